This is an optimization exercise on Yosys and OpenROAD, whose aim is a short achievable clock period and few clock cycles, not a production implementation. In this exercise RTL edits were held to simulation tests only and were not proved equivalent to the original. Runs are listed by start time; runs that overlapped did not see each other's results, and the first one shown may already differ from the original design. Not every run is shown, and edits may drop behaviour that the tests do not exercise.

## design.v

```verilog
package phaseCpuPkg;
  typedef logic [9-1:0] word_t;      
  typedef logic [24-1:0] instr_t;    
  typedef logic signed [7:0] pc_t;             
  typedef logic [2:0] regAddr_t;               
  typedef logic [3:0] dataAddr_t;              
  typedef logic [6-1:0] phase_t;    
  typedef enum logic [3:0] {
    NOP  = 4'h0,
    LD   = 4'h1,    
    ADD  = 4'h2,
    SUB  = 4'h3,
    INC  = 4'h4,
    DEC  = 4'h5,
    COP  = 4'h6,    
    MUL  = 4'h7,
    AND  = 4'h8,
    XOR  = 4'h9,
    JUMP = 4'hA,    
    JZ   = 4'hB,    
    JG   = 4'hC,
    JL   = 4'hD
  } opcode_t;
  typedef struct packed {
    logic z;    
    logic l;    
    logic g;    
  } flags_t;
endpackage
`timescale 1ns/1ps
module fetchUnit (
  input  logic                             clk,
  input  logic                             rst,
  input  logic                             run,
  input  logic                             progWrite,
  input  logic [$clog2(32)-1:0]   progAddr,
  input  phaseCpuPkg::instr_t              progData,
  input  phaseCpuPkg::flags_t              flags,
  output phaseCpuPkg::phase_t              phase,
  output phaseCpuPkg::instr_t              instr
);
  localparam int ProgAddrBits = $clog2(32);
  phaseCpuPkg::instr_t  progMem [32];    
  phaseCpuPkg::pc_t     pc;                       
  logic    pass;                     
  phaseCpuPkg::instr_t  fetched;
  phaseCpuPkg::opcode_t fetchedOp;
  phaseCpuPkg::pc_t     offset;                   
  logic    condTaken;
  assign fetched   = progMem[pc[ProgAddrBits-1:0]];   
  assign fetchedOp = phaseCpuPkg::opcode_t'(fetched[23:20]);
  assign offset    = phaseCpuPkg::pc_t'(fetched[19:12]);
  always_comb
  begin
    case (fetchedOp)
      phaseCpuPkg::JZ:      condTaken = flags.z;
      phaseCpuPkg::JL:      condTaken = flags.l;
      phaseCpuPkg::JG:      condTaken = flags.g;
      default: condTaken = 1'b0;
    endcase
  end
  always_ff @(posedge clk or posedge rst)
  begin
    if (rst)
      phase <= phaseCpuPkg::phase_t'(1);
    else if (run || !phase[0])
      phase <= {phase[6-2:0], phase[6-1]};
  end
  always_ff @(posedge clk)
  begin
    if (progWrite && !run)
      progMem[progAddr] <= progData;    
  end
  always_ff @(posedge clk)
  begin
    if (run && phase[0])
      instr <= fetched;    
  end
  always_ff @(posedge clk or posedge rst)
  begin
    if (rst)
    begin
      pc   <= '0;
      pass <= 1'b0;
    end
    else if (run && phase[0])
    begin
      case (fetchedOp)
        phaseCpuPkg::JUMP: pc <= pc + offset;    
        phaseCpuPkg::JZ, phaseCpuPkg::JL, phaseCpuPkg::JG:
        begin
          if (!pass)
            pass <= 1'b1;           
          else if (condTaken)
          begin
            pc   <= pc + offset;
            pass <= 1'b0;
          end
          else
            pc <= pc + phaseCpuPkg::pc_t'(1);    
        end
        default:
        begin
          pc   <= pc + phaseCpuPkg::pc_t'(1);
          pass <= 1'b0;
        end
      endcase
    end
  end
endmodule
`timescale 1ns/1ps
module decodeUnit (
  input  logic                   clk,
  input  logic                   rst,
  input  phaseCpuPkg::phase_t    phase,
  input  phaseCpuPkg::instr_t    instr,
  output phaseCpuPkg::regAddr_t  wAddr,
  output phaseCpuPkg::regAddr_t  rAddr,
  output phaseCpuPkg::dataAddr_t dAddr,
  output logic                   regDat,
  output logic                   regOp,
  output logic                   rdNwrt,
  output phaseCpuPkg::opcode_t   aluControl
);
  phaseCpuPkg::opcode_t instrOp;
  phaseCpuPkg::opcode_t opcode;    
  logic    isJump;
  assign instrOp = phaseCpuPkg::opcode_t'(instr[23:20]);
  assign isJump  = (instrOp == phaseCpuPkg::JUMP) || (instrOp == phaseCpuPkg::JZ) ||
                   (instrOp == phaseCpuPkg::JG) || (instrOp == phaseCpuPkg::JL);
  always_ff @(posedge clk)
  begin
    if (phase[1])
    begin
      wAddr  <= instr[18:16];    
      rAddr  <= instr[14:12];    
      regDat <= instr[15];       
      dAddr  <= instr[11:8];
    end
  end
  always_ff @(posedge clk or posedge rst)
  begin
    if (rst)
    begin
      opcode     <= phaseCpuPkg::NOP;
      regOp      <= 1'b0;
      rdNwrt     <= 1'b1;
      aluControl <= phaseCpuPkg::NOP;
    end
    else
    begin
      if (phase[1])
      begin
        opcode <= instrOp;
        regOp  <= isJump ? 1'b0 : instr[6];    
        rdNwrt <= isJump ? 1'b1 : instr[5];    
      end
      if (phase[2])
      begin
        case (opcode)
          phaseCpuPkg::ADD, phaseCpuPkg::SUB, phaseCpuPkg::INC, phaseCpuPkg::DEC,
          phaseCpuPkg::COP, phaseCpuPkg::MUL, phaseCpuPkg::AND, phaseCpuPkg::XOR:
            aluControl <= opcode;
          default: aluControl <= phaseCpuPkg::NOP;    
        endcase
      end
    end
  end
endmodule
`timescale 1ns/1ps
module registerFile (
  input  logic                  clk,
  input  phaseCpuPkg::phase_t   phase,
  input  phaseCpuPkg::regAddr_t wAddr,
  input  phaseCpuPkg::regAddr_t rAddr,
  input  logic                  regDat,
  input  logic                  regOp,
  input  phaseCpuPkg::word_t    result,
  input  phaseCpuPkg::word_t    dataWord,
  output phaseCpuPkg::word_t    opA,
  output phaseCpuPkg::word_t    opB
);
  phaseCpuPkg::word_t regs [8];    
  always_ff @(posedge clk)
  begin
    if (phase[2])
    begin
      opA <= regs[wAddr];    
      opB <= regs[rAddr];
    end
  end
  always_ff @(posedge clk)
  begin
    if (phase[5] && regOp)
      regs[wAddr] <= regDat ? result : dataWord;
  end
endmodule
`timescale 1ns/1ps
module alu (
  input  logic                 clk,
  input  logic                 rst,
  input  phaseCpuPkg::phase_t  phase,
  input  phaseCpuPkg::opcode_t aluControl,
  input  phaseCpuPkg::word_t   opA,
  input  phaseCpuPkg::word_t   opB,
  output phaseCpuPkg::word_t   result,
  output phaseCpuPkg::flags_t  flags
);
  phaseCpuPkg::word_t nextResult;
  always_comb
  begin
    case (aluControl)
      phaseCpuPkg::ADD:     nextResult = opA + opB;
      phaseCpuPkg::SUB:     nextResult = opA - opB;
      phaseCpuPkg::INC:     nextResult = opA + phaseCpuPkg::word_t'(1);
      phaseCpuPkg::DEC:     nextResult = opA - phaseCpuPkg::word_t'(1);
      phaseCpuPkg::COP:     nextResult = opB;
      phaseCpuPkg::MUL:     nextResult = opA * opB;    
      phaseCpuPkg::AND:     nextResult = opA & opB;
      phaseCpuPkg::XOR:     nextResult = opA ^ opB;
      default: nextResult = result;       
    endcase
  end
  always_ff @(posedge clk or posedge rst)
  begin
    if (rst)
    begin
      result <= '0;
      flags  <= '0;
    end
    else if (phase[3])
    begin
      result <= nextResult;
      if (aluControl != phaseCpuPkg::NOP)
      begin
        flags.z <= (nextResult == '0);
        flags.l <= $signed(opA) < $signed(opB);    
        flags.g <= $signed(opA) > $signed(opB);
      end
    end
  end
endmodule
`timescale 1ns/1ps
module dataMemory (
  input  logic                   clk,
  input  logic                   rst,
  input  phaseCpuPkg::phase_t    phase,
  input  phaseCpuPkg::dataAddr_t dAddr,
  input  logic                   rdNwrt,
  input  phaseCpuPkg::word_t     storeData,
  input  phaseCpuPkg::word_t     portIn,
  output phaseCpuPkg::word_t     dataWord,
  output phaseCpuPkg::word_t     portOut,
  output logic                   portWrite
);
  phaseCpuPkg::word_t mem [16];
  logic  isPort;    
  assign isPort = (dAddr == 4'hF);
  always_ff @(posedge clk)
  begin
    if (phase[3])
    begin
      if (rdNwrt)
        dataWord <= isPort ? portIn : mem[dAddr];
      else if (!isPort)
        mem[dAddr] <= storeData;
    end
  end
  always_ff @(posedge clk or posedge rst)
  begin
    if (rst)
    begin
      portOut   <= '0;
      portWrite <= 1'b0;
    end
    else
    begin
      portWrite <= phase[3] && !rdNwrt && isPort;
      if (phase[3] && !rdNwrt && isPort)
        portOut <= storeData;    
    end
  end
endmodule
`timescale 1ns/1ps
module phaseCpu (
  input  logic                             clk,
  input  logic                             rst,
  input  logic                             run,
  input  logic                             progWrite,
  input  logic [$clog2(32)-1:0]   progAddr,
  input  phaseCpuPkg::instr_t              progData,
  input  phaseCpuPkg::word_t               portIn,
  output phaseCpuPkg::word_t               portOut,
  output logic                             portWrite
);
  phaseCpuPkg::phase_t    phase;        
  phaseCpuPkg::instr_t    instr;        
  phaseCpuPkg::regAddr_t  wAddr;
  phaseCpuPkg::regAddr_t  rAddr;
  phaseCpuPkg::dataAddr_t dAddr;
  logic      regDat;
  logic      regOp;
  logic      rdNwrt;
  phaseCpuPkg::opcode_t   aluControl;
  phaseCpuPkg::word_t     opA;
  phaseCpuPkg::word_t     opB;          
  phaseCpuPkg::word_t     result;
  phaseCpuPkg::word_t     dataWord;     
  phaseCpuPkg::flags_t    flags;
  fetchUnit i_fetch (
    .clk(clk), .rst(rst), .run(run),
    .progWrite(progWrite), .progAddr(progAddr), .progData(progData),
    .flags(flags), .phase(phase), .instr(instr)
  );
  decodeUnit i_decode (
    .clk(clk), .rst(rst), .phase(phase), .instr(instr),
    .wAddr(wAddr), .rAddr(rAddr), .dAddr(dAddr),
    .regDat(regDat), .regOp(regOp), .rdNwrt(rdNwrt), .aluControl(aluControl)
  );
  registerFile i_regs (
    .clk(clk), .phase(phase), .wAddr(wAddr), .rAddr(rAddr),
    .regDat(regDat), .regOp(regOp), .result(result), .dataWord(dataWord),
    .opA(opA), .opB(opB)
  );
  alu i_alu (
    .clk(clk), .rst(rst), .phase(phase), .aluControl(aluControl),
    .opA(opA), .opB(opB), .result(result), .flags(flags)
  );
  dataMemory i_dmem (
    .clk(clk), .rst(rst), .phase(phase), .dAddr(dAddr), .rdNwrt(rdNwrt),
    .storeData(opB), .portIn(portIn), .dataWord(dataWord),
    .portOut(portOut), .portWrite(portWrite)
  );
endmodule
```

## run.sh

```bash
#!/bin/bash
# synth_recipe.tcl (not shown) runs the flow's synth.tcl, then flattens the netlist and writes it again
# the make line also repeats each setting of config.mk as NAME=value (left out here)
make -C /OpenROAD-flow-scripts/flow DESIGN_CONFIG=/design/flow/config.mk WORK_HOME=/design/flow/orfs CLKGATE_MAP_FILE= SYNTH_SCRIPT=/design/flow/synth_recipe.tcl finish
```

## config.mk

```make
export PLATFORM = sky130hd
export DESIGN_NAME = phaseCpu
export DESIGN_NICKNAME = phaseCpu
export VERILOG_FILES = /design/flow/design.v
export SDC_FILE = /design/flow/constraint.sdc
export NUM_CORES = 4
export LEC_CHECK = 0
export CAP_MARGIN = 20
export CORE_MARGIN = 2
export CORE_UTILIZATION = 40
export SLEW_MARGIN = 20
```

## constraint.sdc

```tcl
create_clock -name core_clock -period 10.0 [get_ports {clk}]
set_input_delay 2.0000 -clock core_clock [delete_from_list [all_inputs] [get_ports {clk}]]
set_output_delay 2.0000 -clock core_clock [all_outputs]
set_load 0.01 [all_outputs]
```

==> results.toml, run 1 <==
[finish]
drive_above_1_share = 0.249
finalCoreUtilization = 0.457
filler_cell_count = 7663
area_delta_synth_final_pct = 13.7
nets = 2199

[worst_setup_path]
path_buf_inv = 6
crit_family = "adder cells"
cp_slowest_cell = "edfxtp_1"
criticalPathCategory = "flip-flop to flip-flop"
cp.arrival_ns = 5.79
worst_path_most_repeated_cell = "inv_1"
slowest_delay_ns = 1.00
worstSetupStartpointType = "flip-flop"
crit_path_max_fanout = 27
crit_cells = 20
worst_ep_required_time_ns = 10.58
crit_chain = "ha_1, inv_1, fa_1, inv_1, ha_1, ha_1, inv_1, fa_1, inv_1, ha_1, inv_1, fa_1, inv_1, a21o_1, a21oi_1, xnor2_1, xnor2_1, or3_1, a31oi_1, mux2_2"
worstSetupEndpointType = "flip-flop"
rr_worst_depth = 20

[synthesis]
async_flop_share = 0.0510
synth.most_common_cell = "edfxtp_1"
synth-edff-count = 815
syn-cell-area_um2 = 36700
ys_seq_elements = 863
synth_common_cells = "edfxtp_1, mux4_2, nand2_1"
synthFlopType = "edfxtp_1"
synth_area_leaders = "edfxtp_1, mux4_2, dfrtp_1"
syn_inst = 1985
yosysSeqAreaShare = 0.700
postSynthAreaPerCell_um2 = 18.5
synth_top_cell_by_area = "edfxtp_1"
synth_top_area_share = 0.668
yosys_warnings = 5
synth_cell_types = 77

[timing]
rsz0062_at_grt = "no"
fin_crit_ns = 5.21
worst_pin_slew_ns = 1.10
period_share = 0.521
finalMaxSlewViolations = 0
hold_viol = 0
fmaxAchievable_mhz = 192
timing.hold.ws_ns = 0.415
setup_tns_ns = 0
max_slew_margin = 0.263
setup_viol = 0
fin_skew_ns = 0.0514

[floorplanning]
rows = 111
core_area_um2 = 91200
die_w_um = 307
ioPinCount = 52
die_h_um = 307
start_util = 0.402
die_area_um2 = 94100

[run]
maxCapViolations = 0

[detailed_routing]
vias = 18700
drt-vias-per-instance = 5.59
ant_nets = 0
post_drt_wl_per_cell_um = 25.0
firstDrtPassIters = 5
drt_iter0_drc = 1824
drc = 0
drt_wl_total_mm = 83.8

[clock_tree]
ctsHoldBuffers = 0
clockBufferDepth = 3
cts_tree = "done"
path_clk_slew_ns = 0.06
cts_buffers = 90
root_buffer = "clkbuf_16"
post_cts_buffers = 0
cts_resized = 0
htreeDepth = 3
clock-sinks = 863
clk_latency_ns = 0.67

[placed_design]
portBuffers = 44
gp_congestion = 0.863
dp_hpwl_mm = 51.8

[min_path]
min_path_type = "flip-flop to flip-flop"
min_path_cells = 0

[global_route]
grt_overflow = 0
grt_pass1_wl_mm = 126
grt_pass1_vias = 19400
antenna_found_initial = 1
grt_max_degree = 107
grt_use_total = 0.180

[status]
status = "timing/DRC/antenna clean"
==> worst register-to-register path: cells and delay by family, from the launching register on <==
family	cells	cell delay, ns
AOI/OAI and AO/OA	3	0.50
xor gates and xnor gates	2	0.31
adders and majority gates	7	2.43
buffers and inverters	6	0.37
DFF	1	1.00
muxes	1	0.22
and+or+nand+nor	1	0.33
==> per-layer routing <==
metal	vias up	track usage	wire, um
met1	9860	0.248	36400
met5	-	0	13
met2	538	0.296	41000
met3	132	0.0306	4260
met4	2	0.0553	2110
li1	8178	-	-
==> area by class of cell <==
cell class                      count  area, um2  share of cell area
Sequential cell                   863      25700               0.616
Multi-Input combinational cell    972      10500               0.252
Clock buffer                      108       2360              0.0567
Tap cell                         1186       1480              0.0356
Timing Repair Buffer               96        783              0.0188
Clock inverter                     57        629              0.0151
Inverter                           64        241             0.00579
Antenna cell                        1       2.50           0.0000601
==> path summary, 6_finish.rpt <==
| check | from | end | slack, ns |
|---|---|---|---|
| worst min register to register | i_fetch.instr[14]$_DFFE_PP_ | i_decode.rAddr[2]$_DFFE_PP_ | 0.41 |
| min in group asynchronous | rst | i_decode.aluControl[0]$_DFFE_PP0P_ | 1.83 |
| worst min-delay path | i_fetch.instr[14]$_DFFE_PP_ | i_decode.rAddr[2]$_DFFE_PP_ | 0.41 |
| max in group asynchronous | rst | i_fetch.pc[2]$_DFFE_PP0P_ | 7.59 |
| worst max-delay path | i_regs.opB[2]$_DFFE_PP_ | i_alu.result[8]$_DFFE_PP0P_ | 4.79 |
| worst max register to register | i_regs.opB[2]$_DFFE_PP_ | i_alu.result[8]$_DFFE_PP0P_ | 4.79 |
==> registers in the layout (all words and copies together) (netlist names), 3 cells and up, named ones only <==
name,count
i_alu.flags,3
i_fetch.pc,5
i_decode.wAddr,3
i_fetch.progMem,544
i_decode.rAddr,3
i_dmem.dataWord,9
i_alu.result,9
i_fetch.phase,6
i_decode.aluControl,4
i_decode.opcode,4
i_fetch.instr,17
i_regs.regs,72
i_dmem.mem,144
i_decode.dAddr,4
i_dmem.portOut,9
i_regs.opB,9
i_regs.opA,9
==> metrics by stage <==
| stage | worst slack (ns) | instances | cell area (um2) |
|---|---|---|---|
| floorplan | 5.61 | 1993 | 36700 |
| global placement | 4.84 | 3181 | 38700 |
| detailed placement | 4.83 | 3181 | 38700 |
| CTS | 4.80 | 3346 | 41700 |
| global route | 4.45 | 3346 | 41700 |
| finish | 4.79 | 3347 | 41700 |
==> cells in the final DEF, fill, tap and decap left out, types with 12 or more instances in the layout <==
cell,n
ha_1,49
clkbuf_1,15
a22oi_1,14
mux2_2,61
nand2_1,118
fa_1,21
nor2_2,35
nand4_1,12
clkbuf_16,91
nand2b_1,16
mux2i_1,42
nor2_1,70
dfrtp_1,37
clkdlybuf4s50_1,32
inv_1,62
buf_2,12
nor2b_1,12
buf_4,51
nand3_1,19
mux4_2,207
o21ai_0,31
clkinv_2,16
a21oi_1,43
a31oi_1,13
clkinv_1,23
edfxtp_1,815
xnor2_1,28
==> logic make-up after synthesis <==
group                    count (synthesis)  synth area share
AND/OR/NAND/NOR                        355            0.0472
XOR/XNOR                                36           0.00860
flip-flops                             863             0.700
AO/OA/AOI/OAI                          185            0.0352
buffers and inverters                  158            0.0184
multiplexers                           317             0.162
adder cells (fa/ha/maj)                 70            0.0282
other                                    1          0.000102
Testbench counts, summed over its fixed seeds: cycles 219,234.
Power of run 1 is not shown: the default activity estimate is doubtful for this run.
==> inputs of run 2 (changes only) <==
==> design.v (replaced) <==
package phaseCpuPkg;
  typedef logic [9-1:0] word_t;      
  typedef logic [24-1:0] instr_t;    
  typedef logic signed [7:0] pc_t;             
  typedef logic [2:0] regAddr_t;               
  typedef logic [3:0] dataAddr_t;              
  typedef logic [6-1:0] phase_t;    
  typedef enum logic [3:0] {
    NOP  = 4'h0,
    LD   = 4'h1,    
    ADD  = 4'h2,
    SUB  = 4'h3,
    INC  = 4'h4,
    DEC  = 4'h5,
    COP  = 4'h6,    
    MUL  = 4'h7,
    AND  = 4'h8,
    XOR  = 4'h9,
    JUMP = 4'hA,    
    JZ   = 4'hB,    
    JG   = 4'hC,
    JL   = 4'hD
  } opcode_t;
  typedef struct packed {
    logic z;    
    logic l;    
    logic g;    
  } flags_t;
endpackage
`timescale 1ns/1ps
module phaseCpu (
  input  logic              clk,
  input  logic              rst,
  input  logic              run,
  input  logic              progWrite,
  input  logic [4:0]        progAddr,
  input  logic [23:0]       progData,
  input  logic [8:0]        portIn,
  output logic [8:0]        portOut,
  output logic              portWrite
);
  logic [3:0] inOp;
  logic       inJmpAny;
  logic [7:0] inAlu;     
  logic [3:0] inJ;       
  logic       inWb, inRd;
  logic [4:0] inTgt;
  assign inOp     = progData[23:20];
  assign inJmpAny = (inOp == 4'hA) || (inOp == 4'hB) || (inOp == 4'hC) || (inOp == 4'hD);
  always_comb
  begin
    for (int k = 0; k < 8; k++)
      inAlu[k] = (inOp == 4'(k + 2));
    inJ[0] = (inOp == 4'hA);
    inJ[1] = (inOp == 4'hB);
    inJ[2] = (inOp == 4'hC);
    inJ[3] = (inOp == 4'hD);
  end
  assign inWb  = inJmpAny ? 1'b0 : progData[6];
  assign inRd  = inJmpAny ? 1'b1 : progData[5];
  assign inTgt = progAddr + progData[16:12];
  logic [7:0] pmAlu [32];
  logic [3:0] pmJ   [32];
  logic [2:0] pmW   [32];
  logic [2:0] pmR   [32];
  logic [3:0] pmD   [32];
  logic       pmDw  [32];
  logic       pmWb  [32];
  logic       pmRd  [32];
  logic [4:0] pmTgt [32];
  always_ff @(posedge clk)
  begin
    if (progWrite && !run)
    begin
      pmAlu[progAddr] <= inAlu;
      pmJ[progAddr]   <= inJ;
      pmW[progAddr]   <= progData[18:16];
      pmR[progAddr]   <= progData[14:12];
      pmD[progAddr]   <= progData[11:8];
      pmDw[progAddr]  <= progData[15];
      pmWb[progAddr]  <= inWb;
      pmRd[progAddr]  <= inRd;
      pmTgt[progAddr] <= inTgt;
    end
  end
  logic       started;        
  logic [7:0] eAlu;
  logic [3:0] eJ;
  logic [2:0] eW;
  logic [3:0] eD;
  logic       eDw, eWb, eRd;
  logic [4:0] eTgt;
  logic [4:0] eFall;          
  logic [8:0] opA, opB;       
  logic [8:0] memVal;         
  logic [8:0] regs [8];
  logic [8:0] mem  [15];
  logic [8:0] res, dw;
  logic       fz, fl, fg;
  logic [8:0] portInQ;
  logic       eIsAlu;
  logic [8:0] aluRes;
  logic [8:0] resNew, dwNew, wbVal;
  logic       eMemSt, ePortSt, ePortRd;
  logic       taken;
  assign eIsAlu  = |eAlu;
  assign eMemSt  = !eRd && (eD != 4'hF);
  assign ePortSt = !eRd && (eD == 4'hF);
  assign ePortRd = eRd && (eD == 4'hF);
  always_comb
  begin
    aluRes = '0;
    if (eAlu[0]) aluRes = aluRes | (opA + opB);
    if (eAlu[1]) aluRes = aluRes | (opA - opB);
    if (eAlu[2]) aluRes = aluRes | (opA + 9'd1);
    if (eAlu[3]) aluRes = aluRes | (opA - 9'd1);
    if (eAlu[4]) aluRes = aluRes | opB;
    if (eAlu[5]) aluRes = aluRes | 9'(opA * opB);
    if (eAlu[6]) aluRes = aluRes | (opA & opB);
    if (eAlu[7]) aluRes = aluRes | (opA ^ opB);
  end
  assign resNew = eIsAlu ? aluRes : res;
  assign dwNew  = eRd ? (ePortRd ? portInQ : memVal) : dw;
  assign wbVal  = eDw ? resNew : dwNew;
  assign taken = eJ[0] | (eJ[1] & fz) | (eJ[2] & fg) | (eJ[3] & fl);
  always_ff @(posedge clk)
  begin
    if (run)
    begin
      if (eIsAlu)
      begin
        res <= aluRes;
        fz  <= (aluRes == 9'd0);
        fl  <= $signed(opA) < $signed(opB);
        fg  <= $signed(opA) > $signed(opB);
      end
      if (eRd)
        dw <= ePortRd ? portInQ : memVal;
      if (eWb)
        regs[eW] <= wbVal;
      if (eMemSt)
        mem[eD] <= opB;
    end
  end
  always_ff @(posedge clk)
  begin
    portInQ <= portIn;    
    portOut <= opB;
  end
  always_ff @(posedge clk or posedge rst)
  begin
    if (rst)
    begin
      portWrite <= 1'b0;
      started   <= 1'b0;
    end
    else
    begin
      portWrite <= run && ePortSt;
      started   <= started || run;
    end
  end
  logic [4:0] nAddr;
  logic [7:0] nAlu;
  logic [3:0] nJ;
  logic [2:0] nW, nR;
  logic [3:0] nD;
  logic       nDw, nWb, nRd;
  logic [4:0] nTgt, nFall;
  logic [8:0] nA, nB, nM;
  logic       load0;
  assign nAddr = taken ? eTgt : eFall;
  assign nAlu  = pmAlu[nAddr];
  assign nJ    = pmJ[nAddr];
  assign nW    = pmW[nAddr];
  assign nR    = pmR[nAddr];
  assign nD    = pmD[nAddr];
  assign nDw   = pmDw[nAddr];
  assign nWb   = pmWb[nAddr];
  assign nRd   = pmRd[nAddr];
  assign nTgt  = pmTgt[nAddr];
  assign nFall = nAddr + 5'd1;
  assign nA = (eWb && eW == nW) ? wbVal : regs[nW];
  assign nB = (eWb && eW == nR) ? wbVal : regs[nR];
  assign nM = (eMemSt && eD == nD) ? opB : ((nD == 4'hF) ? 9'd0 : mem[nD]);
  assign load0 = progWrite && (progAddr == 5'd0);
  always_ff @(posedge clk)
  begin
    if (run)
    begin
      eAlu   <= nAlu;
      eJ     <= nJ;
      eW     <= nW;
      eD     <= nD;
      eDw    <= nDw;
      eWb    <= nWb;
      eRd    <= nRd;
      eTgt   <= nTgt;
      eFall  <= nFall;
      opA    <= nA;
      opB    <= nB;
      memVal <= nM;
    end
    else if (!started)
    begin
      eAlu   <= load0 ? inAlu : pmAlu[0];
      eJ     <= load0 ? inJ : pmJ[0];
      eW     <= load0 ? progData[18:16] : pmW[0];
      eD     <= load0 ? progData[11:8] : pmD[0];
      eDw    <= load0 ? progData[15] : pmDw[0];
      eWb    <= load0 ? inWb : pmWb[0];
      eRd    <= load0 ? inRd : pmRd[0];
      eTgt   <= load0 ? inTgt : pmTgt[0];
      eFall  <= 5'd1;
    end
  end
endmodule
==> run 2 against run 1 <==
Still clean; wire length is 87% higher; register-to-register slack worse by 1.5 ns; via count is 94% higher; first-iteration DRC count is 130% higher; non-clock buffer count is 64 higher; worst setup slack worse by 1.5 ns; cell count is 87% higher; global-route usage is 3.9 points higher; final area is 49% higher; synthesized cell count is 120% higher; clock skew is 0.020 ns lower; synthesized area is 50% higher; critical path type unchanged; largest cell class unchanged.
==> results.toml, run 2 <==
[synthesis]
async_flop_share = 0.00158
synth_cell_types = 97
synth_area_leaders = "edfxtp_1, nand2_1, mux2i_1"
ys_seq_elements = 1267
synth.most_common_cell = "edfxtp_1"
synth_top_area_share = 0.680
synth_top_cell_by_area = "edfxtp_1"
syn-cell-area_um2 = 55100
yosys_warnings = 1
syn_inst = 4338
synth-edff-count = 1247
postSynthAreaPerCell_um2 = 12.7
yosysSeqAreaShare = 0.687
synth_common_cells = "edfxtp_1, nand2_1, nand3_1"
synthFlopType = "edfxtp_1"

[timing]
finalMaxSlewViolations = 0
rsz0062_at_grt = "no"
setup_viol = 0
fin_crit_ns = 6.76
setup_tns_ns = 0
max_slew_margin = 0.180
hold_viol = 0
fmaxAchievable_mhz = 148
period_share = 0.676
worst_pin_slew_ns = 1.23
fin_skew_ns = 0.0316

[run]
maxCapViolations = 0

[global_route]
antenna_found_initial = 4
grt_use_total = 0.220
grt_pass1_wl_mm = 229
grt_pass1_vias = 34500
grt_max_degree = 185
grt_overflow = 0

[min_path]
hp-start = "res[6]$_DFFE_PP_"
min_path_type = "flip-flop to flip-flop"
hold_end = "res[6]$_DFFE_PP_"
min_path_cells = 1

[detailed_routing]
ant_nets = 0
drt-vias-per-instance = 5.77
drc = 0
vias = 36200
post_drt_wl_per_cell_um = 25.0
firstDrtPassIters = 6
drt_iter0_drc = 4237
drt_wl_total_mm = 157

[clock_tree]
post_cts_buffers = 0
cts_buffers = 135
root_buffer = "clkbuf_16"
htreeDepth = 4
clk_latency_ns = 0.79
cts_tree = "done"
clockBufferDepth = 3
path_clk_slew_ns = 0.06
ctsHoldBuffers = 0
cts_resized = 0
clock-sinks = 1267

[worst_setup_path]
crit_path_max_fanout = 77
cp_slowest_cell = "or4_1"
crit_chain = "a21oi_4, buf_4, and3_1, nor2_4, buf_4, inv_6, buf_4, nand2_1, nand3_1, nand2_1, a2111o_2, nand2_1, xor2_1, or4_1, mux2_1"
rr_worst_depth = 15
rrSetupSlack_ns = 3.24
criticalPathCategory = "flip-flop to flip-flop"
worstSetupEndpointType = "flip-flop"
r2r-start = "fg$_DFFE_PP_"
cp.arrival_ns = 7.26
slowest_delay_ns = 0.80
r2r-end = "opA[4]$_DFFE_PP_"
worstSetupStartpointType = "flip-flop"
worst_ep_required_time_ns = 10.50

[placed_design]
gp_congestion = 0.853
portBuffers = 44
dp_hpwl_mm = 88.4

[finish]
nets = 4472
mostFrequentLayoutCells = "edfxtp_1, nand2_1, nand3_1, a21oi_1, mux2i_1"
drive_above_1_share = 0.0950
top_register = "pmAlu"
largest_reg_flops = 256
layout_commonest_cell = "edfxtp_1"
area_delta_synth_final_pct = 13.0

[floorplanning]
ioPinCount = 52
start_util = 0.402
rows = 136
die_w_um = 375
die_area_um2 = 141000
die_h_um = 375
core_area_um2 = 137000

[status]
status = "timing/DRC/antenna clean"
-- run 2: changes by cell type in the layout (fill, tap and decap cells not counted), sizes merged, moves of 48 or more --
cell and change:
a211oi +51, a21oi +187, a22oi +81, buf +55, clkbuf +70, edfxtp +432, inv +48, mux2i +121
mux4 -214, nand2 +817, nand3 +286, nor3 +98, o21ai +97
-- run 2: stage by stage --
step / util / cell area, um2 / setup WS [ns] / std cells / hold slack [ns]
after floorplan: - / 55100 / 5.25 / 4338 / 0.437
after global placement: 0.422 / 57900 / 3.39 / 6021 / 0.529
after detailed placement: 0.422 / 57900 / 3.32 / 6022 / 0.534
after CTS: 0.454 / 62200 / 3.28 / 6267 / 0.548
after global routing: 0.454 / 62200 / 3.09 / 6269 / 0.558
final: 0.454 / 62200 / 3.24 / 6270 / 0.550
-- run 2: how the worst max path moves through the flow --
stage,from,endpoint,depth (start not counted)
global route,fg$_DFFE_PP_,opA[0]$_DFFE_PP_,15
finish,fg$_DFFE_PP_,opA[4]$_DFFE_PP_,15
detailed placement,fg$_DFFE_PP_,opA[4]$_DFFE_PP_,15
CTS,fg$_DFFE_PP_,opA[4]$_DFFE_PP_,15
floorplan,opB[0]$_DFFE_PP_,regs[0][5]$_DFFE_PP_,19
global placement,fg$_DFFE_PP_,opA[4]$_DFFE_PP_,15
-- run 2: per-layer routing --
metal	GRT usage	vias up	wire [um]
met5	0	-	25
met1	0.305	18100	65900
met4	0.0751	4	5110
met2	0.344	1634	71900
li1	-	16200	-
met3	0.0438	300	13600
-- run 2: logic make-up after synthesis --
family                   count (synthesis)  share of synthesized area
adder cells (fa/ha/maj)                 63                     0.0172
AND/OR/NAND/NOR                       1630                      0.129
buffers and inverters                  373                     0.0292
AO/OA/AOI/OAI                          759                     0.0928
multiplexers                           194                     0.0363
flip-flops                            1267                      0.687
XOR/XNOR                                52                    0.00827
-- run 2: layout make-up --
class	instances	area (um2)
Timing Repair Buffer	160	1350
Multi-Input combinational cell	2698	16100
Tap cell	1794	2240
Clock buffer	178	3630
Clock inverter	67	688
Fill cell	12200	74900
Antenna cell	1	2.50
Inverter	105	412
Sequential cell	1267	37900
-- run 2: worst max-delay path, delay by kind of cell, from the launching register on --
family,cells,cell delay (ns)
AOI/OAI and AO/OA,2,1.03
buffers and inverters,4,2.05
xor gates and xnor gates,1,0.12
and+or+nand+nor,7,2.18
muxes,1,0.44
DFF,1,0.50
Testbench counts for the RTL of run 2, summed over its fixed seeds: cycles 42,002.
Power of run 2 is not shown: the default activity estimate is doubtful for this run.
==> inputs of run 3 (changes only) <==
==> design.v (replaced) <==
package phaseCpuPkg;
  typedef logic [9-1:0] word_t;      
  typedef logic [24-1:0] instr_t;    
  typedef logic signed [7:0] pc_t;             
  typedef logic [2:0] regAddr_t;               
  typedef logic [3:0] dataAddr_t;              
  typedef logic [6-1:0] phase_t;    
  typedef enum logic [3:0] {
    NOP  = 4'h0,
    LD   = 4'h1,    
    ADD  = 4'h2,
    SUB  = 4'h3,
    INC  = 4'h4,
    DEC  = 4'h5,
    COP  = 4'h6,    
    MUL  = 4'h7,
    AND  = 4'h8,
    XOR  = 4'h9,
    JUMP = 4'hA,    
    JZ   = 4'hB,    
    JG   = 4'hC,
    JL   = 4'hD
  } opcode_t;
  typedef struct packed {
    logic z;    
    logic l;    
    logic g;    
  } flags_t;
endpackage
`timescale 1ns/1ps
module bundleForm #(
  parameter int PW = 37,
  parameter int F_J = 8,
  parameter int F_TGT = 25,
  parameter int F_ISBR = 35
) (
  input  logic [PW-1:0] w,
  input  logic [PW-1:0] w1,
  input  logic [31:0]   aOH,
  output logic          fold,
  output logic [3:0]    j,
  output logic [31:0]   fallOH,
  output logic [31:0]   tgtOH
);
  logic [4:0] tgt;
  assign fold   = !w[F_ISBR] && w1[F_ISBR];
  assign j      = fold ? w1[F_J +: 4] : w[F_J +: 4];
  assign tgt    = fold ? w1[F_TGT +: 5] : w[F_TGT +: 5];
  assign fallOH = fold ? {aOH[29:0], aOH[31:30]} : {aOH[30:0], aOH[31]};
  always_comb
  begin
    for (int k = 0; k < 32; k++)
      tgtOH[k] = (tgt == 5'(k));
  end
endmodule
module phaseCpu (
  input  logic              clk,
  input  logic              rst,
  input  logic              run,
  input  logic              progWrite,
  input  logic [4:0]        progAddr,
  input  logic [23:0]       progData,
  input  logic [8:0]        portIn,
  output logic [8:0]        portOut,
  output logic              portWrite
);
  localparam int F_ALU   = 0;     
  localparam int F_J     = 8;     
  localparam int F_W     = 12;    
  localparam int F_R     = 15;    
  localparam int F_D     = 18;    
  localparam int F_DW    = 22;
  localparam int F_WB    = 23;
  localparam int F_RD    = 24;
  localparam int F_TGT   = 25;    
  localparam int F_ISALU = 30;
  localparam int F_MEMST = 31;
  localparam int F_PORTS = 32;
  localparam int F_PORTR = 33;
  localparam int F_WBALU = 34;    
  localparam int F_ISBR  = 35;    
  localparam int PW      = 36;
  logic [3:0]    inOp;
  logic          inJmpAny, inWb, inRd, inIsAlu;
  logic [PW-1:0] inWord;
  assign inOp     = progData[23:20];
  assign inJmpAny = (inOp == 4'hA) || (inOp == 4'hB) || (inOp == 4'hC) || (inOp == 4'hD);
  assign inWb     = inJmpAny ? 1'b0 : progData[6];
  assign inRd     = inJmpAny ? 1'b1 : progData[5];
  assign inIsAlu  = (inOp >= 4'h2) && (inOp <= 4'h9);
  always_comb
  begin
    for (int k = 0; k < 8; k++)
      inWord[F_ALU + k] = (inOp == 4'(k + 2));
    inWord[F_J + 0]        = (inOp == 4'hA);
    inWord[F_J + 1]        = (inOp == 4'hB);
    inWord[F_J + 2]        = (inOp == 4'hC);
    inWord[F_J + 3]        = (inOp == 4'hD);
    inWord[F_W +: 3]       = progData[18:16];
    inWord[F_R +: 3]       = progData[14:12];
    inWord[F_D +: 4]       = progData[11:8];
    inWord[F_DW]           = progData[15];
    inWord[F_WB]           = inWb;
    inWord[F_RD]           = inRd;
    inWord[F_TGT +: 5]     = progAddr + progData[16:12];
    inWord[F_ISALU]        = inIsAlu;
    inWord[F_MEMST]        = !inRd && (progData[11:8] != 4'hF);
    inWord[F_PORTS]        = !inRd && (progData[11:8] == 4'hF);
    inWord[F_PORTR]        = inRd && (progData[11:8] == 4'hF);
    inWord[F_WBALU]        = progData[15] && inIsAlu && inWb;
    inWord[F_ISBR]         = inJmpAny;
  end
  logic [PW-1:0] pm [32];
  always_ff @(posedge clk)
  begin
    if (progWrite && !run)
      pm[progAddr] <= inWord;
  end
  logic          started;       
  logic [PW-1:0] e;             
  logic [3:0]    eJ;            
  logic          hasFb;         
  logic          fbPortRd;      
  logic          fbSameSt;      
  logic [31:0]   eFallOH;       
  logic [31:0]   eTgtOH;        
  logic [8:0]    opA, opB;      
  logic [8:0]    memVal;        
  logic [8:0]    fbMemVal;      
  logic [8:0]    regs [8];
  logic [8:0]    mem  [15];
  logic [8:0]    res, dw;
  logic          fz, fl, fg;
  logic [8:0]    portInQ;
  logic [8:0] aluRes;
  logic [8:0] prod;
  logic [8:0] dwMain, dwFb, wbEarly;
  logic       taken;
  logic       zNew, lNew, gNew;
  logic       zE, lE, gE;
  logic [9:0] az, bz;           
  assign prod = 9'(opA * opB);
  logic       mulDone;          
  logic [8:0] prodQ;
  logic       adv;              
  assign adv = run && !(e[F_ALU + 5] && !mulDone);
  always_ff @(posedge clk)
  begin
    prodQ <= prod;
    if (run)
      mulDone <= e[F_ALU + 5] && !mulDone;
    else if (!started)
      mulDone <= 1'b0;
  end
  always_comb
  begin
    aluRes = '0;
    if (e[F_ALU + 0]) aluRes = aluRes | (opA + opB);
    if (e[F_ALU + 1]) aluRes = aluRes | (opA - opB);
    if (e[F_ALU + 2]) aluRes = aluRes | (opA + 9'd1);
    if (e[F_ALU + 3]) aluRes = aluRes | (opA - 9'd1);
    if (e[F_ALU + 4]) aluRes = aluRes | opB;
    if (e[F_ALU + 5]) aluRes = aluRes | prodQ;
    if (e[F_ALU + 6]) aluRes = aluRes | (opA & opB);
    if (e[F_ALU + 7]) aluRes = aluRes | (opA ^ opB);
  end
  always_comb
  begin
    for (int i = 0; i <= 9; i++)
    begin
      az[i] = 1'b1;
      bz[i] = 1'b1;
      for (int j = 0; j < i; j++)
      begin
        az[i] = az[i] & !opA[j];
        bz[i] = bz[i] & !opB[j];
      end
    end
    zNew = 1'b0;
    if (e[F_ALU + 0]) zNew = zNew | ((opA ^ opB) == {opA[7:0] | opB[7:0], 1'b0});
    if (e[F_ALU + 1]) zNew = zNew | (opA == opB);
    if (e[F_ALU + 2]) zNew = zNew | (opA == 9'h1FF);
    if (e[F_ALU + 3]) zNew = zNew | (opA == 9'h001);
    if (e[F_ALU + 4]) zNew = zNew | (opB == 9'h000);
    if (e[F_ALU + 5])
      for (int i = 0; i <= 9; i++)
        zNew = zNew | (az[i] & bz[9 - i]);
    if (e[F_ALU + 6]) zNew = zNew | ((opA & opB) == 9'h000);
    if (e[F_ALU + 7]) zNew = zNew | (opA == opB);
  end
  assign lNew = $signed(opA) < $signed(opB);
  assign gNew = $signed(opA) > $signed(opB);
  assign zE = e[F_ISALU] ? zNew : fz;
  assign lE = e[F_ISALU] ? lNew : fl;
  assign gE = e[F_ISALU] ? gNew : fg;
  assign taken = eJ[0] | (eJ[1] & zE) | (eJ[2] & gE) | (eJ[3] & lE);
  assign dwMain  = e[F_RD] ? (e[F_PORTR] ? portInQ : memVal) : dw;
  assign dwFb    = fbPortRd ? portInQ : (fbSameSt ? opB : fbMemVal);
  assign wbEarly = e[F_DW] ? res : dwMain;    
  always_ff @(posedge clk)
  begin
    if (adv)
    begin
      if (e[F_ISALU])
      begin
        res <= aluRes;
        fz  <= zNew;
        fl  <= lNew;
        fg  <= gNew;
      end
      if (e[F_RD] || hasFb)
        dw <= hasFb ? dwFb : dwMain;
      if (e[F_WB])
        regs[e[F_W +: 3]] <= e[F_WBALU] ? aluRes : wbEarly;
      if (e[F_MEMST])
        mem[e[F_D +: 4]] <= opB;
    end
  end
  always_ff @(posedge clk)
  begin
    portInQ <= portIn;    
    portOut <= opB;
  end
  always_ff @(posedge clk or posedge rst)
  begin
    if (rst)
    begin
      portWrite <= 1'b0;
      started   <= 1'b0;
    end
    else
    begin
      portWrite <= adv && e[F_PORTS];
      started   <= started || run;
    end
  end
  logic [31:0]   cOH   [2];
  logic [PW-1:0] cw    [2];
  logic [PW-1:0] cw1   [2];
  logic          cFold [2];
  logic [3:0]    cJ    [2];
  logic [31:0]   cFall [2];
  logic [31:0]   cTgt  [2];
  logic          cFwdA [2];
  logic          cFwdB [2];
  logic [8:0]    cA    [2];     
  logic [8:0]    cB    [2];
  logic [8:0]    cM    [2];
  logic [8:0]    cFM   [2];
  logic          cSame [2];
  assign cOH[0] = eFallOH;
  assign cOH[1] = eTgtOH;
  for (genvar c = 0; c < 2; c++)
  begin : g_cand
    logic [31:0] oh1;
    logic [2:0]  wA, wB;
    logic [3:0]  d, d1;
    assign oh1 = {cOH[c][30:0], cOH[c][31]};
    always_comb
    begin
      cw[c]  = '0;
      cw1[c] = '0;
      for (int k = 0; k < 32; k++)
      begin
        cw[c]  = cw[c]  | (pm[k] & {PW{cOH[c][k]}});
        cw1[c] = cw1[c] | (pm[k] & {PW{oh1[k]}});
      end
    end
    bundleForm #(.PW(PW), .F_J(F_J), .F_TGT(F_TGT), .F_ISBR(F_ISBR)) i_form (
      .w(cw[c]), .w1(cw1[c]), .aOH(cOH[c]),
      .fold(cFold[c]), .j(cJ[c]), .fallOH(cFall[c]), .tgtOH(cTgt[c])
    );
    assign wA = cw[c][F_W +: 3];
    assign wB = cw[c][F_R +: 3];
    assign d  = cw[c][F_D +: 4];
    assign d1 = cw1[c][F_D +: 4];
    assign cFwdA[c] = e[F_WB] && (e[F_W +: 3] == wA);
    assign cFwdB[c] = e[F_WB] && (e[F_W +: 3] == wB);
    assign cA[c]    = cFwdA[c] ? wbEarly : regs[wA];
    assign cB[c]    = cFwdB[c] ? wbEarly : regs[wB];
    assign cM[c]    = (e[F_MEMST] && e[F_D +: 4] == d) ? opB :
                      ((d == 4'hF) ? 9'd0 : mem[d]);
    assign cFM[c]   = (e[F_MEMST] && e[F_D +: 4] == d1) ? opB :
                      ((d1 == 4'hF) ? 9'd0 : mem[d1]);
    assign cSame[c] = cw[c][F_MEMST] && (d == d1);
  end
  logic nAluA, nAluB;
  logic [8:0] nA, nB;
  assign nAluA = e[F_WBALU] && (taken ? cFwdA[1] : cFwdA[0]);
  assign nAluB = e[F_WBALU] && (taken ? cFwdB[1] : cFwdB[0]);
  assign nA    = nAluA ? aluRes : (taken ? cA[1] : cA[0]);
  assign nB    = nAluB ? aluRes : (taken ? cB[1] : cB[0]);
  logic [PW-1:0] lw, lw1;
  logic          lFold;
  logic [3:0]    lJ;
  logic [31:0]   lFall, lTgt;
  assign lw  = (progWrite && progAddr == 5'd0) ? inWord : pm[0];
  assign lw1 = (progWrite && progAddr == 5'd1) ? inWord : pm[1];
  bundleForm #(.PW(PW), .F_J(F_J), .F_TGT(F_TGT), .F_ISBR(F_ISBR)) i_form0 (
    .w(lw), .w1(lw1), .aOH(32'd1),
    .fold(lFold), .j(lJ), .fallOH(lFall), .tgtOH(lTgt)
  );
  always_ff @(posedge clk)
  begin
    if (adv)
    begin
      e        <= taken ? cw[1] : cw[0];
      eJ       <= taken ? cJ[1] : cJ[0];
      hasFb    <= taken ? cFold[1] : cFold[0];
      fbPortRd <= taken ? cw1[1][F_PORTR] : cw1[0][F_PORTR];
      fbSameSt <= taken ? cSame[1] : cSame[0];
      eFallOH  <= taken ? cFall[1] : cFall[0];
      eTgtOH   <= taken ? cTgt[1] : cTgt[0];
      opA      <= nA;
      opB      <= nB;
      memVal   <= taken ? cM[1] : cM[0];
      fbMemVal <= taken ? cFM[1] : cFM[0];
    end
    else if (!run && !started)
    begin
      e        <= lw;
      eJ       <= lJ;
      hasFb    <= lFold;
      fbPortRd <= lw1[F_PORTR];
      fbSameSt <= lw[F_MEMST] && (lw[F_D +: 4] == lw1[F_D +: 4]);
      eFallOH  <= lFall;
      eTgtOH   <= lTgt;
    end
  end
endmodule
==> flow/run.sh (new file) <==
#!/bin/bash
set -euo pipefail
bash standard.sh SETUP_SLACK_MARGIN=6.7 finish > standard_flow.log 2>&1
==> standard.sh (new file) <==
#!/bin/bash
# synth_recipe.tcl (not shown) runs the flow's synth.tcl, then flattens the netlist and writes it again
# the make line also repeats each setting of config.mk as NAME=value (left out here)
make -C /OpenROAD-flow-scripts/flow DESIGN_CONFIG=/design/flow/config.mk WORK_HOME=/design/flow/orfs CLKGATE_MAP_FILE= SYNTH_SCRIPT=/design/flow/synth_recipe.tcl "${@:-finish}"
--- a/config.mk
+++ b/config.mk
@@ -5,6 +5,7 @@
 export SDC_FILE = /design/flow/constraint.sdc
 export NUM_CORES = 4
 export LEC_CHECK = 0
+export ABC_CLOCK_PERIOD_IN_PS = 3000
 export CAP_MARGIN = 20
 export CORE_MARGIN = 2
 export CORE_UTILIZATION = 40
removed: run.sh
==> run 3 against run 2 <==
Still clean; sequential share of layout area decreased by 13 points; synthesized area increased by 44%; clock skew increased by 0.020 ns; die area increased by 43%; non-clock buffer count increased by 494; largest cell class unchanged.
==> results.toml, run 3 <==
[detailed_routing]
firstDrtPassIters = 17
drt_iter0_drc = 19000
drt_wl_total_mm = 424
post_drt_wl_per_cell_um = 45.6
vias = 73800
drc = 0
ant_nets = 0
drt-vias-per-instance = 7.93

[timing]
fmaxAchievable_mhz = 248
fin_skew_ns = 0.0513
setup_tns_ns = 0
rsz0062_at_grt = "yes"
worst_pin_slew_ns = 1.15
timing.hold.ws_ns = 0.576
finalMaxSlewViolations = 0
hold_viol = 0
setup_viol = 0
fin_ws_ns = 5.97
fin_crit_ns = 4.03
period_share = 0.403
max_slew_margin = 0.230

[finish]
area_delta_synth_final_pct = 22.0
nets = 6623
mostFrequentLayoutCells = "edfxtp_1, a22oi_1, mux2i_1, buf_4, nand4_1"
finalCoreUtilization = 0.490
layout_commonest_cell = "edfxtp_1"
filler_cell_count = 17000
drive_above_1_share = 0.223
largest_reg_flops = 1152
top_register = "pm"

[clock_tree]
clock-sinks = 1540
htreeDepth = 4
cts_tree = "done"
clk_latency_ns = 0.85
clockBufferDepth = 3
root_buffer = "clkbuf_16"
path_clk_slew_ns = 0.07
cts_buffers = 167

[floorplanning]
rows = 163
start_util = 0.402
die_h_um = 449
ioPinCount = 52
die_area_um2 = 202000
die_w_um = 449
core_area_um2 = 197000

[min_path]
min_path_type = "flip-flop to flip-flop"
min_path_cells = 1

[global_route]
grtUsageMet2 = 0.560
grt_use_total = 0.404
grt_overflow = 0
use_met3 = 0.190
antenna_found_initial = 15
grt_pass1_vias = 69400
grt_max_degree = 75
grt_pass1_wl_mm = 571
grtUsageMet1 = 0.483
top_usage_layer = "met2"

[synthesis]
yosys_warnings = 26
synth.most_common_cell = "edfxtp_1"
synth_top_area_share = 0.573
syn-cell-area_um2 = 79200
synth_cell_types = 81
async_flop_share = 0.00130
syn_inst = 6252
synthFlopType = "edfxtp_1"
yosysSeqAreaShare = 0.580
synth_area_leaders = "edfxtp_1, a22oi_1, mux2i_1"
ys_seq_elements = 1540
postSynthAreaPerCell_um2 = 12.7
synth_common_cells = "edfxtp_1, a22oi_1, mux2i_1"
synth_top_cell_by_area = "edfxtp_1"
synth-edff-count = 1511

[placed_design]
gp_congestion = 0.996
dp_hpwl_mm = 221
portBuffers = 44
preCtsSetupSlack_ns = 3.80

[worst_setup_path]
worst_ep_required_time_ns = 10.69
rr_worst_depth = 13
cp.arrival_ns = 4.72
crit_path_max_fanout = 30
worstSetupStartpointType = "flip-flop"
worstSetupEndpointType = "flip-flop"
criticalPathCategory = "flip-flop to flip-flop"

[status]
status = "timing/DRC/antenna clean"

[run]
maxCapViolations = 0
## run 3: cell count changes in the layout (fill, tap and decap cells not counted), sizes merged, moves of 229 or more
cell / before / now
mux2i: 163 / 455
a22o: 2 / 271
nand4: 10 / 318
a221oi: 18 / 264
nand3: 308 / 79
edfxtp: 1247 / 1511
a22oi: 99 / 1124
buf: 119 / 613
nand2: 935 / 190
## run 3: path summary, 6_finish.rpt
path | from | endpoint | slack, ns
max in group asynchronous | rst | portWrite$_DFF_PP0_ | 8.29
min in group asynchronous | rst | portWrite$_DFF_PP0_ | 1.56
min reg2reg | started$_DFF_PP0_ | started$_DFF_PP0_ | 0.58
max reg2reg | eTgtOH[10]$_DFFE_PP_ | eTgtOH[13]$_DFFE_PP_ | 5.97
min | started$_DFF_PP0_ | started$_DFF_PP0_ | 0.58
max | eTgtOH[10]$_DFFE_PP_ | eTgtOH[13]$_DFFE_PP_ | 5.97
## run 3: layout make-up
cell class / count / area, um2 / area share
diodes: 12 / 30.0 / 0.000311
clock buffers: 200 / 4370 / 0.0453
repair buffers: 654 / 7690 / 0.0796
clock inverters: 108 / 1010 / 0.0104
inverters: 76 / 384 / 0.00398
flip-flops and latches: 1540 / 46000 / 0.476
repair inverters: 3 / 22.5 / 0.000233
multi-input cells: 4066 / 33800 / 0.350
well taps: 2640 / 3300 / 0.0342
## run 3: timing repair
item                                    in CTS  in global routing
hold buffers                                 0                  0
gates resized for setup                    735                200
setup buffers                              280                 28
endpoints found under the setup margin    2179               1077
cloned                                      43                  6
pin swaps                                  172                 93
## run 3: worst max-delay path, cell delays in order (launching register included)
cell,delay (ns)
edfxtp_1,0.35
buf_6,0.53
buf_6,0.47
a22oi_1,0.17
nand4_1,0.16
nor4_1,0.07
or4_4,0.49
buf_16,0.22
mux2_4,0.42
a21oi_4,0.18
o31a_1,0.19
buf_6,0.14
nand3_2,0.15
nor2_1,0.16
## run 3: cells by family (layout without fill, tap and decap cells)
logic type | after synthesis | count (layout) | synth area share
xor+xnor | 93 | 97 | 0.0103
other cells | 0 | 12 | 0
compound gates | 2214 | 2215 | 0.213
simple gates | 1062 | 1073 | 0.0699
flops | 1540 | 1540 | 0.580
mux | 608 | 608 | 0.0793
buf+inv | 662 | 1041 | 0.0338
fa+ha+maj | 73 | 73 | 0.0135
## run 3: per-layer routing
layer,up-vias,wire length [um],share of wire
met1,35300,136000,0.32
met3,3024,74900,0.18
met5,-,505,0.0012
met2,8766,168000,0.40
li1,26600,-,-
met4,21,45200,0.11
## run 3: per-stage QoR
step,cell area (um2),instances
after floorplan,80200,6252
after global placement,83600,8621
after detailed placement,83600,8622
after CTS,95300,9253
after global routing,96600,9288
final,96600,9299
Testbench counts for the RTL of run 3, summed over its fixed seeds: cycles 38,077.
Power of run 3 is not shown: the default activity estimate is doubtful for this run.
==> inputs of run 4 (changes only) <==
==> design.v (replaced) <==
package phaseCpuPkg;
  typedef logic [9-1:0] word_t;      
  typedef logic [24-1:0] instr_t;    
  typedef logic signed [7:0] pc_t;             
  typedef logic [2:0] regAddr_t;               
  typedef logic [3:0] dataAddr_t;              
  typedef logic [6-1:0] phase_t;    
  typedef enum logic [3:0] {
    NOP  = 4'h0,
    LD   = 4'h1,    
    ADD  = 4'h2,
    SUB  = 4'h3,
    INC  = 4'h4,
    DEC  = 4'h5,
    COP  = 4'h6,    
    MUL  = 4'h7,
    AND  = 4'h8,
    XOR  = 4'h9,
    JUMP = 4'hA,    
    JZ   = 4'hB,    
    JG   = 4'hC,
    JL   = 4'hD
  } opcode_t;
  typedef struct packed {
    logic z;    
    logic l;    
    logic g;    
  } flags_t;
endpackage
`timescale 1ns/1ps
module wordExpand (
  input  logic [24-1:0] c,
  output logic [40-1:0] w
);
  logic [3:0] op;
  logic       rd, wb, dw, isAlu, port;
  assign op    = c[0 +: 4];
  assign rd    = c[16];
  assign wb    = c[15];
  assign dw    = c[14];
  assign isAlu = c[22];
  assign port  = (c[10 +: 4] == 4'hF);
  always_comb
  begin
    for (int k = 0; k < 8; k++)
      w[0 + k] = (op == 4'(k + 2));
    w[8 + 0]    = (op == 4'hA);
    w[8 + 1]    = (op == 4'hB);
    w[8 + 2]    = (op == 4'hC);
    w[8 + 3]    = (op == 4'hD);
    w[12 +: 3]   = c[4 +: 3];
    w[15 +: 3]   = c[7 +: 3];
    w[18 +: 4]   = c[10 +: 4];
    w[22]       = dw;
    w[23]       = wb;
    w[24]       = rd;
    w[25 +: 5] = c[17 +: 5];
    w[30]    = isAlu;
    w[31]    = !rd && !port;
    w[32]    = !rd && port;
    w[33]    = rd && port;
    w[34]    = dw && isAlu && wb;
    w[35]     = c[23];
    w[36]    = isAlu;              
    w[37]    = isAlu || !rd;
    w[38]    = dw && !isAlu && wb;
    w[39]       = !rd;
  end
endmodule
module pairCheck (
  input  logic [40-1:0] w0,
  input  logic [40-1:0] w1,
  output logic           ok
);
  assign ok = !w0[35] && !w1[35] &&
              !(w0[30] && w1[30]) &&
              !(w0[32] && w1[32]) &&
              !(w0[23] && ((w1[36] && w1[12 +: 3] == w0[12 +: 3]) ||
                              (w1[37] && w1[15 +: 3] == w0[12 +: 3]))) &&
              !(w0[30] && w1[38]) &&
              !(w0[0 + 5] && w0[34] && w1[23] &&
                w1[12 +: 3] == w0[12 +: 3]);
endmodule
module bundleForm (
  input  logic [40-1:0] w0,
  input  logic [40-1:0] w1,
  input  logic [40-1:0] w2,
  input  logic           pair,      
  input  logic [31:0]    aOH,
  output logic           hasFb,     
  output logic           fbSel2,    
  output logic [7:0]     aluOH,     
  output logic           aluY,      
  output logic [13:0]    tk,        
  output logic [31:0]    fallOH,
  output logic [31:0]    tgtOH
);
  logic       fold1, fold2, afterAlu;
  logic [3:0] j;
  logic [4:0] tgt;
  assign fold1 = !w0[35] && w1[35];
  assign fold2  = pair && w2[35];
  assign hasFb  = fold1 || fold2;
  assign fbSel2 = fold2;
  assign j      = fold1 ? w1[8 +: 4] : (fold2 ? w2[8 +: 4] : w0[8 +: 4]);
  assign tgt    = fold1 ? w1[25 +: 5] : (fold2 ? w2[25 +: 5] : w0[25 +: 5]);
  assign fallOH = fold2 ? {aOH[28:0], aOH[31:29]} :
                  ((fold1 || pair) ? {aOH[29:0], aOH[31:30]} : {aOH[30:0], aOH[31]});
  assign aluY   = pair && w1[30];
  assign aluOH  = w0[30] ? w0[0 +: 8] : (aluY ? w1[0 +: 8] : 8'd0);
  assign afterAlu = hasFb && (w0[30] || aluY);
  always_comb
  begin
    tk[0] = j[0];
    tk[1] = j[1] && !afterAlu;
    tk[2] = j[2] && !afterAlu;
    tk[3] = j[3] && !afterAlu;
    tk[4] = j[2] && afterAlu;
    tk[5] = j[3] && afterAlu;
    for (int k = 0; k < 8; k++)
      tk[6 + k] = j[1] && afterAlu && aluOH[k];
    for (int k = 0; k < 32; k++)
      tgtOH[k] = (tgt == 5'(k));
  end
endmodule
module phaseCpu (
  input  logic              clk,
  input  logic              rst,
  input  logic              run,
  input  logic              progWrite,
  input  logic [4:0]        progAddr,
  input  logic [23:0]       progData,
  input  logic [8:0]        portIn,
  output logic [8:0]        portOut,
  output logic              portWrite
);
  logic [3:0]     inOp;
  logic           inJmpAny, inWb, inRd, inIsAlu;
  logic [24-1:0] inC;
  assign inOp     = progData[23:20];
  assign inJmpAny = (inOp == 4'hA) || (inOp == 4'hB) || (inOp == 4'hC) || (inOp == 4'hD);
  assign inWb     = inJmpAny ? 1'b0 : progData[6];
  assign inRd     = inJmpAny ? 1'b1 : progData[5];
  assign inIsAlu  = (inOp >= 4'h2) && (inOp <= 4'h9);
  always_comb
  begin
    inC[0 +: 4]  = inOp;
    inC[4 +: 3]   = progData[18:16];
    inC[7 +: 3]   = progData[14:12];
    inC[10 +: 4]   = progData[11:8];
    inC[14]       = progData[15];
    inC[15]       = inWb;
    inC[16]       = inRd;
    inC[17 +: 5] = progAddr + progData[16:12];
    inC[22]    = inIsAlu;
    inC[23]     = inJmpAny;
  end
  logic [24-1:0] pm [32];
  logic [40-1:0] pmx [32];      
  logic           qW;
  logic [4:0]     qA;
  logic [24-1:0] qD;
  always_ff @(posedge clk or posedge rst)
  begin
    if (rst)
      qW <= 1'b0;
    else
      qW <= progWrite && !run;
  end
  always_ff @(posedge clk)
  begin
    qA <= progAddr;
    qD <= inC;
    if (qW)
      pm[qA] <= qD;
  end
  logic [31:0] pairOk;
  logic [31:0] pairQ;
  for (genvar k = 0; k < 32; k++)
  begin : g_pair
    wordExpand i_exp (.c(pm[k]), .w(pmx[k]));
    pairCheck i_pair (.w0(pmx[k]), .w1(pmx[(k + 1) % 32]), .ok(pairOk[k]));
  end
  always_ff @(posedge clk)
  begin
    for (int k = 0; k < 32; k++)
      pairQ[k] <= pairOk[k] && !(qW && (qA == 5'(k) || qA == 5'(k + 1)));
  end
  logic           started;       
  logic [40-1:0] eX, eY;        
  logic [7:0]     eAluOH;        
  logic [13:0]    eTk;           
  logic           eHasFb;        
  logic           eFbPortR;      
  logic           eYSameX;       
  logic           eFSameX;       
  logic           eFSameY;       
  logic [31:0]    eFallOH;       
  logic [31:0]    eTgtOH;        
  logic [8:0]     opA, opB;      
  logic [8:0]     fAn, fBn;      
  logic [8:0]     sdX, sdY;      
  logic [8:0]     memX, memY, memF;    
  logic [8:0]     regs [8];
  logic [8:0]     mem  [15];
  logic [8:0]     res, dw;
  logic           fz, fl, fg;
  logic [8:0]     portInQ;
  logic [8:0] aluRes;
  logic [8:0] prod;
  logic       taken;
  logic       zNew, lNew, gNew;
  logic [9:0] az, bz;           
  logic [8:0] prodQ;            
  logic       pend;             
  logic       pendWr;
  logic [2:0] pendW;
  logic       fixA, fixB, fixSX, fixSY;    
  logic       adv;              
  logic       firstWait;        
  logic       eMul, eAnyAlu;
  logic [8:0] resEff;           
  assign prod    = 9'(opA * opB);
  assign eMul    = eAluOH[5];
  assign eAnyAlu = eX[30] || eY[30];
  assign adv     = run && !fixA && !fixB && !fixSX && !fixSY && (started || !firstWait);
  assign resEff  = pend ? prodQ : res;
  always_comb
  begin
    aluRes = '0;
    if (eAluOH[0]) aluRes = aluRes | (opA + opB);
    if (eAluOH[1]) aluRes = aluRes | (opA - opB);
    if (eAluOH[2]) aluRes = aluRes | (opA + 9'd1);
    if (eAluOH[3]) aluRes = aluRes | (opA - 9'd1);
    if (eAluOH[4]) aluRes = aluRes | opB;
    if (eAluOH[6]) aluRes = aluRes | (opA & opB);
    if (eAluOH[7]) aluRes = aluRes | (opA ^ opB);
  end
  logic [8:0]  fa, fb;
  assign fa = ~fAn;
  assign fb = ~fBn;
  logic [7:0]  zOp;             
  logic [15:0] cg0, cl0;        
  logic [7:0]  cg1, cl1;
  logic [3:0]  cg2, cl2;
  logic [1:0]  cg3, cl3;
  always_comb
  begin
    for (int i = 0; i <= 9; i++)
    begin
      az[i] = 1'b1;
      bz[i] = 1'b1;
      for (int j = 0; j < i; j++)
      begin
        az[i] = az[i] & !fa[j];
        bz[i] = bz[i] & !fb[j];
      end
    end
    zOp[0] = ((fa ^ fb) == {fa[7:0] | fb[7:0], 1'b0});
    zOp[1] = (fa == fb);
    zOp[2] = (fa == 9'h1FF);
    zOp[3] = (fa == 9'h001);
    zOp[4] = (fb == 9'h000);
    zOp[5] = 1'b0;
    for (int i = 0; i <= 9; i++)
      zOp[5] = zOp[5] | (az[i] & bz[9 - i]);
    zOp[6] = ((fa & fb) == 9'h000);
    zOp[7] = (fa == fb);
  end
  assign zNew = |(eAluOH & zOp);
  always_comb
  begin
    cg0 = '0;
    cl0 = '0;
    for (int i = 0; i < 8; i++)
    begin
      cg0[i] = fa[i] & !fb[i];
      cl0[i] = !fa[i] & fb[i];
    end
    cg0[8] = !fa[8] & fb[8];
    cl0[8] = fa[8] & !fb[8];
    for (int i = 0; i < 8; i++)
    begin
      cg1[i] = cg0[2*i+1] | (!cl0[2*i+1] & cg0[2*i]);
      cl1[i] = cl0[2*i+1] | (!cg0[2*i+1] & cl0[2*i]);
    end
    for (int i = 0; i < 4; i++)
    begin
      cg2[i] = cg1[2*i+1] | (!cl1[2*i+1] & cg1[2*i]);
      cl2[i] = cl1[2*i+1] | (!cg1[2*i+1] & cl1[2*i]);
    end
    for (int i = 0; i < 2; i++)
    begin
      cg3[i] = cg2[2*i+1] | (!cl2[2*i+1] & cg2[2*i]);
      cl3[i] = cl2[2*i+1] | (!cg2[2*i+1] & cl2[2*i]);
    end
  end
  assign gNew = cg3[1] | (!cl3[1] & cg3[0]);
  assign lNew = cl3[1] | (!cg3[1] & cl3[0]);
  assign taken = eTk[0] | (eTk[1] & fz) | (eTk[2] & fg) | (eTk[3] & fl) |
                 (eTk[4] & gNew) | (eTk[5] & lNew) | (|(eTk[13:6] & zOp));
  logic [8:0] dwAfterX, readY, dwAfterY, readF, dwNew;
  logic [8:0] wbEarlyX, wbEarlyY, wbX, wbY;
  logic       deferX, deferY;   
  assign dwAfterX = eX[24] ? (eX[33] ? portInQ : memX) : dw;
  assign readY    = eY[33] ? portInQ : (eYSameX ? sdX : memY);
  assign dwAfterY = eY[24] ? readY : dwAfterX;
  assign readF    = eFbPortR ? portInQ : (eFSameY ? sdY : (eFSameX ? sdX : memF));
  assign dwNew    = eHasFb ? readF : dwAfterY;
  assign wbEarlyX = eX[22] ? resEff : dwAfterX;
  assign wbEarlyY = eY[22] ? resEff : dwAfterY;
  assign wbX      = eX[34] ? aluRes : wbEarlyX;
  assign wbY      = eY[34] ? aluRes : wbEarlyY;
  assign deferX   = eMul && eX[34];
  assign deferY   = eMul && eY[34];
  always_ff @(posedge clk)
  begin
    if (adv)
    begin
      if (eAnyAlu)
      begin
        fz  <= zNew;
        fl  <= lNew;
        fg  <= gNew;
      end
      dw <= dwNew;
      for (int k = 0; k < 15; k++)
      begin
        if (eY[31] && eY[18 +: 4] == 4'(k))
          mem[k] <= sdY;
        else if (eX[31] && eX[18 +: 4] == 4'(k))
          mem[k] <= sdX;
      end
    end
  end
  always_ff @(posedge clk)
  begin
    if (adv && eAnyAlu && !eMul)
      res <= aluRes;
    else if (pend)
      res <= prodQ;
    for (int k = 0; k < 8; k++)
    begin
      if (adv && eY[23] && !deferY && eY[12 +: 3] == 3'(k))
        regs[k] <= wbY;
      else if (adv && eX[23] && !deferX && eX[12 +: 3] == 3'(k))
        regs[k] <= wbX;
      else if (pend && pendWr && pendW == 3'(k))
        regs[k] <= prodQ;
    end
  end
  always_ff @(posedge clk)
  begin
    if (adv && eMul)
      prodQ <= prod;
    if (adv)
    begin
      pend   <= eMul;
      pendWr <= eX[34] || eY[34];
      pendW  <= eX[30] ? eX[12 +: 3] : eY[12 +: 3];
    end
    else
      pend <= 1'b0;    
  end
  always_ff @(posedge clk)
  begin
    portInQ <= portIn;    
    portOut <= eY[32] ? sdY : sdX;
  end
  always_ff @(posedge clk or posedge rst)
  begin
    if (rst)
    begin
      portWrite <= 1'b0;
      started   <= 1'b0;
    end
    else
    begin
      portWrite <= adv && (eX[32] || eY[32]);
      started   <= started || adv;
    end
  end
  logic [31:0]    cOH    [2];
  logic [40-1:0] cw0    [2];
  logic [40-1:0] cw1    [2];
  logic [40-1:0] cw2    [2];
  logic [40-1:0] cY     [2];
  logic           cPair  [2];
  logic           cHasFb [2];
  logic           cSel2  [2];
  logic [7:0]     cAlu   [2];
  logic           cAluY  [2];
  logic [13:0]    cTk    [2];
  logic [31:0]    cFall  [2];
  logic [31:0]    cTgt   [2];
  logic [8:0]     cAE    [2];   
  logic [8:0]     cBE    [2];
  logic [8:0]     cSXE   [2];
  logic [8:0]     cSYE   [2];
  logic           cAL    [2];   
  logic           cBL    [2];
  logic           cSXL   [2];
  logic           cSYL   [2];
  logic           cFixA  [2];
  logic           cFixB  [2];
  logic           cFixSX [2];
  logic           cFixSY [2];
  logic [8:0]     cMX    [2];
  logic [8:0]     cMY    [2];
  logic [8:0]     cMF    [2];
  logic           cFbPR  [2];
  logic           cYSX   [2];
  logic           cFSX   [2];
  logic           cFSY   [2];
  logic [8:0] rvE [8];
  logic       rvL [8];
  logic [8:0] mv  [16];
  always_comb
  begin
    for (int k = 0; k < 8; k++)
    begin
      if (eY[23] && eY[12 +: 3] == 3'(k))
      begin
        rvE[k] = wbEarlyY;
        rvL[k] = eY[34];
      end
      else if (eX[23] && eX[12 +: 3] == 3'(k))
      begin
        rvE[k] = wbEarlyX;
        rvL[k] = eX[34];
      end
      else
      begin
        rvE[k] = (pend && pendWr && pendW == 3'(k)) ? prodQ : regs[k];
        rvL[k] = 1'b0;
      end
    end
    for (int k = 0; k < 15; k++)
    begin
      if (eY[31] && eY[18 +: 4] == 4'(k))
        mv[k] = sdY;
      else if (eX[31] && eX[18 +: 4] == 4'(k))
        mv[k] = sdX;
      else
        mv[k] = mem[k];
    end
    mv[15] = 9'd0;
  end
  logic [31:0] eFallOHn, eTgtOHn;
  logic [31:0] cOHn [2];
  assign cOH[0]  = eFallOH;
  assign cOH[1]  = eTgtOH;
  assign cOHn[0] = eFallOHn;
  assign cOHn[1] = eTgtOHn;
  for (genvar c = 0; c < 2; c++)
  begin : g_cand
    logic [31:0] oh1, oh2;
    logic [8:0]  vE [4];        
    logic        vL [4];
    logic [2:0]  q  [4];
    logic [3:0]  dX, dY, dZ, dF;
    logic [8:0]  mZ;
    logic        anyAlu;
    logic        pr;
    assign oh1 = ~{cOHn[c][30:0], cOHn[c][31]};
    assign oh2 = {cOH[c][29:0], cOH[c][31:30]};
    logic [24-1:0] r0, r1, r2;
    always_comb
    begin
      r0 = '0;
      r1 = '0;
      r2 = '0;
      for (int k = 0; k < 32; k++)
      begin
        r0 = r0 | (pm[k] & {24{cOH[c][k]}});
        r1 = r1 | (pm[k] & {24{oh1[k]}});
        r2 = r2 | (pm[k] & {24{oh2[k]}});
      end
    end
    wordExpand i_e0 (.c(r0), .w(cw0[c]));
    wordExpand i_e1 (.c(r1), .w(cw1[c]));
    wordExpand i_e2 (.c(r2), .w(cw2[c]));
    assign pr = |(pairQ & cOH[c]);
    bundleForm i_form (
      .w0(cw0[c]), .w1(cw1[c]), .w2(cw2[c]), .pair(pr), .aOH(cOH[c]), .hasFb(cHasFb[c]), .fbSel2(cSel2[c]), .aluOH(cAlu[c]),
      .aluY(cAluY[c]), .tk(cTk[c]), .fallOH(cFall[c]), .tgtOH(cTgt[c])
    );
    assign cPair[c] = pr;
    assign cY[c]    = cw1[c] & {40{pr}};
    assign q[0] = cw0[c][12 +: 3];
    assign q[1] = cw0[c][15 +: 3];
    assign q[2] = cw1[c][12 +: 3];
    assign q[3] = cw1[c][15 +: 3];
    for (genvar i = 0; i < 4; i++)
    begin : g_rd
      assign vE[i] = rvE[q[i]];
      assign vL[i] = rvL[q[i]];
    end
    assign anyAlu   = cw0[c][30] || cAluY[c];
    assign cAE[c]   = cw0[c][30] ? vE[0] : vE[2];
    assign cAL[c]   = cw0[c][30] ? vL[0] : vL[2];
    assign cBE[c]   = cw0[c][30] ? vE[1] : vE[3];
    assign cBL[c]   = cw0[c][30] ? vL[1] : vL[3];
    assign cSXE[c]  = vE[1];
    assign cSXL[c]  = vL[1];
    assign cSYE[c]  = vE[3];
    assign cSYL[c]  = vL[3];
    assign cFixA[c]  = eMul && cAL[c] && anyAlu;
    assign cFixB[c]  = eMul && cBL[c] && anyAlu;
    assign cFixSX[c] = eMul && cSXL[c] && cw0[c][39];
    assign cFixSY[c] = eMul && cSYL[c] && cY[c][39];
    assign dX = cw0[c][18 +: 4];
    assign dY = cw1[c][18 +: 4];
    assign dZ = cw2[c][18 +: 4];
    assign dF = cSel2[c] ? dZ : dY;
    assign cMX[c] = mv[dX];
    assign cMY[c] = mv[dY];
    assign mZ     = mv[dZ];
    assign cMF[c] = cSel2[c] ? mZ : cMY[c];
    assign cFbPR[c] = cSel2[c] ? cw2[c][33] : cw1[c][33];
    assign cYSX[c]  = cw0[c][31] && (dX == dY);
    assign cFSX[c]  = cw0[c][31] && (dX == dF);
    assign cFSY[c]  = cY[c][31] && (dY == dF);
  end
  logic [40-1:0] lw0, lw1, lw2, lY;
  logic           lPair, lHasFb, lSel2, lAluY;
  logic           dirty;
  logic [7:0]     lAlu;
  logic [13:0]    lTk;
  logic [31:0]    lFall, lTgt;
  logic [3:0]     ldF;
  assign lw0 = pmx[0];
  assign lw1 = pmx[1];
  assign lw2 = pmx[2];
  always_ff @(posedge clk)
  begin
    dirty <= qW && (qA <= 5'd2);
  end
  logic [31:0] qAOH;
  logic [31:0] firstWin;         
  always_comb
  begin
    for (int k = 0; k < 32; k++)
      qAOH[k] = (qA == 5'(k));
  end
  assign firstWin  = eFallOH | {eFallOH[30:0], eFallOH[31]} | {eFallOH[29:0], eFallOH[31:30]} |
                     eTgtOH | {eTgtOH[30:0], eTgtOH[31]} | {eTgtOH[29:0], eTgtOH[31:30]};
  assign firstWait = dirty || (qW && ((qA <= 5'd2) || |(qAOH & firstWin)));
  pairCheck i_pair0 (.w0(lw0), .w1(lw1), .ok(lPair));
  bundleForm i_form0 (
    .w0(lw0), .w1(lw1), .w2(lw2), .pair(lPair), .aOH(32'd1), .hasFb(lHasFb), .fbSel2(lSel2), .aluOH(lAlu),
    .aluY(lAluY), .tk(lTk), .fallOH(lFall), .tgtOH(lTgt)
  );
  assign lY  = lw1 & {40{lPair}};
  assign ldF = lSel2 ? lw2[18 +: 4] : lw1[18 +: 4];
  always_ff @(posedge clk)
  begin
    if (adv)
    begin
      eX       <= taken ? cw0[1] : cw0[0];
      eY       <= taken ? cY[1] : cY[0];
      eAluOH   <= taken ? cAlu[1] : cAlu[0];
      eTk      <= taken ? cTk[1] : cTk[0];
      eHasFb   <= taken ? cHasFb[1] : cHasFb[0];
      eFbPortR <= taken ? cFbPR[1] : cFbPR[0];
      eYSameX  <= taken ? cYSX[1] : cYSX[0];
      eFSameX  <= taken ? cFSX[1] : cFSX[0];
      eFSameY  <= taken ? cFSY[1] : cFSY[0];
      eFallOH  <= taken ? cFall[1] : cFall[0];
      eTgtOH   <= taken ? cTgt[1] : cTgt[0];
      eFallOHn <= ~(taken ? cFall[1] : cFall[0]);
      eTgtOHn  <= ~(taken ? cTgt[1] : cTgt[0]);
      opA      <= (taken ? cAL[1] : cAL[0]) ? aluRes : (taken ? cAE[1] : cAE[0]);
      opB      <= (taken ? cBL[1] : cBL[0]) ? aluRes : (taken ? cBE[1] : cBE[0]);
      fAn      <= ~((taken ? cAL[1] : cAL[0]) ? aluRes : (taken ? cAE[1] : cAE[0]));
      fBn      <= ~((taken ? cBL[1] : cBL[0]) ? aluRes : (taken ? cBE[1] : cBE[0]));
      sdX      <= (taken ? cSXL[1] : cSXL[0]) ? aluRes : (taken ? cSXE[1] : cSXE[0]);
      sdY      <= (taken ? cSYL[1] : cSYL[0]) ? aluRes : (taken ? cSYE[1] : cSYE[0]);
      fixA     <= taken ? cFixA[1] : cFixA[0];
      fixB     <= taken ? cFixB[1] : cFixB[0];
      fixSX    <= taken ? cFixSX[1] : cFixSX[0];
      fixSY    <= taken ? cFixSY[1] : cFixSY[0];
      memX     <= taken ? cMX[1] : cMX[0];
      memY     <= taken ? cMY[1] : cMY[0];
      memF     <= taken ? cMF[1] : cMF[0];
    end
    else
    begin
      if (fixA)
      begin
        opA <= prodQ;
        fAn <= ~prodQ;
      end
      if (fixB)
      begin
        opB <= prodQ;
        fBn <= ~prodQ;
      end
      if (fixSX)
        sdX <= prodQ;
      if (fixSY)
        sdY <= prodQ;
      fixA  <= 1'b0;
      fixB  <= 1'b0;
      fixSX <= 1'b0;
      fixSY <= 1'b0;
    end
    if (!adv && !started)
    begin
      eX       <= lw0;
      eY       <= lY;
      eAluOH   <= lAlu;
      eTk      <= lTk;
      eHasFb   <= lHasFb;
      eFbPortR <= lSel2 ? lw2[33] : lw1[33];
      eYSameX  <= lw0[31] && (lw0[18 +: 4] == lw1[18 +: 4]);
      eFSameX  <= lw0[31] && (lw0[18 +: 4] == ldF);
      eFSameY  <= lY[31] && (lw1[18 +: 4] == ldF);
      eFallOH  <= lFall;
      eTgtOH   <= lTgt;
      eFallOHn <= ~lFall;
      eTgtOHn  <= ~lTgt;
    end
  end
endmodule
==> flow/run.sh (replaced) <==
#!/bin/bash
set -euo pipefail
bash standard.sh SETUP_SLACK_MARGIN=6.5 finish > standard_flow.log 2>&1
--- a/config.mk
+++ b/config.mk
@@ -5,8 +5,7 @@
 export SDC_FILE = /design/flow/constraint.sdc
 export NUM_CORES = 4
 export LEC_CHECK = 0
-export ABC_CLOCK_PERIOD_IN_PS = 3000
 export CAP_MARGIN = 20
 export CORE_MARGIN = 2
-export CORE_UTILIZATION = 40
+export CORE_UTILIZATION = 30
 export SLEW_MARGIN = 20
==> run 4 against run 3 <==
Synthesized area is 29% higher; the run now fails in global routing (5_1_grt); synthesized cell count is 83% higher.
==> results.toml, run 4 <==
[clock_tree]
clockBufferDepth = 4
cts_buffers = 172
ctsHoldBuffers = 0
root_buffer = "clkbuf_16"
clock-sinks = 1363
htreeDepth = 4

[synthesis]
ys_seq_elements = 1363
postSynthAreaPerCell_um2 = 8.91
synthFlopType = "edfxtp_1"
syn_inst = 11400
synth_common_cells = "a22oi_1, edfxtp_1, inv_1"
async_flop_share = 0.00220
synth_cell_types = 121
synth_area_leaders = "edfxtp_1, a22oi_1, o22ai_1"
synth_top_area_share = 0.352
syn-cell-area_um2 = 102000
synth_top_cell_by_area = "edfxtp_1"
yosysSeqAreaShare = 0.386
synth-edff-count = 1194
yosys_warnings = 82
synth.most_common_cell = "a22oi_1"

[floorplanning]
start_util = 0.302
die_w_um = 587
rows = 213
die_h_um = 587
ioPinCount = 52

[global_route]
grt_overflow = 1
grt_use_total = 0.592
grt_max_degree = 93

[placed_design]
placed_area_um2 = 110000
portBuffers = 44
dp_hpwl_mm = 619
gp_congestion = 1.20

[status]
error = "[ERROR GRT-0232] Routing congestion too high. Check the congestion heatmap in the GUI."
failing_step = "global routing (5_1_grt)"
status = "aborted with a tool error"
==> run 4: cell types whose count changed after synthesis, moves of 148 or more <==
cell,delta
buf_2,+234
nand3_1,+293
o21ai_0,+194
nor2_1,+399
inv_1,+781
o22ai_1,+699
nor4_1,+175
xnor2_1,+171
edfxtp_1,-317
a22oi_1,+182
clkbuf_1,+195
nand2_1,+437
a21oi_1,+256
nand4_1,+148
==> run 4: routing by layer <==
layer | GRT overflow | GRT usage
met1 | 0 | 0.613
met2 | 0 | 0.712
met3 | 1 | 0.462
met4 | 0 | 0.570
met5 | 0 | 0.253
==> run 4: worst max-delay path by stage <==
stage	start	slack (ns)	end	cells after the start
3_5_place_dp	eFallOH[5]$_SDFFCE_PP0P_	3.66	eTgtOHn[12]$_DFFE_PP_	15
4_1_cts	eTgtOH[1]$_DFFE_PP_	5.93	fBn[4]$_DFFE_PP_	15
3_3_place_gp	eFallOH[5]$_SDFFCE_PP0P_	3.60	eTgtOHn[8]$_DFFE_PP_	15
2_1_floorplan	run	6.05	regs[5][5]$_DFF_P_	8
==> run 4: cell families after synthesis <==
family	count (synthesis)	synth area share
muxes	421	0.0427
and+or+nand+nor	3219	0.167
buffers and inverters	1938	0.0777
DFF	1363	0.386
xor gates and xnor gates	270	0.0232
adders and majority gates	96	0.0133
AOI/OAI and AO/OA	4117	0.290
==> run 4: timing repair <==
action | in CTS
endpoints found under the setup margin | 1067
cloned | 141
setup buffers | 1211
pin swaps | 484
hold endpoints to repair | 0
resized for setup | 2293
==> run 4: through the flow <==
| stage | hold slack, ns | worst slack [ns] | util | cells |
|---|---|---|---|---|
| after floorplan | 0.437 | 6.05 | - | 11400 |
| after global placement | 0.510 | 3.60 | 0.327 | 15600 |
| after detailed placement | 0.525 | 3.66 | 0.327 | 15600 |
| after CTS | 0.536 | 5.93 | 0.415 | 17300 |
Testbench counts for the RTL of run 4, summed over its fixed seeds: cycles 29,880.

port drivers added, routing unchanged:
The flow's constraints put no driver on any port. The routed layouts listed below were extracted and timed again, unchanged, in two steps. Step 1, drivers: a clkbuf_16 drives clk and a buf_2 each remaining input, both assumed. Step 2 moves the port delays by t, midway between the first and last clock arrival at a register: inputs arrive t later, outputs are due t later. That takes back most of the time a late clock gives input paths. a / b / c = ideal ports / drivers / drivers and shift; a / b = the first two.
| run | t, ns | slack for setup (ns) | slew at the worst register clock pin (ns) | worst data-port slew with drivers (ns) | cell pins on the clock port's net |
|---|---|---|---|---|---|
| run 1 | 0.700 | 4.786 / 4.786 / 4.786 | 0.06 / 0.06 | 0.07 | 1 |
| run 2 | 0.847 | 3.244 / 3.244 / 3.244 | 0.06 / 0.06 | 0.15 | 1 |
| run 3 | 0.921 | 5.966 / 5.966 / 5.266 | 0.07 / 0.07 | 0.07 | 1 |
After both steps every run listed still meets setup and hold. The setup slack of run 3, which loses most, moves by 0.000 ns with the drivers and by -0.700 ns with both steps.
